This design comes from an exercise in tuning for small area on the open sky130 flow, not from production work.
Function was checked by simulation only, so behaviour that the tests miss may differ from the original.
Runs are listed by start time; runs that overlapped did not see each other's results, and the first one shown may already differ from the original design.
Not every run is shown, and edits may drop behaviour that the tests do not exercise.
No activity file was given, so power comes from the tool's default toggle rates.

==> run.sh <==
#!/bin/bash
# synth_recipe.tcl (not shown) runs the flow's synth.tcl, then flattens the netlist and writes it again
# the make line also repeats each setting of config.mk as NAME=value (left out here)
make -C /OpenROAD-flow-scripts/flow DESIGN_CONFIG=/design/flow/config.mk WORK_HOME=/design/flow/orfs CLKGATE_MAP_FILE= SYNTH_SCRIPT=/design/flow/synth_recipe.tcl finish
==> config.mk <==
export PLATFORM = sky130hd
export DESIGN_NAME = peak_top
export DESIGN_NICKNAME = peak_top
export VERILOG_FILES = /design/flow/design.v
export SDC_FILE = /design/flow/constraint.sdc
export NUM_CORES = 4
export LEC_CHECK = 0
export ABC_AREA = 0
export CAP_MARGIN = 20
export CORE_MARGIN = 2
export CORE_UTILIZATION = 40
export SLEW_MARGIN = 20
export SYNTH_HIERARCHICAL = 1
==> constraint.sdc <==
create_clock -name core_clock -period 20.0 [get_ports {CLK}]
set_input_delay 4.0000 -clock core_clock [delete_from_list [all_inputs] [get_ports {CLK}]]
set_output_delay 4.0000 -clock core_clock [all_outputs]
set_load 0.01 [all_outputs]
==> design.v <==
package peak_pkg;
  typedef logic [31:0] word_t;
  typedef logic [4:0]  reg_num_t;
  localparam logic [6:0] OPC_LUI    = 7'b0110111;
  localparam logic [6:0] OPC_AUIPC  = 7'b0010111;
  localparam logic [6:0] OPC_JAL    = 7'b1101111;
  localparam logic [6:0] OPC_JALR   = 7'b1100111;
  localparam logic [6:0] OPC_BRANCH = 7'b1100011;
  localparam logic [6:0] OPC_LOAD   = 7'b0000011;
  localparam logic [6:0] OPC_STORE  = 7'b0100011;
  localparam logic [6:0] OPC_OP_IMM = 7'b0010011;
  localparam logic [6:0] OPC_OP     = 7'b0110011;
  localparam logic [6:0] OPC_SYSTEM = 7'b1110011;
  localparam logic [7:0] DBG_REG_PAGE = 8'h10;
endpackage
`timescale 1ns/1ps
module peak_decode (
  input  logic [31:0] inst,
  output logic        lui,
  output logic        auipc,
  output logic        jal,
  output logic        jalr,
  output logic        branch,
  output logic        load,
  output logic        store,
  output logic        alu,       
  output logic        use_rs2,   
  output logic        sub,       
  output logic        ebreak,
  output logic        wr_rd      
);
  logic [6:0] opc;
  logic [6:0] f7;
  logic [2:0] f3;
  logic       op_imm_opc;
  logic       op_opc;
  logic       imm_ok;
  logic       reg_ok;
  assign opc = inst[6:0];
  assign f3  = inst[14:12];
  assign f7  = inst[31:25];
  assign op_imm_opc = (opc == peak_pkg::OPC_OP_IMM);
  assign op_opc     = (opc == peak_pkg::OPC_OP);
  assign imm_ok = (f3[1:0] != 2'b01) | (f7 == 7'h00) | ((f7 == 7'h20) & f3[2]);
  assign reg_ok = (f7 == 7'h00) | ((f7 == 7'h20) & ((f3 == 3'b000) | (f3 == 3'b101)));
  assign lui    = (opc == peak_pkg::OPC_LUI);
  assign auipc  = (opc == peak_pkg::OPC_AUIPC);
  assign jal    = (opc == peak_pkg::OPC_JAL);
  assign jalr   = (opc == peak_pkg::OPC_JALR) & (f3 == 3'b000);
  assign branch = (opc == peak_pkg::OPC_BRANCH) & (f3[2:1] != 2'b01);
  assign load   = (opc == peak_pkg::OPC_LOAD) & (f3 != 3'b011) & (f3[2:1] != 2'b11);
  assign store  = (opc == peak_pkg::OPC_STORE) & ~f3[2] & (f3[1:0] != 2'b11);
  assign alu    = (op_imm_opc & imm_ok) | (op_opc & reg_ok);
  assign ebreak = (inst == 32'h0010_0073);
  assign wr_rd  = lui | auipc | jal | jalr | load | alu;
  assign use_rs2 = (inst[5] & inst[4]) | (inst[6] & ~inst[2]);
  assign sub     = (inst[6] & ~inst[2]) |
                   (inst[4] & ~inst[2] & ((f3[2:1] == 2'b01) | (inst[5] & (f3 == 3'b000) & f7[5])));
endmodule
`timescale 1ns/1ps
module peak_alu (
  input  logic [31:0] a,
  input  logic [31:0] b,
  input  logic        sub,
  input  logic [2:0]  f3,
  input  logic        arith,
  output logic [31:0] sum,
  output logic [31:0] res,
  output logic        cond
);
  logic [31:0] bx;
  logic [31:0] p;
  logic [31:0] g;
  logic [31:0] pp;
  logic [31:0] gg;
  logic [32:0] c;
  logic        ltu;
  logic        lt;
  logic        eq;
  logic        left;
  logic [31:0] sh_in;
  logic [31:0] sh_out;
  logic [31:0] sh_res;
  logic        fill;
  assign bx = b ^ {32{sub}};
  assign p  = a ^ bx;
  assign g  = a & bx;
  always_comb begin
    gg    = g;
    pp    = p;
    gg[0] = g[0] | (p[0] & sub);
    for (int i = 1; i <= 5; i++) begin
      for (int j = (1 << i) - 1; j < 32; j += (1 << i)) begin
        gg[j] = gg[j] | (pp[j] & gg[j - (1 << (i - 1))]);
        pp[j] = pp[j] & pp[j - (1 << (i - 1))];
      end
    end
    for (int i = 5; i > 0; i--) begin
      for (int j = (1 << i) + (1 << (i - 1)) - 1; j < 32; j += (1 << i)) begin
        gg[j] = gg[j] | (pp[j] & gg[j - (1 << (i - 1))]);
        pp[j] = pp[j] & pp[j - (1 << (i - 1))];
      end
    end
  end
  assign c   = {gg, sub};
  assign sum = p ^ c[31:0];
  assign ltu = ~c[32];
  assign lt  = (a[31] ^ b[31]) ? a[31] : sum[31];
  assign eq  = &p;
  always_comb begin
    case (f3[2:1])
      2'b00:   cond = eq;
      2'b10:   cond = lt;
      default: cond = ltu;
    endcase
    cond = cond ^ f3[0];
  end
  assign left = ~f3[2];
  assign fill = arith & a[31];
  always_comb begin
    for (int i = 0; i < 32; i++) begin
      sh_in[i] = left ? a[31 - i] : a[i];
    end
  end
  assign sh_out = $signed({fill, sh_in}) >>> b[4:0];
  always_comb begin
    for (int i = 0; i < 32; i++) begin
      sh_res[i] = left ? sh_out[31 - i] : sh_out[i];
    end
  end
  always_comb begin
    case (f3)
      3'b000:  res = sum;
      3'b010:  res = {31'd0, lt};
      3'b011:  res = {31'd0, ltu};
      3'b100:  res = p;
      3'b110:  res = p | g;
      3'b111:  res = g;
      default: res = sh_res;
    endcase
  end
endmodule
`timescale 1ns/1ps
module peak_regfile (
  input  logic        CLK,
  input  logic [4:0]  ra,
  input  logic        ra_en,
  output logic [31:0] ra_val,
  input  logic [4:0]  rb,
  output logic [31:0] rb_val,
  input  logic        we,
  input  logic [4:0]  wa,
  input  logic [31:0] wd
);
  logic [31:0] regs [1:31];
  logic [31:1] sel_a;
  logic [31:1] sel_b;
  logic [31:1] sel_w;
  always_comb begin
    for (int r = 1; r < 32; r++) begin
      sel_a[r] = ra_en & (ra == 5'(r));
      sel_b[r] = (rb == 5'(r));
      sel_w[r] = we & (wa == 5'(r));
    end
  end
  for (genvar r = 1; r < 32; r++) begin : g_reg
    always_ff @(posedge CLK) begin
      if (sel_w[r]) begin
        regs[r] <= wd;
      end
    end
  end
  for (genvar b = 0; b < 32; b++) begin : g_bit
    logic [31:1] col;
    for (genvar r = 1; r < 32; r++) begin : g_col
      assign col[r] = regs[r][b];
    end
    peak_rdsel u_ra (.sel(sel_a), .d(col), .q(ra_val[b]));
    peak_rdsel u_rb (.sel(sel_b), .d(col), .q(rb_val[b]));
  end
endmodule
module peak_rdsel (
  input  logic [31:1] sel,
  input  logic [31:1] d,
  output logic        q
);
  logic [10:0] n;
  for (genvar k = 0; k < 10; k++) begin : g_k
    peak_aoi222 u_aoi (.a(sel[3*k+1 +: 3]), .b(d[3*k+1 +: 3]), .y(n[k]));
  end
  peak_nand2 u_last (.a(sel[31]), .b(d[31]), .y(n[10]));
  peak_nand11 u_or (.n(n), .y(q));
endmodule
module peak_aoi222 (
  input  logic [2:0] a,
  input  logic [2:0] b,
  output logic       y
);
  assign y = ~|(a & b);
endmodule
module peak_nand2 (
  input  logic a,
  input  logic b,
  output logic y
);
  assign y = ~(a & b);
endmodule
module peak_nand11 (
  input  logic [10:0] n,
  output logic        y
);
  assign y = ~&n;
endmodule
`timescale 1ns/1ps
module peak_lsu (
  input  logic [2:0]  f3,
  input  logic        store,
  input  logic [1:0]  lane,
  input  logic [31:0] rs2_val,
  input  logic [31:0] rdata,
  output logic [31:0] wdata,
  output logic [3:0]  wstb,
  output logic [31:0] load_val
);
  logic        byte_op;
  logic        half_op;
  logic [1:0]  ld_lane;
  logic [31:0] shifted;
  logic        sign;
  assign byte_op = (f3[1:0] == 2'b00);
  assign half_op = (f3[1:0] == 2'b01);
  assign wdata[7:0]   = rs2_val[7:0];
  assign wdata[15:8]  = byte_op ? rs2_val[7:0] : rs2_val[15:8];
  assign wdata[23:16] = f3[1] ? rs2_val[23:16] : rs2_val[7:0];
  assign wdata[31:24] = byte_op ? rs2_val[7:0] : (half_op ? rs2_val[15:8] : rs2_val[31:24]);
  always_comb begin
    if (!store) begin
      wstb = 4'b0000;
    end else if (byte_op) begin
      wstb = 4'b0001 << lane;
    end else if (half_op) begin
      wstb = lane[1] ? 4'b1100 : 4'b0011;
    end else begin
      wstb = 4'b1111;
    end
  end
  assign ld_lane = f3[1] ? 2'b00 : lane;
  assign shifted = rdata >> {ld_lane, 3'b000};
  assign sign    = ~f3[2] & (byte_op ? shifted[7] : shifted[15]);
  assign load_val[7:0]   = shifted[7:0];
  assign load_val[15:8]  = byte_op ? {8{sign}} : shifted[15:8];
  assign load_val[31:16] = f3[1] ? shifted[31:16] : {16{sign}};
endmodule
`timescale 1ns/1ps
module peak_sequencer #(
  parameter logic [31:0] START_ADDR = 32'h0000_0000
) (
  input  logic        CLK,
  input  logic        RST_N,
  input  logic        fetch_ready,
  input  logic        ls,
  input  logic        data_ready,
  input  logic        ebreak,
  input  logic        taken,
  input  logic [31:1] target,
  input  logic        halt_req,
  input  logic        resume_req,
  output logic [31:1] pc,
  output logic [31:1] pc_inc,
  output logic        active,
  output logic        halted,
  output logic        resuming,
  output logic        running,
  output logic        retire
);
  typedef enum logic [1:0] {
    S_RESET,
    S_EXEC,
    S_HALT,
    S_RESUME
  } state_e;
  state_e state;
  logic   halt_req_q;
  assign pc_inc   = {pc[31:2] + 30'd1, pc[1]};
  assign active   = (state == S_EXEC);
  assign halted   = (state == S_HALT);
  assign resuming = (state == S_RESUME);
  assign running  = (state == S_RESET) | active;
  assign retire = active & fetch_ready & (~ls | data_ready);
  always_ff @(posedge CLK) begin
    if (!RST_N) begin
      halt_req_q <= 1'b0;
    end else begin
      halt_req_q <= halt_req;
    end
  end
  always_ff @(posedge CLK) begin
    if (!RST_N) begin
      state <= S_RESET;
      pc    <= START_ADDR[31:1];
    end else begin
      if (retire) begin
        pc <= taken ? target : pc_inc;
      end
      case (state)
        S_RESET:  state <= halt_req_q ? S_HALT : S_EXEC;
        S_EXEC: begin
          if (retire && (halt_req_q || ebreak)) begin
            state <= S_HALT;
          end
        end
        S_HALT: begin
          if (resume_req) begin
            state <= S_RESUME;
          end
        end
        default: begin
          if (!resume_req) begin
            state <= S_RESET;
          end
        end
      endcase
    end
  end
endmodule
`timescale 1ns/1ps
module peak_core #(
  parameter logic [31:0] START_ADDR = 32'h0000_0000
) (
  input  logic        CLK,
  input  logic        RST_N,
  output logic        fetch_req_valid,
  output logic [31:0] fetch_req_addr,
  input  logic        fetch_rsp_ready,
  input  logic [31:0] fetch_rsp_rdata,
  output logic        data_req_valid,
  output logic [3:0]  data_req_wstb,
  output logic [31:0] data_req_addr,
  output logic [31:0] data_req_wdata,
  input  logic        data_rsp_ready,
  input  logic [31:0] data_rsp_rdata,
  input  logic        halt_req,
  input  logic        resume_req,
  output logic        halted,
  output logic        resuming,
  output logic        running,
  input  logic        dbg_req_en,
  input  logic        dbg_req_wr,
  input  logic [15:0] dbg_req_addr,
  input  logic [31:0] dbg_req_wdata,
  output logic [31:0] dbg_rdata
);
  logic [31:0] inst;
  logic        lui, auipc, jal, jalr, branch, load, store, alu;
  logic        use_rs2, sub, ebreak, wr_rd;
  logic [31:0] rs1_val;
  logic [31:0] rs2_val;
  logic [31:0] imm;
  logic [31:0] op_b;
  logic [31:0] sum;
  logic [31:0] res;
  logic        cond;
  logic [31:0] pc_imm;
  logic [31:0] pc_sum;
  logic [31:1] pc;
  logic [31:1] pc_inc;
  logic        taken;
  logic [31:1] target;
  logic [31:0] load_val;
  logic        active;
  logic        retire;
  logic        dbg_hit;
  logic        exec;
  logic [31:0] rd_val;
  logic        we;
  logic [4:0]  wa;
  assign inst = fetch_rsp_rdata;
  peak_decode u_decode (
    .inst    (inst),
    .lui     (lui),
    .auipc   (auipc),
    .jal     (jal),
    .jalr    (jalr),
    .branch  (branch),
    .load    (load),
    .store   (store),
    .alu     (alu),
    .use_rs2 (use_rs2),
    .sub     (sub),
    .ebreak  (ebreak),
    .wr_rd   (wr_rd)
  );
  assign dbg_hit = dbg_req_en & halted & (dbg_req_addr[15:8] == peak_pkg::DBG_REG_PAGE);
  peak_regfile u_regfile (
    .CLK    (CLK),
    .ra     (halted ? dbg_req_addr[4:0] : inst[19:15]),
    .ra_en  (~halted | dbg_hit),
    .ra_val (rs1_val),
    .rb     (inst[24:20]),
    .rb_val (rs2_val),
    .we     (we),
    .wa     (wa),
    .wd     (rd_val)
  );
  assign dbg_rdata = {32{halted}} & rs1_val;
  assign imm  = {{21{inst[31]}}, inst[30:25], (store ? inst[11:7] : inst[24:20])};
  assign op_b = use_rs2 ? rs2_val : imm;
  peak_alu u_alu (
    .a     (rs1_val),
    .b     (op_b),
    .sub   (sub),
    .f3    (inst[14:12]),
    .arith (inst[30]),
    .sum   (sum),
    .res   (res),
    .cond  (cond)
  );
  always_comb begin
    if (branch) begin
      pc_imm = {{20{inst[31]}}, inst[7], inst[30:25], inst[11:8], 1'b0};
    end else if (jal) begin
      pc_imm = {{12{inst[31]}}, inst[19:12], inst[20], inst[30:21], 1'b0};
    end else begin
      pc_imm = {inst[31:12], 12'd0};
    end
  end
  assign pc_sum = {pc, 1'b0} + pc_imm;
  assign taken  = (branch & cond) | jal | jalr;
  assign target = jalr ? sum[31:1] : pc_sum[31:1];
  peak_lsu u_lsu (
    .f3       (inst[14:12]),
    .store    (store),
    .lane     (sum[1:0]),
    .rs2_val  (rs2_val),
    .rdata    (data_rsp_rdata),
    .wdata    (data_req_wdata),
    .wstb     (data_req_wstb),
    .load_val (load_val)
  );
  peak_sequencer #(
    .START_ADDR (START_ADDR)
  ) u_sequencer (
    .CLK         (CLK),
    .RST_N       (RST_N),
    .fetch_ready (fetch_rsp_ready),
    .ls          (load | store),
    .data_ready  (data_rsp_ready),
    .ebreak      (ebreak),
    .taken       (taken),
    .target      (target),
    .halt_req    (halt_req),
    .resume_req  (resume_req),
    .pc          (pc),
    .pc_inc      (pc_inc),
    .active      (active),
    .halted      (halted),
    .resuming    (resuming),
    .running     (running),
    .retire      (retire)
  );
  assign fetch_req_valid = active;
  assign fetch_req_addr  = {pc, 1'b0};
  assign data_req_valid  = active & (load | store);
  assign data_req_addr   = sum;
  assign exec   = ~halted;
  assign rd_val = ({32{exec & alu}}          & res) |
                  ({32{exec & load}}         & load_val) |
                  ({32{exec & auipc}}        & pc_sum) |
                  ({32{exec & lui}}          & {inst[31:12], 12'd0}) |
                  ({32{exec & (jal | jalr)}} & {pc_inc, 1'b0}) |
                  ({32{halted}}              & dbg_req_wdata);
  assign we     = (retire & wr_rd) | (dbg_hit & dbg_req_wr);
  assign wa     = halted ? dbg_req_addr[4:0] : inst[11:7];
endmodule
`timescale 1ns/1ps
module peak_top (
  input  logic        CLK,
  input  logic        RST_N,
  output logic        fetch_req_valid,
  output logic [31:0] fetch_req_addr,
  input  logic        fetch_rsp_ready,
  input  logic [31:0] fetch_rsp_rdata,
  output logic        data_req_valid,
  output logic [3:0]  data_req_wstb,
  output logic [31:0] data_req_addr,
  output logic [31:0] data_req_wdata,
  input  logic        data_rsp_ready,
  input  logic [31:0] data_rsp_rdata,
  input  logic        halt_req,
  input  logic        resume_req,
  output logic        halted,
  output logic        resuming,
  output logic        running,
  input  logic        dbg_req_en,
  input  logic        dbg_req_wr,
  input  logic [15:0] dbg_req_addr,
  input  logic [31:0] dbg_req_wdata,
  output logic [31:0] dbg_rdata
);
  peak_core #(
    .START_ADDR (32'h0000_0100)
  ) u_core (
    .CLK             (CLK),
    .RST_N           (RST_N),
    .fetch_req_valid (fetch_req_valid),
    .fetch_req_addr  (fetch_req_addr),
    .fetch_rsp_ready (fetch_rsp_ready),
    .fetch_rsp_rdata (fetch_rsp_rdata),
    .data_req_valid  (data_req_valid),
    .data_req_wstb   (data_req_wstb),
    .data_req_addr   (data_req_addr),
    .data_req_wdata  (data_req_wdata),
    .data_rsp_ready  (data_rsp_ready),
    .data_rsp_rdata  (data_rsp_rdata),
    .halt_req        (halt_req),
    .resume_req      (resume_req),
    .halted          (halted),
    .resuming        (resuming),
    .running         (running),
    .dbg_req_en      (dbg_req_en),
    .dbg_req_wr      (dbg_req_wr),
    .dbg_req_addr    (dbg_req_addr),
    .dbg_req_wdata   (dbg_req_wdata),
    .dbg_rdata       (dbg_rdata)
  );
endmodule
==> run summary, run 1 <==
status timing/DRC/antenna clean; CTS root buffer clkbuf_16; clock share of power 0.217; Peak VDD IR 95.88 uV; io pins 257; synth top area cells edfxtp_1 (56%), a222oi_1 (12%), nand2_1 (2.4%), ha_1 (2.4%), mux4_2 (2.2%); area grow syn2layout 17.74%; WS Path Type primary input to output pin; max cap viols 0; total die area 136200 um^2; max-slew violations 0; Overflow after GRT 0; Setup crit end kind output pin; die width 369.1 um; largest net degree at the start of global routing 69; RSZ-0062 raised after global routing no; area leader, netlist edfxtp_1; Hold Fails Final Rpt 0; Ys Warns 12; Slew @ Worst Pin 1.158 ns; Starting Density 0.4045; Async SR Flop Fraction 0; worst-skew pair later-pin latency between 0.7 and 0.8 ns; register bit total from synthesis around 1000; min-delay src u_core.u_sequencer.pc[31]; Placer Congestion 1.052; Initial DRC Count 11352; clock buffer depth 3; number of global-route vias before repair 43355; setup_tns 0 ns; FF-to-FF Start u_core.u_sequencer.state[0]; Clock Skew between 0.08 and 0.09 ns; period utilisation layout 0.8480; P_int 4.952 mW; Synth top area share 0.5588; Power Density 138.9 nW/um^2; final setup vio count 0; Core Footprint 131800 um^2; CTS hold repair buffers 0; WL final around 240000 um; routed length per instance 38.22 um; sw frac 0.4321; 1st-pass router iterations 14; Final min period approximately 17 ns; NumNets Final around 4800; via count 46705; CTS H-tree lvls 3; CTS tree built; netlist area before placement 53310 um^2; most instantiated library cell after synthesis edfxtp_1; Worst Path Required ~16 ns; reg-to-reg slack, setup 8.94 ns; first-pass GRT wire length 331000 um; Gate Count Post-Synth about 4200; share of cells above drive strength 1 0.1345; NetSw ~3.8 mW; Seq/Total Area, Yosys 0.5716; CTS resizes 0; Core Rows about 130; Logic pwr share 0.498; maximum clock rate 58.96 MHz; Synth Net Count 4397; routed vias/inst about 7.3; Post-CTS Setup Inserts 0; Worst EP arrival between 10 and 15 ns; Min-Delay Path Class register to register; DRC viols 0; synth unique cells 102; hpwl dp 154700 um; total CTS buffers 104; Setup crit start kind primary input; gr usage total 0.3421; worst hold margin ~0.57 ns; initial antenna violation count 12; Post-synth EDFFs 992; static leakage roughly 21 nW; Clock Pin Slew Worst Setup and Hold Paths 0.07 ns; Post-Syn Area per Cell 12.82 um^2; Die Height 369.1 um; CTS Sinks 1026; # port buffers 252; register share of total power 0.285; Worst slew margin 0.2273; commonest cells in the netlist edfxtp_1 (992), a222oi_1 (662), nand2_1 (342); top_reg_cell synth edfxtp_1; Worst Setup SP dbg_req_addr[11]; Post-DRT Antenna Nets 0; crit-path max FO 18
registers in the layout, summed over array words and instances (netlist names):
register,cells
u_core.u_sequencer.state,2
u_core.u_regfile.regs,992
u_core.u_sequencer.halt_req_q,1
u_core.u_sequencer.pc,31
cells in the final DEF, fill, tap and decap left out, types with 41 or more instances in the layout:
master and count:
clkdlybuf4s50_1 249, mux2i_1 67, xor2_1 73, mux4_2 52, edfxtp_1 992, nand4_1 155, a22oi_1 57, buf_4 195
a21o_1 48, ha_1 100, mux2_2 41, nor2_4 71, clkbuf_16 105, and2_1 43, o21ai_0 147, or3_1 73
a222oi_1 662, nand2_1 341, nand3_1 112, nor2_1 132, a21oi_1 133, inv_1 119
per-module statistics from Yosys (local to each module, per instance), excerpt:
module	cell area (um^2)	times used
peak_decode	301.5	1
peak_alu	6694	1
peak_nand2	3.754	64
peak_regfile	30480	1
peak_aoi222	10.01	640
peak_lsu	1250	1
peak_nand11	23.77	64
cells by family (layout without fill, tap and decap cells):
kind of cell	Yosys count	in the layout	share of synthesized area
compound gates	1304	1304	0.2044
simple gates	1124	1124	0.1054
other cells	1	7	0.00007035
xor+xnor	108	108	0.01774
mux	166	166	0.04617
fa+ha+maj	118	118	0.03009
flops	1026	1026	0.5716
buf+inv	312	756	0.02455
power by group through the flow:
stage / logic [mW] / registers, mW / clock network (mW)
finish: 4.34 / 2.49 / 1.89
floorplan: 2.06 / 2.54 / 0
global route: 4.41 / 2.48 / 1.99
global placement: 4.09 / 2.53 / 0
CTS: 4.14 / 2.48 / 1.91
detailed placement: 4.12 / 2.53 / 0
final timing paths:
path | endpoint | depth (start not counted)
max | data_req_addr[29] | 21
min | u_core.u_sequencer.pc[31] | 2
max reg2reg | u_core.u_sequencer.pc[20] | 33
min reg2reg | u_core.u_sequencer.pc[31] | 2
layer usage:
metal | track usage | share of wire | routed length (um) | vias to the layer above
met1 | 0.4208 | 0.34 | 82230 | 23008
met4 | 0.2407 | 0.086 | 20930 | 8
met3 | 0.1155 | 0.15 | 37350 | 815
met2 | 0.5044 | 0.42 | 102700 | 4121
li1 | - | - | - | 18753
met5 | 0 | 0.00023 | 57 | -
worst max-delay path, stage by stage:
cell and delay [ns]:
clkdlybuf4s50_1 0.39, or4b_2 0.66, nor4_1 0.92, nand2b_1 0.38, or4b_1 0.63, nor2_4 0.83
buf_4 0.44, a222oi_1 0.16, nand4_1 0.14, or3_1 0.54, inv_1 0.24, ha_1 0.45
a21o_1 0.19, a21o_1 0.17, a221o_1 0.34, a31o_2 0.31, a21bo_2 0.27, a211o_1 0.29
fa_1 0.44, xor2_1 0.49, clkdlybuf4s50_1 0.64
final cells by class:
cell class | count | area, um^2
antenna | 6 | 15.01
clock buffer | 127 | 2710
clock inverter | 60 | 544.3
fill | 11809 | 69030
inverter | 124 | 465.4
multi-input combinational | 2821 | 22400
sequential | 1026 | 30470
tap | 1755 | 2196
timing repair buffer | 445 | 3961
stage by stage:
step	power [mW]	utilization	area [um^2]	instances	setup WS, ns
floorplan	4.595	-	53310	4159	5.732
global placement	6.625	0.4514	59490	6171	3.455
detailed placement	6.652	0.4514	59490	6171	3.454
CTS	8.527	0.4761	62750	6358	3.442
global route	8.886	0.4761	62750	6359	3.168
finish	8.721	0.4762	62760	6364	3.039
==> run 2, diff against run 1 <==
--- a/design.v
+++ b/design.v
@@ -15,2 +15,54 @@
 endpackage
+module cl_inv (input logic a, output logic y);
+  assign y = ~a;
+endmodule
+module cl_nand2 (input logic a, input logic b, output logic y);
+  assign y = ~(a & b);
+endmodule
+module cl_nor2 (input logic a, input logic b, output logic y);
+  assign y = ~(a | b);
+endmodule
+module cl_and2 (input logic a, input logic b, output logic y);
+  assign y = a & b;
+endmodule
+module cl_xor2 (input logic a, input logic b, output logic y);
+  assign y = a ^ b;
+endmodule
+module cl_xnor2 (input logic a, input logic b, output logic y);
+  assign y = ~(a ^ b);
+endmodule
+module cl_nand3 (input logic a, input logic b, input logic c, output logic y);
+  assign y = ~(a & b & c);
+endmodule
+module cl_nand4 (input logic a, input logic b, input logic c, input logic d, output logic y);
+  assign y = ~(a & b & c & d);
+endmodule
+module cl_a21oi (input logic a1, input logic a2, input logic b1, output logic y);
+  assign y = ~((a1 & a2) | b1);
+endmodule
+module cl_o21ai (input logic a1, input logic a2, input logic b1, output logic y);
+  assign y = ~((a1 | a2) & b1);
+endmodule
+module cl_a22oi (input logic a1, input logic a2, input logic b1, input logic b2, output logic y);
+  assign y = ~((a1 & a2) | (b1 & b2));
+endmodule
+module cl_a222oi (
+  input  logic a1, input logic a2,
+  input  logic b1, input logic b2,
+  input  logic c1, input logic c2,
+  output logic y
+);
+  assign y = ~((a1 & a2) | (b1 & b2) | (c1 & c2));
+endmodule
+module cl_mux2i (input logic a0, input logic a1, input logic s, output logic y);
+  assign y = ~(s ? a1 : a0);
+endmodule
+module cl_ha (input logic a, input logic b, output logic s, output logic co);
+  assign s  = a ^ b;
+  assign co = a & b;
+endmodule
+module cl_fa (input logic a, input logic b, input logic ci, output logic s, output logic co);
+  assign s  = a ^ b ^ ci;
+  assign co = (a & b) | (ci & (a ^ b));
+endmodule
 `timescale 1ns/1ps
@@ -25,7 +77,12 @@
   output logic        store,
-  output logic        alu,       
+  output logic        ebreak,
+  output logic        wr_rd,     
   output logic        use_rs2,   
   output logic        sub,       
-  output logic        ebreak,
-  output logic        wr_rd      
+  output logic        r_sum,     
+  output logic        r_p,
+  output logic        r_g,
+  output logic        r_shl,
+  output logic        r_shr,
+  output logic        r_slt
 );
@@ -38,2 +95,3 @@
   logic       reg_ok;
+  logic       alu;
   assign opc = inst[6:0];
@@ -55,5 +113,11 @@
   assign wr_rd  = lui | auipc | jal | jalr | load | alu;
-  assign use_rs2 = (inst[5] & inst[4]) | (inst[6] & ~inst[2]);
-  assign sub     = (inst[6] & ~inst[2]) |
-                   (inst[4] & ~inst[2] & ((f3[2:1] == 2'b01) | (inst[5] & (f3 == 3'b000) & f7[5])));
+  assign use_rs2 = (opc[5] & opc[4]) | (opc[6] & ~opc[2]);
+  assign sub     = (opc[6] & ~opc[2]) |
+                   (opc[4] & ~opc[2] & ((f3[2:1] == 2'b01) | (opc[5] & (f3 == 3'b000) & f7[5])));
+  assign r_sum = alu & (f3 == 3'b000);
+  assign r_p   = alu & ((f3 == 3'b100) | (f3 == 3'b110));
+  assign r_g   = alu & ((f3 == 3'b111) | (f3 == 3'b110));
+  assign r_shl = alu & (f3 == 3'b001);
+  assign r_shr = alu & (f3 == 3'b101);
+  assign r_slt = alu & (f3[2:1] == 2'b01);
 endmodule
@@ -61,82 +125,87 @@
 module peak_alu (
-  input  logic [31:0] a,
-  input  logic [31:0] b,
+  input  logic [31:0] a,         
+  input  logic [31:0] rs2,
+  input  logic [31:0] inst,      
+  input  logic        use_rs2,
+  input  logic        store,
   input  logic        sub,
-  input  logic [2:0]  f3,
-  input  logic        arith,
   output logic [31:0] sum,
-  output logic [31:0] res,
-  output logic        cond
+  output logic [31:0] p,         
+  output logic [31:0] g,         
+  output logic [31:0] sh,        
+  output logic        ltu,
+  output logic        lt,
+  output logic        eq
 );
-  logic [31:0] bx;
-  logic [31:0] p;
-  logic [31:0] g;
-  logic [31:0] pp;
-  logic [31:0] gg;
-  logic [32:0] c;
-  logic        ltu;
-  logic        lt;
-  logic        eq;
+  logic        use_i;
+  logic        use_s;
+  logic        sgn;
   logic        left;
-  logic [31:0] sh_in;
-  logic [31:0] sh_out;
-  logic [31:0] sh_res;
   logic        fill;
-  assign bx = b ^ {32{sub}};
-  assign p  = a ^ bx;
-  assign g  = a & bx;
-  always_comb begin
-    gg    = g;
-    pp    = p;
-    gg[0] = g[0] | (p[0] & sub);
-    for (int i = 1; i <= 5; i++) begin
-      for (int j = (1 << i) - 1; j < 32; j += (1 << i)) begin
-        gg[j] = gg[j] | (pp[j] & gg[j - (1 << (i - 1))]);
-        pp[j] = pp[j] & pp[j - (1 << (i - 1))];
-      end
-    end
-    for (int i = 5; i > 0; i--) begin
-      for (int j = (1 << i) + (1 << (i - 1)) - 1; j < 32; j += (1 << i)) begin
-        gg[j] = gg[j] | (pp[j] & gg[j - (1 << (i - 1))]);
-        pp[j] = pp[j] & pp[j - (1 << (i - 1))];
-      end
+  logic        fill_n;
+  logic [31:0] obn;              
+  logic [31:0] bx;               
+  logic [32:0] c;                
+  logic [4:0]  shamt;
+  assign use_i = ~use_rs2 & ~store;
+  assign use_s = ~use_rs2 & store;
+  assign sgn   = ~use_rs2 & inst[31];
+  for (genvar i = 0; i < 5; i++) begin : g_ob_lo
+    cl_a222oi u_ob (
+      .a1(use_rs2), .a2(rs2[i]),
+      .b1(use_i),   .b2(inst[20 + i]),
+      .c1(use_s),   .c2(inst[7 + i]),
+      .y(obn[i])
+    );
+  end
+  for (genvar i = 5; i < 11; i++) begin : g_ob_mid
+    cl_a22oi u_ob (.a1(use_rs2), .a2(rs2[i]), .b1(~use_rs2), .b2(inst[20 + i]), .y(obn[i]));
+  end
+  for (genvar i = 11; i < 32; i++) begin : g_ob_hi
+    cl_a21oi u_ob (.a1(use_rs2), .a2(rs2[i]), .b1(sgn), .y(obn[i]));
+  end
+  for (genvar i = 0; i < 32; i++) begin : g_bx
+    cl_xnor2 u_bx (.a(obn[i]), .b(sub), .y(bx[i]));
+  end
+  assign c[0] = sub;
+  for (genvar i = 0; i < 32; i++) begin : g_add
+    cl_xor2 u_p (.a(a[i]), .b(bx[i]), .y(p[i]));
+    if (i % 2 == 0) begin : g_even
+      cl_and2  u_g (.a(a[i]), .b(bx[i]), .y(g[i]));
+      cl_a21oi u_c (.a1(p[i]), .a2(c[i]), .b1(g[i]), .y(c[i + 1]));
+      cl_xor2  u_s (.a(p[i]), .b(c[i]), .y(sum[i]));
+    end else begin : g_odd
+      logic gn;
+      logic k;
+      cl_nand2 u_gn (.a(a[i]), .b(bx[i]), .y(gn));
+      cl_nor2  u_k  (.a(a[i]), .b(bx[i]), .y(k));
+      cl_o21ai u_c  (.a1(k), .a2(c[i]), .b1(gn), .y(c[i + 1]));
+      cl_xnor2 u_s  (.a(p[i]), .b(c[i]), .y(sum[i]));
+      cl_inv   u_g  (.a(gn), .y(g[i]));
     end
   end
-  assign c   = {gg, sub};
-  assign sum = p ^ c[31:0];
   assign ltu = ~c[32];
-  assign lt  = (a[31] ^ b[31]) ? a[31] : sum[31];
+  assign lt  = p[31] ? sum[31] : a[31];
   assign eq  = &p;
-  always_comb begin
-    case (f3[2:1])
-      2'b00:   cond = eq;
-      2'b10:   cond = lt;
-      default: cond = ltu;
-    endcase
-    cond = cond ^ f3[0];
-  end
-  assign left = ~f3[2];
-  assign fill = arith & a[31];
-  always_comb begin
-    for (int i = 0; i < 32; i++) begin
-      sh_in[i] = left ? a[31 - i] : a[i];
-    end
-  end
-  assign sh_out = $signed({fill, sh_in}) >>> b[4:0];
-  always_comb begin
-    for (int i = 0; i < 32; i++) begin
-      sh_res[i] = left ? sh_out[31 - i] : sh_out[i];
+  assign left   = ~inst[14];
+  assign fill   = inst[30] & inst[14] & a[31];
+  assign fill_n = ~fill;
+  for (genvar i = 0; i < 5; i++) begin : g_shamt
+    cl_inv u_sa (.a(obn[i]), .y(shamt[i]));
+  end
+  logic [5:0][31:0] lv;
+  for (genvar i = 0; i < 32; i++) begin : g_rev
+    cl_mux2i u_r (.a0(a[i]), .a1(a[31 - i]), .s(left), .y(lv[0][i]));
+  end
+  for (genvar k = 0; k < 5; k++) begin : g_lvl
+    for (genvar i = 0; i < 32; i++) begin : g_bit
+      if (i + (1 << k) < 32) begin : g_in
+        cl_mux2i u_m (.a0(lv[k][i]), .a1(lv[k][i + (1 << k)]), .s(shamt[k]), .y(lv[k + 1][i]));
+      end else begin : g_fill
+        cl_mux2i u_m (.a0(lv[k][i]), .a1((k % 2 == 0) ? fill_n : fill), .s(shamt[k]),
+                      .y(lv[k + 1][i]));
+      end
     end
   end
-  always_comb begin
-    case (f3)
-      3'b000:  res = sum;
-      3'b010:  res = {31'd0, lt};
-      3'b011:  res = {31'd0, ltu};
-      3'b100:  res = p;
-      3'b110:  res = p | g;
-      3'b111:  res = g;
-      default: res = sh_res;
-    endcase
-  end
+  assign sh = lv[5];
 endmodule
@@ -188,20 +257,11 @@
   for (genvar k = 0; k < 10; k++) begin : g_k
-    peak_aoi222 u_aoi (.a(sel[3*k+1 +: 3]), .b(d[3*k+1 +: 3]), .y(n[k]));
+    cl_a222oi u_aoi (
+      .a1(sel[3*k+1]), .a2(d[3*k+1]),
+      .b1(sel[3*k+2]), .b2(d[3*k+2]),
+      .c1(sel[3*k+3]), .c2(d[3*k+3]),
+      .y(n[k])
+    );
   end
-  peak_nand2 u_last (.a(sel[31]), .b(d[31]), .y(n[10]));
-  peak_nand11 u_or (.n(n), .y(q));
-endmodule
-module peak_aoi222 (
-  input  logic [2:0] a,
-  input  logic [2:0] b,
-  output logic       y
-);
-  assign y = ~|(a & b);
-endmodule
-module peak_nand2 (
-  input  logic a,
-  input  logic b,
-  output logic y
-);
-  assign y = ~(a & b);
+  cl_nand2 u_last (.a(sel[31]), .b(d[31]), .y(n[10]));
+  peak_nand11 u_or (.n(n), .q(q));
 endmodule
@@ -209,5 +269,5 @@
   input  logic [10:0] n,
-  output logic        y
+  output logic        q
 );
-  assign y = ~&n;
+  assign q = ~&n;
 endmodule
@@ -259,3 +319,7 @@
   input  logic        RST_N,
+  input  logic [31:0] inst,
   input  logic        fetch_ready,
+  input  logic        branch,
+  input  logic        jal,
+  input  logic        jalr,
   input  logic        ls,
@@ -263,4 +327,4 @@
   input  logic        ebreak,
-  input  logic        taken,
-  input  logic [31:1] target,
+  input  logic        cond,        
+  input  logic [31:0] alu_sum,     
   input  logic        halt_req,
@@ -268,3 +332,4 @@
   output logic [31:1] pc,
-  output logic [31:1] pc_inc,
+  output logic [31:1] pc_sum,      
+  output logic [31:1] pc_inc,      
   output logic        active,
@@ -281,5 +346,13 @@
   } state_e;
-  state_e state;
-  logic   halt_req_q;
-  assign pc_inc   = {pc[31:2] + 30'd1, pc[1]};
+  state_e      state;
+  logic        halt_req_q;
+  logic [31:1] imm;
+  logic [31:1] nxt_n;
+  logic [31:1] pc_d;
+  logic        pc_en;
+  logic        rst;
+  logic        taken;
+  logic        sel_alu;
+  logic        sel_pcs;
+  logic        sel_inc;
   assign active   = (state == S_EXEC);
@@ -289,2 +362,70 @@
   assign retire = active & fetch_ready & (~ls | data_ready);
+  always_comb begin
+    if (branch) begin
+      imm = {{20{inst[31]}}, inst[7], inst[30:25], inst[11:8]};
+    end else if (jal) begin
+      imm = {{12{inst[31]}}, inst[19:12], inst[20], inst[30:21]};
+    end else begin
+      imm = {inst[31:12], 11'd0};
+    end
+  end
+  logic [31:2] c;
+  cl_ha u_s1 (.a(pc[1]), .b(imm[1]), .s(pc_sum[1]), .co(c[2]));
+  for (genvar i = 2; i < 16; i++) begin : g_pa
+    logic p;
+    cl_xor2 u_p (.a(pc[i]), .b(imm[i]), .y(p));
+    if (i % 2 == 0) begin : g_even
+      logic g;
+      cl_and2  u_g (.a(pc[i]), .b(imm[i]), .y(g));
+      cl_a21oi u_c (.a1(p), .a2(c[i]), .b1(g), .y(c[i + 1]));
+      cl_xor2  u_s (.a(p), .b(c[i]), .y(pc_sum[i]));
+    end else begin : g_odd
+      logic gn;
+      logic k;
+      cl_nand2 u_gn (.a(pc[i]), .b(imm[i]), .y(gn));
+      cl_nor2  u_k  (.a(pc[i]), .b(imm[i]), .y(k));
+      cl_o21ai u_c  (.a1(k), .a2(c[i]), .b1(gn), .y(c[i + 1]));
+      cl_xnor2 u_s  (.a(p), .b(c[i]), .y(pc_sum[i]));
+    end
+  end
+  for (genvar i = 16; i < 32; i++) begin : g_pf
+    if (i < 31) begin : g_fa
+      cl_fa u_fa (.a(pc[i]), .b(imm[i]), .ci(c[i]), .s(pc_sum[i]), .co(c[i + 1]));
+    end else begin : g_top
+      logic p;
+      cl_xor2 u_p (.a(pc[i]), .b(imm[i]), .y(p));
+      cl_xor2 u_s (.a(p), .b(c[i]), .y(pc_sum[i]));
+    end
+  end
+  logic [32:3] ci;
+  assign pc_inc[1] = pc[1];
+  cl_inv u_i2 (.a(pc[2]), .y(pc_inc[2]));
+  assign ci[3] = pc[2];
+  for (genvar i = 3; i < 32; i++) begin : g_inc
+    cl_ha u_h (.a(pc[i]), .b(ci[i]), .s(pc_inc[i]), .co(ci[i + 1]));
+  end
+  assign taken   = (branch & cond) | jal | jalr;
+  assign sel_alu = taken & jalr;
+  assign sel_pcs = taken & ~jalr;
+  assign sel_inc = ~taken;
+  assign rst     = ~RST_N;
+  assign pc_en   = retire | rst;
+  for (genvar i = 1; i < 32; i++) begin : g_nxt
+    cl_a222oi u_n (
+      .a1(sel_alu), .a2(alu_sum[i]),
+      .b1(sel_pcs), .b2(pc_sum[i]),
+      .c1(sel_inc), .c2(pc_inc[i]),
+      .y(nxt_n[i])
+    );
+    if (START_ADDR[i]) begin : g_one
+      cl_nand2 u_r (.a(RST_N), .b(nxt_n[i]), .y(pc_d[i]));
+    end else begin : g_zero
+      cl_nor2 u_r (.a(rst), .b(nxt_n[i]), .y(pc_d[i]));
+    end
+  end
+  always_ff @(posedge CLK) begin
+    if (pc_en) begin
+      pc <= pc_d;
+    end
+  end
   always_ff @(posedge CLK) begin
@@ -299,7 +440,3 @@
       state <= S_RESET;
-      pc    <= START_ADDR[31:1];
     end else begin
-      if (retire) begin
-        pc <= taken ? target : pc_inc;
-      end
       case (state)
@@ -353,17 +490,17 @@
   logic [31:0] inst;
-  logic        lui, auipc, jal, jalr, branch, load, store, alu;
-  logic        use_rs2, sub, ebreak, wr_rd;
+  logic        lui, auipc, jal, jalr, branch, load, store, ebreak, wr_rd;
+  logic        use_rs2, sub;
+  logic        r_sum, r_p, r_g, r_shl, r_shr, r_slt;
   logic [31:0] rs1_val;
   logic [31:0] rs2_val;
-  logic [31:0] imm;
-  logic [31:0] op_b;
   logic [31:0] sum;
-  logic [31:0] res;
+  logic [31:0] p;
+  logic [31:0] g;
+  logic [31:0] sh;
+  logic        ltu, lt, eq;
   logic        cond;
-  logic [31:0] pc_imm;
-  logic [31:0] pc_sum;
+  logic        slt_val;
   logic [31:1] pc;
+  logic [31:1] pc_sum;
   logic [31:1] pc_inc;
-  logic        taken;
-  logic [31:1] target;
   logic [31:0] load_val;
@@ -376,2 +513,3 @@
   logic [4:0]  wa;
+  logic        q_sum, q_p, q_g, q_shl, q_shr, q_slt, q_ld, q_auipc, q_link, q_lui, q_dbg;
   assign inst = fetch_rsp_rdata;
@@ -386,7 +524,12 @@
     .store   (store),
-    .alu     (alu),
+    .ebreak  (ebreak),
+    .wr_rd   (wr_rd),
     .use_rs2 (use_rs2),
     .sub     (sub),
-    .ebreak  (ebreak),
-    .wr_rd   (wr_rd)
+    .r_sum   (r_sum),
+    .r_p     (r_p),
+    .r_g     (r_g),
+    .r_shl   (r_shl),
+    .r_shr   (r_shr),
+    .r_slt   (r_slt)
   );
@@ -405,26 +548,19 @@
   assign dbg_rdata = {32{halted}} & rs1_val;
-  assign imm  = {{21{inst[31]}}, inst[30:25], (store ? inst[11:7] : inst[24:20])};
-  assign op_b = use_rs2 ? rs2_val : imm;
   peak_alu u_alu (
-    .a     (rs1_val),
-    .b     (op_b),
-    .sub   (sub),
-    .f3    (inst[14:12]),
-    .arith (inst[30]),
-    .sum   (sum),
-    .res   (res),
-    .cond  (cond)
+    .a       (rs1_val),
+    .rs2     (rs2_val),
+    .inst    (inst),
+    .use_rs2 (use_rs2),
+    .store   (store),
+    .sub     (sub),
+    .sum     (sum),
+    .p       (p),
+    .g       (g),
+    .sh      (sh),
+    .ltu     (ltu),
+    .lt      (lt),
+    .eq      (eq)
   );
-  always_comb begin
-    if (branch) begin
-      pc_imm = {{20{inst[31]}}, inst[7], inst[30:25], inst[11:8], 1'b0};
-    end else if (jal) begin
-      pc_imm = {{12{inst[31]}}, inst[19:12], inst[20], inst[30:21], 1'b0};
-    end else begin
-      pc_imm = {inst[31:12], 12'd0};
-    end
-  end
-  assign pc_sum = {pc, 1'b0} + pc_imm;
-  assign taken  = (branch & cond) | jal | jalr;
-  assign target = jalr ? sum[31:1] : pc_sum[31:1];
+  assign cond    = (inst[14] ? (inst[13] ? ltu : lt) : eq) ^ inst[12];
+  assign slt_val = inst[12] ? ltu : lt;
   peak_lsu u_lsu (
@@ -444,3 +580,7 @@
     .RST_N       (RST_N),
+    .inst        (inst),
     .fetch_ready (fetch_rsp_ready),
+    .branch      (branch),
+    .jal         (jal),
+    .jalr        (jalr),
     .ls          (load | store),
@@ -448,4 +588,4 @@
     .ebreak      (ebreak),
-    .taken       (taken),
-    .target      (target),
+    .cond        (cond),
+    .alu_sum     (sum),
     .halt_req    (halt_req),
@@ -453,2 +593,3 @@
     .pc          (pc),
+    .pc_sum      (pc_sum),
     .pc_inc      (pc_inc),
@@ -464,11 +605,98 @@
   assign data_req_addr   = sum;
-  assign exec   = ~halted;
-  assign rd_val = ({32{exec & alu}}          & res) |
-                  ({32{exec & load}}         & load_val) |
-                  ({32{exec & auipc}}        & pc_sum) |
-                  ({32{exec & lui}}          & {inst[31:12], 12'd0}) |
-                  ({32{exec & (jal | jalr)}} & {pc_inc, 1'b0}) |
-                  ({32{halted}}              & dbg_req_wdata);
-  assign we     = (retire & wr_rd) | (dbg_hit & dbg_req_wr);
-  assign wa     = halted ? dbg_req_addr[4:0] : inst[11:7];
+  assign exec    = ~halted;
+  assign q_sum   = exec & r_sum;
+  assign q_p     = exec & r_p;
+  assign q_g     = exec & r_g;
+  assign q_shl   = exec & r_shl;
+  assign q_shr   = exec & r_shr;
+  assign q_slt   = exec & r_slt;
+  assign q_ld    = exec & load;
+  assign q_auipc = exec & auipc;
+  assign q_link  = exec & (jal | jalr);
+  assign q_lui   = exec & lui;
+  assign q_dbg   = halted;
+  peak_wmux u_wmux (
+    .q_sum   (q_sum),
+    .q_p     (q_p),
+    .q_g     (q_g),
+    .q_shl   (q_shl),
+    .q_shr   (q_shr),
+    .q_slt   (q_slt),
+    .q_ld    (q_ld),
+    .q_auipc (q_auipc),
+    .q_link  (q_link),
+    .q_lui   (q_lui),
+    .q_dbg   (q_dbg),
+    .sum     (sum),
+    .p       (p),
+    .g       (g),
+    .sh      (sh),
+    .slt_val (slt_val),
+    .ld      (load_val),
+    .pc_sum  (pc_sum),
+    .pc_inc  (pc_inc),
+    .inst    (inst),
+    .dbgw    (dbg_req_wdata),
+    .rd_val  (rd_val)
+  );
+  assign we = (retire & wr_rd) | (dbg_hit & dbg_req_wr);
+  assign wa = halted ? dbg_req_addr[4:0] : inst[11:7];
+endmodule
+module peak_wmux (
+  input  logic        q_sum,
+  input  logic        q_p,
+  input  logic        q_g,
+  input  logic        q_shl,
+  input  logic        q_shr,
+  input  logic        q_slt,
+  input  logic        q_ld,
+  input  logic        q_auipc,
+  input  logic        q_link,
+  input  logic        q_lui,
+  input  logic        q_dbg,
+  input  logic [31:0] sum,
+  input  logic [31:0] p,
+  input  logic [31:0] g,
+  input  logic [31:0] sh,
+  input  logic        slt_val,
+  input  logic [31:0] ld,
+  input  logic [31:1] pc_sum,
+  input  logic [31:1] pc_inc,
+  input  logic [31:0] inst,
+  input  logic [31:0] dbgw,
+  output logic [31:0] rd_val
+);
+  for (genvar i = 0; i < 32; i++) begin : g_bit
+    logic n1, n2, n3;
+    cl_a222oi u_1 (
+      .a1(q_sum), .a2(sum[i]),
+      .b1(q_p),   .b2(p[i]),
+      .c1(q_g),   .c2(g[i]),
+      .y(n1)
+    );
+    cl_a222oi u_2 (
+      .a1(q_shr), .a2(sh[i]),
+      .b1(q_shl), .b2(sh[31 - i]),
+      .c1(q_ld),  .c2(ld[i]),
+      .y(n2)
+    );
+    if (i == 0) begin : g_b0
+      cl_a22oi u_3 (.a1(q_dbg), .a2(dbgw[i]), .b1(q_slt), .b2(slt_val), .y(n3));
+      cl_nand3 u_o (.a(n1), .b(n2), .c(n3), .y(rd_val[i]));
+    end else begin : g_bn
+      cl_a222oi u_3 (
+        .a1(q_auipc), .a2(pc_sum[i]),
+        .b1(q_link),  .b2(pc_inc[i]),
+        .c1(q_dbg),   .c2(dbgw[i]),
+        .y(n3)
+      );
+      if (i < 12) begin : g_lo
+        cl_nand3 u_o (.a(n1), .b(n2), .c(n3), .y(rd_val[i]));
+      end else begin : g_hi
+        logic n4;
+        cl_nand2 u_4 (.a(q_lui), .b(inst[i]), .y(n4));
+        cl_nand4 u_o (.a(n1), .b(n2), .c(n3), .d(n4), .y(rd_val[i]));
+      end
+    end
+  end
 endmodule
--- a/config.mk
+++ b/config.mk
@@ -11,2 +11,3 @@
 export CORE_UTILIZATION = 40
+export CTS_BUF_LIST = sky130_fd_sc_hd__clkbuf_4 sky130_fd_sc_hd__clkbuf_8
 export SLEW_MARGIN = 20
==> run summary, run 2 <==
Peak VDD IR 104.0 uV; Largest regs u_core.u_regfile.regs x992, u_core.u_sequencer.pc x31, u_core.u_sequencer.state x2; WL final 209200 um; reg-to-reg slack, setup 7.23 ns; Final min period just under 20 ns; area leader, netlist edfxtp_1; largest net degree at the start of global routing 69; first-pass GRT wire length 284500 um; Synth top area share 0.6269; netlist area before placement 49000 um^2; Post-Syn Area per Cell approximately 15 um^2; Crit-path slowest cell o21ai_0; CP max stage delay 0.75 ns; top_reg_cell synth edfxtp_1; Async SR Flop Fraction 0; Tot Pwr approximately 8 mW; period utilisation layout 0.9634; critical path capture point data_req_addr[31]; Gate Count Post-Synth 3310; NumNets Final 4014; Initial DRC Count 10163; Worst Path Required 16.00 ns; Overflow after GRT 0; CTS H-tree lvls 4; DRC viols 0; most instantiated library cell after synthesis edfxtp_1; total die area about 130000 um^2; Starting Density 0.4026; placed instance area 55160 um^2; synth top area cells edfxtp_1 (63%), a222oi_1 (16%), mux2i_1 (4.1%), nand4_1 (2.1%), xor2_1 (1.3%); max cap viols 0; Ys Warns 10; Worst slew margin 0.2128; synth unique cells 79; number of global-route vias before repair 37904; CTS resizes 0; # port buffers 252; status timing/DRC/antenna clean; Die Height between 300 and 400 um; total CTS buffers between 150 and 200; clock buffer depth 3; routed vias/inst about 7; commonest cells in the netlist edfxtp_1 (1023), a222oi_1 (771), mux2i_1 (201); share of cells above drive strength 1 0.1688; 1st-pass router iterations 21; die width 354.0 um; Synth Net Count 3479; Post-synth EDFFs just over 1000; Setup crit start kind primary input; Core Footprint 121700 um^2; via count 40326; CP most frequent cell a21oi_2; Setup crit end kind output pin; maximum clock rate 51.90 MHz; crit-path max FO 16; Post-CTS Setup Inserts 0; Seq/Total Area, Yosys 0.6281; CTS root buffer clkbuf_8; RR Endpoint u_core.u_sequencer.pc[3]; most frequent cells in the layout edfxtp_1 (1023), a222oi_1 (771), clkdlybuf4s50_1 (250); CTS tree built; CTS hold repair buffers 0; area grow syn2layout 19.37%; RSZ-0062 raised after global routing no; routed length per instance 37.34 um; R2R depth 50; Worst Setup SP fetch_rsp_rdata[19]; Hold Fails Final Rpt 0; WS Path Type primary input to output pin; Power Density 133.3 nW/um^2; gr usage total 0.3196; max-slew violations 0; worst-skew pair later-pin latency 0.91 ns; Top reg by flops u_core.u_regfile.regs; Design Area, Final 58500 um^2; register bit total from synthesis 1026; hpwl dp 136100 um; Clock Skew approximately 0.087 ns; Worst EP arrival 15.27 ns; Clock Pin Slew Worst Setup and Hold Paths 0.06 ns; Min-Delay Path Class register to register; Placer Congestion ~0.97; Slew @ Worst Pin between 1 and 1.5 ns; Post-DRT Antenna Nets 0; CTS Sinks 1026; most common cell after layout, fill and taps aside edfxtp_1; static leakage a little under 20 nW; fillers roughly 11000; io pins 257; setup_tns 0 ns; Core Rows 128; Largest register FFs 992; final setup vio count 0; initial antenna violation count 14; FF-to-FF Start u_core.u_sequencer.state[0]
==> run 2: cell types whose count changed after synthesis, moves of 44 or more <==
| cell | change |
|---|---|
| mux4_2 | -45 |
| ha_1 | -67 |
| nor2_1 | -64 |
| a22oi_1 | -50 |
| o21ai_0 | -135 |
| a21oi_2 | +44 |
| inv_1 | -66 |
| a222oi_1 | +109 |
| a21oi_1 | -120 |
| nand2_1 | -184 |
| mux2i_1 | +134 |
| clkbuf_1 | -105 |
==> run 2: modules after synthesis (local to each module, per instance), a selection <==
module        cells inside  copies in the design  flops+latches
peak_alu                52                     1              0
cl_xnor2                 1                    55              0
cl_inv                   1                    22              0
peak_lsu               159                     1              0
peak_regfile          1133                     1            992
peak_decode             57                     1              0
peak_nand11              4                    64              0
cl_nor2                  1                    53              0
cl_o21ai                 1                    23              0
cl_ha                    1                    30              0
cl_fa                    1                    15              0
cl_and2                  1                    23              0
cl_xor2                  1                    71              0
cl_mux2i                 1                   192              0
cl_nand4                 1                    20              0
cl_nand2                 1                   108              0
==> run 2: layout make-up <==
cell class | count | area, um^2 | share of cell area
flip-flops and latches | 1026 | 30780 | 0.5262
inverters | 56 | 210.2 | 0.003593
multi-input cells | 2147 | 18170 | 0.3107
repair buffers | 445 | 3976 | 0.06797
well taps | 1625 | 2033 | 0.03476
clock inverters | 68 | 480.5 | 0.008213
diodes | 2 | 5.005 | 0.00008556
clock buffers | 234 | 2839 | 0.04853
==> run 2: cell families (layout without fill, tap and decap cells) <==
logic type               Yosys count  after routing  share of synthesized area
adder cells (fa/ha/maj)           49             49                    0.01481
XOR/XNOR                         128            128                    0.02288
AO/OA/AOI/OAI                    962            962                     0.1869
multiplexers                     227            227                    0.04864
AND/OR/NAND/NOR                  780            780                    0.08388
flip-flops                      1026           1026                     0.6281
buffers and inverters            137            803                    0.01473
other                              1              3                 0.00007653
==> run 2: how the worst min path moves through the flow <==
stage	from	end	cells after the start
6_report	u_core.u_sequencer.state[0]	u_core.u_sequencer.state[0]	2
5_1_grt	u_core.u_sequencer.state[0]	u_core.u_sequencer.state[0]	2
4_1_cts	u_core.u_sequencer.state[0]	u_core.u_sequencer.state[0]	2
3_5_place_dp	u_core.u_sequencer.state[0]	u_core.u_sequencer.state[0]	2
3_3_place_gp	u_core.u_sequencer.state[0]	u_core.u_sequencer.state[0]	2
2_1_floorplan	u_core.u_sequencer.state[0]	u_core.u_sequencer.state[0]	2
==> run 2: report_power, final <==
| group | switching, mW | internal (mW) |
|---|---|---|
| Clock | 0.864 | 0.974 |
| Combinational | 2.34 | 1.11 |
| Sequential | 0.0179 | 2.50 |
==> run 2: critical path: cells and delay by family <==
family                    cells  cell delay [ns]
AOI/OAI and AO/OA            33             6.79
and+or+nand+nor               4             2.00
buffers and inverters         3             1.52
xor gates and xnor gates      2             0.96
==> run 2: stage by stage <==
stage	cells	worst slack [ns]	hold slack [ns]	utilization
finish	5603	0.7310	0.5520	0.4806
global placement	5296	1.288	0.5224	0.4529
global route	5602	0.4406	0.6130	0.4806
CTS	5600	1.200	0.5569	0.4805
floorplan	3310	3.458	0.4898	-
detailed placement	5298	1.215	0.5479	0.4532
==> run 2: routing by layer <==
metal	track usage	share of wire	vias up
met5	0	0.00032	-
met4	0.1847	0.065	10
met3	0.08237	0.14	593
met2	0.4908	0.44	3571
met1	0.4104	0.36	19906
li1	-	-	16246
==> run 3, diff against run 2 <==
--- a/design.v
+++ b/design.v
@@ -284,13 +284,13 @@
 );
-  logic        byte_op;
-  logic        half_op;
-  logic [1:0]  ld_lane;
-  logic [31:0] shifted;
-  logic        sign;
+  logic       byte_op;
+  logic       half_op;
+  logic       word_op;
+  logic [3:0] l;           
+  logic [2:0] h;           
+  logic       sign;
+  logic       bs_n;        
+  logic       sx;          
   assign byte_op = (f3[1:0] == 2'b00);
   assign half_op = (f3[1:0] == 2'b01);
-  assign wdata[7:0]   = rs2_val[7:0];
-  assign wdata[15:8]  = byte_op ? rs2_val[7:0] : rs2_val[15:8];
-  assign wdata[23:16] = f3[1] ? rs2_val[23:16] : rs2_val[7:0];
-  assign wdata[31:24] = byte_op ? rs2_val[7:0] : (half_op ? rs2_val[15:8] : rs2_val[31:24]);
+  assign word_op = f3[1];
   always_comb begin
@@ -306,8 +306,59 @@
   end
-  assign ld_lane = f3[1] ? 2'b00 : lane;
-  assign shifted = rdata >> {ld_lane, 3'b000};
-  assign sign    = ~f3[2] & (byte_op ? shifted[7] : shifted[15]);
-  assign load_val[7:0]   = shifted[7:0];
-  assign load_val[15:8]  = byte_op ? {8{sign}} : shifted[15:8];
-  assign load_val[31:16] = f3[1] ? shifted[31:16] : {16{sign}};
+  logic byte_n;
+  logic word_n;
+  assign byte_n = ~byte_op;
+  assign word_n = ~word_op;
+  assign wdata[7:0] = rs2_val[7:0];
+  for (genvar j = 0; j < 8; j++) begin : g_st
+    logic [5:0] t;
+    cl_nand2 u_1a (.a(byte_op), .b(rs2_val[j]),      .y(t[0]));
+    cl_nand2 u_1b (.a(byte_n),  .b(rs2_val[8 + j]),  .y(t[1]));
+    cl_nand2 u_1  (.a(t[0]),    .b(t[1]),            .y(wdata[8 + j]));
+    cl_nand2 u_2a (.a(word_op), .b(rs2_val[16 + j]), .y(t[2]));
+    cl_nand2 u_2b (.a(word_n),  .b(rs2_val[j]),      .y(t[3]));
+    cl_nand2 u_2  (.a(t[2]),    .b(t[3]),            .y(wdata[16 + j]));
+    cl_nand2 u_3a (.a(word_op), .b(rs2_val[24 + j]), .y(t[4]));
+    cl_nand2 u_3b (.a(word_n),  .b(wdata[8 + j]),    .y(t[5]));
+    cl_nand2 u_3  (.a(t[4]),    .b(t[5]),            .y(wdata[24 + j]));
+  end
+  assign l[0] = word_op | (lane == 2'd0);
+  assign l[1] = ~word_op & (lane == 2'd1);
+  assign l[2] = ~word_op & (lane == 2'd2);
+  assign l[3] = ~word_op & (lane == 2'd3);
+  assign h[0] = ~byte_op & l[0];
+  assign h[1] = half_op & l[1];
+  assign h[2] = half_op & l[2];
+  always_comb begin
+    if (byte_op) begin
+      sign = rdata[{lane, 3'd7}];
+    end else begin
+      case (lane)
+        2'd0:    sign = rdata[15];
+        2'd1:    sign = rdata[23];
+        2'd2:    sign = rdata[31];
+        default: sign = 1'b0;
+      endcase
+    end
+    sign = sign & ~f3[2];
+  end
+  assign bs_n = ~(byte_op & sign);
+  assign sx   = ~word_op & sign;
+  for (genvar j = 0; j < 8; j++) begin : g_ld
+    logic n0, n1, n2;
+    cl_a22oi u_l0 (.a1(l[0]), .a2(rdata[j]),      .b1(l[1]), .b2(rdata[8 + j]),  .y(n0));
+    cl_a22oi u_l1 (.a1(l[2]), .a2(rdata[16 + j]), .b1(l[3]), .b2(rdata[24 + j]), .y(n1));
+    cl_nand2 u_lo (.a(n0), .b(n1), .y(load_val[j]));
+    cl_a222oi u_h (
+      .a1(h[0]), .a2(rdata[8 + j]),
+      .b1(h[1]), .b2(rdata[16 + j]),
+      .c1(h[2]), .c2(rdata[24 + j]),
+      .y(n2)
+    );
+    cl_nand2 u_ho (.a(n2), .b(bs_n), .y(load_val[8 + j]));
+  end
+  for (genvar j = 16; j < 32; j++) begin : g_up
+    logic n3;
+    cl_a21oi u_u (.a1(word_op), .a2(rdata[j]), .b1(sx), .y(n3));
+    cl_inv   u_i (.a(n3), .y(load_val[j]));
+  end
 endmodule
==> flow/run.sh (new file) <==
#!/bin/bash
# Layout: the standard synthesis and layout steps, with 1x buffers on
# the ports and a clock tree of larger sink clusters without dummy loads.
# Each call's full output goes to its own log in this folder; ORFS keeps
# every step's log under orfs/logs.
set -euo pipefail
bash standard.sh synth > synth.log 2>&1
bash standard.sh \
  'BUFFER_PORTS_ARGS=-buffer_cell sky130_fd_sc_hd__buf_1' \
  'CTS_ARGS=-sink_clustering_enable -repair_clock_nets -dont_use_dummy_load -sink_clustering_size 20 -sink_clustering_max_diameter 100' \
  finish > layout.log 2>&1
==> standard.sh (new file) <==
#!/bin/bash
# synth_recipe.tcl (not shown) runs the flow's synth.tcl, then flattens the netlist and writes it again
# the make line also repeats each setting of config.mk as NAME=value (left out here)
make -C /OpenROAD-flow-scripts/flow DESIGN_CONFIG=/design/flow/config.mk WORK_HOME=/design/flow/orfs CLKGATE_MAP_FILE= SYNTH_SCRIPT=/design/flow/synth_recipe.tcl "${@:-finish}"
--- a/config.mk
+++ b/config.mk
@@ -11,3 +11,4 @@
 export CORE_UTILIZATION = 40
-export CTS_BUF_LIST = sky130_fd_sc_hd__clkbuf_4 sky130_fd_sc_hd__clkbuf_8
+export CTS_CLUSTER_DIAMETER = 100
+export CTS_CLUSTER_SIZE = 20
 export SLEW_MARGIN = 20
removed: run.sh
==> run summary, run 3 <==
status timing/DRC/antenna clean; area leader, netlist edfxtp_1; Synth Net Count ~3500; clock share of power 0.174; CTS hold repair buffers 0; routed vias/inst 7.352; Die Height 353.4 um; Top reg by flops u_core.u_regfile.regs; Setup crit start kind primary input; CTS resizes 0; Power Density 127.2 nW/um^2; Overflow after GRT 0; crit-path max FO 15; hpwl dp 141000 um; # placed instances roughly 5300; Gate Count Post-Synth about 3300; Core Footprint 121400 um^2; Peak VDD IR 87.04 uV; Worst Path Required 16.00 ns; M1 GR Usage 0.4015; CTS tree built; most common cell after layout, fill and taps aside edfxtp_1; WL final ~220000 um; P_int approximately 3.9 mW; static leakage ~18 nW; commonest cells in the netlist edfxtp_1 (1023), a222oi_1 (779), nand2_1 (216); max cap viols 0; Synth top area share 0.6290; Core Rows 128; GR peak layer met2; total die area approximately 120000 um^2; Largest regs u_core.u_regfile.regs x992, u_core.u_sequencer.pc x31, u_core.u_sequencer.state x2; synth top area cells edfxtp_1 (63%), a222oi_1 (16%), mux2i_1 (4.0%), nand4_1 (2.1%), nand2_1 (1.7%); WS Path Type primary input to output pin; worst hold margin roughly 0.55 ns; NetSw 3.127 mW; total CTS buffers 61; most instantiated library cell after synthesis edfxtp_1; Worst EP arrival between 10 and 15 ns; number of global-route vias before repair 37379; Clock Pin Slew Worst Setup and Hold Paths 0.06 ns; 1st-pass router iterations 14; io pins 257; Post-synth EDFFs 1023; Logic pwr share 0.469; via count 39865; setup_tns 0 ns; Initial DRC Count 10475; sw frac 0.4455; Hold Fails Final Rpt 0; maximum clock rate 53.20 MHz; met3 Usage GRT 0.09175; final setup vio count 0; Post-Syn Area per Cell ~15 um^2; largest net degree at the start of global routing slightly below 70; Placer Congestion 1.006; Crit-path slowest cell nand2b_1; clock buffer depth 3; Min-Delay Path Class register to register; CP max stage delay 0.76 ns; most frequent cells in the layout edfxtp_1 (1023), a222oi_1 (779), buf_1 (251); register share of total power 0.358; # port buffers ~250; gr usage total 0.3289; max-slew violations 0; Final min period 18.80 ns; Slew @ Worst Pin 1.259 ns; top_reg_cell synth edfxtp_1; netlist area before placement 48840 um^2; Tot Pwr 7.018 mW; CTS Sinks about 1000; Async SR Flop Fraction 0; Clock Skew 0.07030 ns; RSZ-0062 raised after global routing no; die width 353.4 um; fin worst setup slack 1.204 ns; setup slack at placement 1.681 ns; GRT met2 Usage 0.5065; CTS H-tree lvls 2; share of cells above drive strength 1 0.1266; first-pass GRT wire length 290100 um; Worst slew margin 0.1604; Largest register FFs 992; Seq/Total Area, Yosys 0.6302; synth unique cells between 70 and 80; Setup crit end kind output pin; NumNets Final 3955; Post-DRT Antenna Nets 0; Post-CTS Setup Inserts 0; worst-skew pair later-pin latency 0.74 ns; routed length per instance 39.68 um; Starting Density 0.4023; register bit total from synthesis 1026; area grow syn2layout 12.94%; Final Non-Filler Cells 5422; period utilisation layout 0.9398; initial antenna violation count 10; CTS root buffer clkbuf_16; DRC viols 0; Ys Warns 10
## run 3: cell type report
class | count | area, um^2
tap | 1625 | 2033
fill | 10939 | 66240
sequential | 1026 | 30780
inverter | 73 | 274.0
timing repair buffer | 456 | 2476
clock buffer | 61 | 1526
antenna | 13 | 32.53
multi-input combinational | 2168 | 18040
## run 3: stage by stage
stage / area [um^2] / utilization
after floorplan: 48840 / -
after global placement: 53580 / 0.4413
after detailed placement: 53590 / 0.4415
after CTS: 55120 / 0.4540
after global routing: 55130 / 0.4541
final: 55160 / 0.4544
## run 3: per-module statistics from Yosys (local to each module, per instance), a selection
module        flops+latches  times used  cell area [um^2]  cells inside
cl_fa                     0          15             20.02             1
cl_xnor2                  0          55             8.758             1
peak_alu                  0           1             356.6            52
cl_ha                     0          30             12.51             1
cl_a21oi                  0          60             8.758             1
cl_nand4                  0          20             6.256             1
cl_a222oi                 0         779             10.01             1
peak_lsu                  0           1             275.3            38
peak_regfile            992           1             30480          1133
cl_inv                    0          38             3.754             1
cl_o21ai                  0          23             5.005             1
cl_nand2                  0         196             3.754             1
cl_xor2                   0          71             8.758             1
cl_nand3                  0          12             5.005             1
cl_mux2i                  0         192             10.01             1
cl_nor2                   0          53             3.754             1
## run 3: final timing paths
path,startpoint,to,slack [ns],cells past startpoint
max,fetch_rsp_rdata[21],data_req_addr[30],1.20,42
min,u_core.u_sequencer.state[0],u_core.u_sequencer.state[0],0.55,2
max reg2reg,u_core.u_sequencer.state[0],u_core.u_sequencer.pc[30],6.68,55
min reg2reg,u_core.u_sequencer.state[0],u_core.u_sequencer.state[0],0.55,2
## run 3: power groups by stage
stage | logic, mW | clock network [mW] | registers [mW]
final | 3.29 | 1.22 | 2.51
after global routing | 3.35 | 1.29 | 2.51
after CTS | 3.13 | 1.22 | 2.51
after detailed placement | 3.12 | 0 | 2.56
after global placement | 3.11 | 0 | 2.56
after floorplan | 1.69 | 0 | 2.56
## run 3: logic make-up after synthesis
logic type / synth area share
AOI/OAI and AO/OA: 0.1879
xor gates and xnor gates: 0.02295
adders and majority gates: 0.01486
buffers and inverters: 0.01442
DFF: 0.6302
muxes: 0.04076
other: 0.00007678
and+or+nand+nor: 0.08882
## run 3: per-layer routing
layer,part of all wire,vias up
met1,0.33,19639
met3,0.15,613
met2,0.44,3591
met4,0.082,14
li1,-,16008
met5,0.00094,-
## run 3: critical path: cells and delay by family
family	cells	cell delay (ns)
AOI/OAI and AO/OA	32	6.80
and+or+nand+nor	4	1.83
xor gates and xnor gates	3	1.31
buffers and inverters	3	0.84
==> run 4, diff against run 3 <==
==> run.sh (new file) <==
#!/bin/bash
# synth_recipe.tcl (not shown) runs the flow's synth.tcl, then flattens the netlist and writes it again
# the make line also repeats each setting of config.mk as NAME=value (left out here)
make -C /OpenROAD-flow-scripts/flow DESIGN_CONFIG=/design/flow/config.mk WORK_HOME=/design/flow/orfs CLKGATE_MAP_FILE= SYNTH_SCRIPT=/design/flow/synth_recipe.tcl finish
removed: flow/run.sh
removed: standard.sh
==> run summary, run 4 <==
status timing/DRC/antenna clean; Post-CTS Setup Inserts 0; Gate Count Post-Synth 3333; Worst Path Required roughly 16 ns; gr usage total 0.3332; CTS hold repair buffers 0; Setup crit start kind primary input; CTS tree built; setup_tns 0 ns; max cap viols 0; initial antenna violation count 11; Synth top area share 0.6290; Tot Pwr 7.305 mW; register bit total from synthesis roughly 1000; Post-synth EDFFs 1023; Seq/Total Area, Yosys 0.6302; RR Endpoint u_core.u_sequencer.pc[20]; Worst Setup SP fetch_rsp_rdata[24]; Power Density 128.3 nW/um^2; Slew @ Worst Pin 1.291 ns; # port buffers 252; Largest regs u_core.u_regfile.regs x992, u_core.u_sequencer.pc x31, u_core.u_sequencer.state x2; most common cell after layout, fill and taps aside edfxtp_1; most instantiated library cell after synthesis edfxtp_1; Crit-path slowest cell clkdlybuf4s50_1; Overflow after GRT 0; top_reg_cell synth edfxtp_1; area leader, netlist edfxtp_1; R2R depth 53; Async SR Flop Fraction 0; CTS root buffer clkbuf_16; final setup vio count 0; Post-DRT Antenna Nets 0; Die Height 353.4 um; CTS H-tree lvls 2; first-pass GRT wire length ~290000 um; share of cells above drive strength 1 0.1299; CTS resizes 0; crit-path max FO 12; period utilisation layout 0.9660; CP most frequent cell a21oi_2; hpwl dp 143100 um; final core utilization 0.4689; Core Footprint 121400 um^2; 1st-pass router iterations 14; Clock Skew 0.07290 ns; fillers 10778; io pins around 260; Setup crit end kind output pin; Worst slew margin 0.1395; area grow syn2layout 16.55%; worst-skew pair later-pin latency between 0.7 and 0.8 ns; synth unique cells 71; routed length per instance 40.06 um; critical path capture point data_req_addr[31]; die width 353.4 um; routed vias/inst between 7 and 8; CTS Sinks 1026; Initial DRC Count roughly 10000; Synth Net Count 3502; Clock Pin Slew Worst Setup and Hold Paths 0.08 ns; FF-to-FF Start u_core.u_sequencer.state[0]; Min-Delay Path Class register to register; DRC viols 0; max-slew violations 0; WL final 217700 um; total die area 124900 um^2; total CTS buffers 60; clock buffer depth 3; Starting Density 0.4023; Placer Congestion 1.016; largest net degree at the start of global routing 66; Hold Fails Final Rpt 0; CP max stage delay 0.71 ns; WS Path Type primary input to output pin; commonest cells in the netlist edfxtp_1 (1023), a222oi_1 (779), nand2_1 (216); Ys Warns 10; Post-Syn Area per Cell 14.65 um^2; netlist area before placement 48840 um^2; Top reg by flops u_core.u_regfile.regs; most frequent cells in the layout edfxtp_1 (1023), a222oi_1 (779), clkdlybuf4s50_1 (251); static leakage 18.79 nW; NumNets Final 3962; maximum clock rate about 52 MHz; Peak VDD IR 109.9 uV; Largest register FFs 992; synth top area cells edfxtp_1 (63%), a222oi_1 (16%), mux2i_1 (4.0%), nand4_1 (2.1%), nand2_1 (1.7%); Worst EP arrival 15.32 ns; via count 40292; reg-to-reg slack, setup 6.74 ns; Final min period roughly 19 ns; Core Rows between 100 and 150; RSZ-0062 raised after global routing no; number of global-route vias before repair ~38000
## run 4: cell types whose count changed in the layout (fill, tap and decap cells not counted), sizes merged
cell / delta
buf: -242
clkbuf: -1
clkdlybuf4s50: +251
clkinv: +6
diode: -6
inv: +4
## run 4: logic make-up after synthesis
logic type | synth area share
AO/OA/AOI/OAI | 0.1879
XOR/XNOR | 0.02295
adder cells (fa/ha/maj) | 0.01486
buffers and inverters | 0.01442
flip-flops | 0.6302
multiplexers | 0.04076
other | 0.00007678
AND/OR/NAND/NOR | 0.08882
## run 4: routing by layer
layer,up-vias,GRT usage,share of wire
met2,3650,0.5107,0.44
met4,6,0.2259,0.079
met1,20001,0.4097,0.34
met3,620,0.09485,0.14
li1,16015,-,-
met5,-,0,0.00019
## run 4: layout make-up
class	count	area, um^2	area share
flip-flops and latches	1026	30780	0.5407
inverters	73	274.0	0.004814
clock buffers	61	1505	0.02644
clock inverters	10	161.4	0.002835
well taps	1625	2033	0.03572
repair buffers	464	4119	0.07236
multi-input cells	2168	18030	0.3168
diodes	7	17.52	0.0003077
## run 4: Yosys stat by module (local to each module, per instance), excerpt
module	cells	cell area, um^2
peak_regfile	1133	30480
cl_and2	1	6.256
cl_inv	1	3.754
cl_nand4	1	6.256
cl_a21oi	1	8.758
cl_mux2i	1	10.01
peak_alu	52	356.6
## run 4: worst min-delay path by stage
stage	to	cells past startpoint	slack (ns)	start
detailed placement	u_core.u_sequencer.state[0]	2	0.53	u_core.u_sequencer.state[0]
CTS	u_core.u_sequencer.state[0]	2	0.54	u_core.u_sequencer.state[0]
floorplan	u_core.u_sequencer.state[0]	2	0.49	u_core.u_sequencer.state[0]
global placement	u_core.u_sequencer.state[0]	2	0.53	u_core.u_sequencer.state[0]
global route	u_core.u_sequencer.state[0]	2	0.62	u_core.u_sequencer.state[0]
finish	u_core.u_sequencer.state[0]	2	0.54	u_core.u_sequencer.state[0]
## run 4: report_power, final
group	switching (mW)	internal [mW]
combinational	2.43	1.10
clock	0.715	0.547
sequential	0.0183	2.49
## run 4: critical path, delay by kind of cell
| kind | cells | cell delay, ns |
|---|---|---|
| AO/OA/AOI/OAI | 33 | 6.88 |
| AND/OR/NAND/NOR | 4 | 1.78 |
| XOR/XNOR | 3 | 1.23 |
| buffers and inverters | 2 | 1.38 |
## run 4: through the flow
step	instances	setup slack, ns	instance area, um^2	hold WS, ns
2_1_floorplan	3333	3.458	48840	0.4898
3_3_place_gp	5355	1.256	55220	0.5308
3_5_place_dp	5356	1.183	55230	0.5330
4_1_cts	5427	1.159	56900	0.5443
5_1_grt	5428	0.3985	56910	0.6183
6_report	5434	0.6800	56920	0.5442
==> run 5, diff against run 4 <==
--- a/design.v
+++ b/design.v
@@ -227,8 +227,20 @@
   logic [31:1] sel_w;
+  logic [7:0] hi_a_n, hi_b_n, hi_w_n;
+  logic [3:0] lo_a_n, lo_b_n, lo_w_n;
   always_comb begin
-    for (int r = 1; r < 32; r++) begin
-      sel_a[r] = ra_en & (ra == 5'(r));
-      sel_b[r] = (rb == 5'(r));
-      sel_w[r] = we & (wa == 5'(r));
+    for (int h = 0; h < 8; h++) begin
+      hi_a_n[h] = ~(ra_en & (ra[4:2] == 3'(h)));
+      hi_b_n[h] = ~(rb[4:2] == 3'(h));
+      hi_w_n[h] = ~(we & (wa[4:2] == 3'(h)));
     end
+    for (int l = 0; l < 4; l++) begin
+      lo_a_n[l] = ~(ra[1:0] == 2'(l));
+      lo_b_n[l] = ~(rb[1:0] == 2'(l));
+      lo_w_n[l] = ~(wa[1:0] == 2'(l));
+    end
+  end
+  for (genvar r = 1; r < 32; r++) begin : g_dec
+    cl_nor2 u_a (.a(hi_a_n[r >> 2]), .b(lo_a_n[r & 3]), .y(sel_a[r]));
+    cl_nor2 u_b (.a(hi_b_n[r >> 2]), .b(lo_b_n[r & 3]), .y(sel_b[r]));
+    cl_nor2 u_w (.a(hi_w_n[r >> 2]), .b(lo_w_n[r & 3]), .y(sel_w[r]));
   end
@@ -291,3 +303,3 @@
   logic       bs_n;        
-  logic       sx;          
+  logic       sx_n;        
   assign byte_op = (f3[1:0] == 2'b00);
@@ -344,7 +356,12 @@
   assign bs_n = ~(byte_op & sign);
-  assign sx   = ~word_op & sign;
+  assign sx_n = ~(~word_op & sign);
   for (genvar j = 0; j < 8; j++) begin : g_ld
     logic n0, n1, n2;
-    cl_a22oi u_l0 (.a1(l[0]), .a2(rdata[j]),      .b1(l[1]), .b2(rdata[8 + j]),  .y(n0));
-    cl_a22oi u_l1 (.a1(l[2]), .a2(rdata[16 + j]), .b1(l[3]), .b2(rdata[24 + j]), .y(n1));
+    cl_a222oi u_l0 (
+      .a1(l[0]), .a2(rdata[j]),
+      .b1(l[1]), .b2(rdata[8 + j]),
+      .c1(l[2]), .c2(rdata[16 + j]),
+      .y(n0)
+    );
+    cl_nand2 u_l1 (.a(l[3]), .b(rdata[24 + j]), .y(n1));
     cl_nand2 u_lo (.a(n0), .b(n1), .y(load_val[j]));
@@ -360,4 +377,4 @@
     logic n3;
-    cl_a21oi u_u (.a1(word_op), .a2(rdata[j]), .b1(sx), .y(n3));
-    cl_inv   u_i (.a(n3), .y(load_val[j]));
+    cl_nand2 u_u (.a(word_op), .b(rdata[j]), .y(n3));
+    cl_nand2 u_i (.a(n3), .b(sx_n), .y(load_val[j]));
   end
==> flow/run.sh (new file) <==
#!/bin/bash
# Layout: the standard synthesis and layout steps, with 1x buffers on
# the ports and a clock tree of larger sink clusters without dummy loads.
# Each call's full output goes to its own log in this folder; ORFS keeps
# every step's log under orfs/logs.
set -euo pipefail
bash standard.sh synth > synth.log 2>&1
bash standard.sh \
  'BUFFER_PORTS_ARGS=-buffer_cell sky130_fd_sc_hd__buf_1' \
  'CTS_ARGS=-sink_clustering_enable -repair_clock_nets -dont_use_dummy_load -sink_clustering_size 14 -sink_clustering_max_diameter 70 -buf_list sky130_fd_sc_hd__clkbuf_8' \
  finish > layout.log 2>&1
==> standard.sh (new file) <==
#!/bin/bash
# synth_recipe.tcl (not shown) runs the flow's synth.tcl, then flattens the netlist and writes it again
# the make line also repeats each setting of config.mk as NAME=value (left out here)
make -C /OpenROAD-flow-scripts/flow DESIGN_CONFIG=/design/flow/config.mk WORK_HOME=/design/flow/orfs CLKGATE_MAP_FILE= SYNTH_SCRIPT=/design/flow/synth_recipe.tcl "${@:-finish}"
removed: run.sh
==> run summary, run 5 <==
Ys Warns 10; largest family of logic cells by synthesized area compound AO/OA/AOI/OAI gates; XOR/XNOR share of the synthesized area 0.02307; setup_tns 0 ns; Worst Path Required 16.00 ns; Seq/Total Area, Yosys 0.6333; critical path capture point data_req_addr[31]; maximum clock rate 54.15 MHz; Post-DRT Antenna Nets 0; worst-skew pair later-pin latency 0.77 ns; Setup crit start kind primary input; most common cell after layout, fill and taps aside edfxtp_1; area grow syn2layout 12.37%; Synth Net Count 3489; number of global-route vias before repair between 30000 and 40000; top_reg_cell synth edfxtp_1; static leakage 17.85 nW; worst hold margin 0.5419 ns; commonest cells in the netlist edfxtp_1 (1023), a222oi_1 (787), nand2_1 (256); routed length per instance 38.87 um; CTS resizes 0; Post-Syn Area per Cell 14.64 um^2; adder-cell area share of the yosys netlist 0.01493; gr usage total 0.3239; max-slew violations 0; most frequent cells in the layout edfxtp_1 (1023), a222oi_1 (787), nand2_1 (255); CTS Sinks roughly 1000; Largest regs u_core.u_regfile.regs x992, u_core.u_sequencer.pc x31, u_core.u_sequencer.state x2; Largest register FFs 992; Compound-Gate Fraction of Synth Area 0.1838; setup slack at placement 1.947 ns; Placer Congestion 1.033; Post-synth EDFFs 1023; die width 352.6 um; CTS root buffer clkbuf_8; post-synthesis mux area share 0.04091; synth top area cells edfxtp_1 (63%), a222oi_1 (16%), mux2i_1 (4.0%), nand4_1 (2.1%), nand2_1 (2.0%); routed vias/inst 7.386; Gate Count Post-Synth 3320; period utilisation layout 0.9233; first-pass GRT wire length 286500 um; Core Footprint 120300 um^2; netlist area before placement 48600 um^2; CTS hold repair buffers 0; CTS H-tree lvls 3; Worst Setup SP fetch_rsp_rdata[17]; Starting Density 0.4041; fin worst setup slack 1.534 ns; Clock Skew 0.1159 ns; FF-to-FF Start u_core.u_sequencer.state[0]; R2R depth 51; Initial DRC Count about 10000; Slew @ Worst Pin 1.271 ns; via count approximately 40000; reg-to-reg slack, setup 6.91 ns; Worst slew margin 0.1530; largest net degree at the start of global routing 55; total CTS buffers 88; hpwl dp 140800 um; initial antenna violation count 19; Clock Pin Slew Worst Setup and Hold Paths ~0.050 ns; Peak VDD IR 91.67 uV; Power Density around 120 nW/um^2; Final min period 18.47 ns; WS Path Type primary input to output pin; crit-path max FO 20; Overflow after GRT 0; Post-CTS Setup Inserts 0; CTS tree built; clock buffer depth 3; Die Height 352.6 um; Crit-path slowest cell nor2_4; RR Endpoint u_core.u_sequencer.pc[27]; register bit total from synthesis a little over 1000; RSZ-0062 raised after global routing no; synth unique cells 70; Synth top area share 0.6320; io pins approximately 260; Setup crit end kind output pin; max cap viols 0; Hold Fails Final Rpt 0; status timing/DRC/antenna clean; share of cells above drive strength 1 0.1233; final setup vio count 0; total die area between 100000 and 150000 um^2; area leader, netlist edfxtp_1; # port buffers between 200 and 300; most instantiated library cell after synthesis edfxtp_1; Min-Delay Path Class register to register; Core Rows 127; area share of and/or/nand/nor cells after synthesis 0.09141; DRC viols 0; NumNets Final 3975; CP max stage delay about 0.8 ns; 1st-pass router iterations 13; Top reg by flops u_core.u_regfile.regs; WL final 211100 um; CP most frequent cell a21oi_2; Worst EP arrival 14.47 ns; Async SR Flop Fraction 0
[run 5: cell count changes after synthesis, sizes merged, moves of 6 or more]
| cell | before | now |
|---|---|---|
| nand2 | 216 | 256 |
| a21oi | 69 | 52 |
| a22oi | 23 | 7 |
| inv | 71 | 55 |
| clkbuf | 19 | 9 |
| a222oi | 779 | 787 |
| nor3 | 9 | 1 |
| nor2 | 160 | 166 |
[run 5: worst max-delay path, delay by kind of cell]
family / cells / cell delay [ns]
buffers and inverters: 3 / 0.97
XOR/XNOR: 2 / 0.97
AND/OR/NAND/NOR: 4 / 1.90
AO/OA/AOI/OAI: 33 / 6.59
[run 5: logic make-up (layout without fill, tap and decap cells)]
| group | count (synthesis) | in the layout |
|---|---|---|
| AOI/OAI and AO/OA | 930 | 930 |
| adders and majority gates | 49 | 49 |
| DFF | 1026 | 1026 |
| xor gates and xnor gates | 128 | 128 |
| buffers and inverters | 113 | 597 |
| muxes | 197 | 197 |
| other | 1 | 16 |
| and+or+nand+nor | 876 | 876 |
[run 5: per-layer routing]
layer	up-vias	track usage	share of wire
met5	-	0	0.00045
met4	10	0.2586	0.095
met3	725	0.09314	0.14
met2	3573	0.4869	0.43
met1	19793	0.3893	0.34
li1	16012	-	-
[run 5: Yosys stat by module, one instance, submodules excluded, excerpt]
module / area, um^2 / flip-flops and latches
peak_nand11: 23.77 / 0
cl_xnor2: 8.758 / 0
cl_nand4: 6.256 / 0
peak_lsu: 267.8 / 0
peak_regfile: 30070 / 992
cl_xor2: 8.758 / 0
cl_nand2: 3.754 / 0
cl_mux2i: 10.01 / 0
cl_a22oi: 12.51 / 0
cl_nor2: 3.754 / 0
peak_decode: 364.1 / 0
[run 5: final cells by class]
class | count | area (um^2)
repair buffers | 452 | 2446
diodes | 15 | 37.54
flip-flops and latches | 1026 | 30780
clock buffers | 88 | 1211
multi-input cells | 2181 | 17910
fillers | 10821 | 65670
inverters | 57 | 214.0
well taps | 1612 | 2017
[run 5: metrics by stage]
| stage | instance area (um^2) | power, mW | instances | utilization |
|---|---|---|---|---|
| after CTS | 54570 | 6.609 | 5416 | 0.4536 |
| after global placement | 53350 | 5.569 | 5327 | 0.4435 |
| after floorplan | 48600 | 4.217 | 3320 | - |
| final | 54620 | 6.757 | 5431 | 0.4540 |
| after detailed placement | 53360 | 5.584 | 5328 | 0.4436 |
| after global routing | 54590 | 6.875 | 5420 | 0.4538 |
[run 5: worst min-delay path by stage]
stage,startpoint,to,slack [ns],depth (start not counted)
2_1_floorplan,u_core.u_sequencer.state[0],u_core.u_sequencer.state[0],0.49,2
3_3_place_gp,u_core.u_sequencer.state[0],u_core.u_sequencer.state[0],0.53,2
3_5_place_dp,u_core.u_sequencer.state[0],u_core.u_sequencer.state[0],0.53,2
4_1_cts,u_core.u_sequencer.state[0],u_core.u_sequencer.state[0],0.54,2
5_1_grt,u_core.u_sequencer.state[0],u_core.u_sequencer.state[0],0.57,2
6_report,u_core.u_sequencer.state[0],u_core.u_sequencer.state[0],0.54,2
[run 5: power by group]
| group | switching (mW) | internal [mW] |
|---|---|---|
| logic | 2.39 | 0.804 |
| registers | 0.0170 | 2.49 |
| clock network | 0.665 | 0.392 |
| total | 3.07 | 3.69 |

afterwards: timing with drivers on the ports:
The flow's constraints put no driver on any port. The routed layouts listed below were extracted and timed again, unchanged, in two steps. Step 1: set_driving_cell puts a clkbuf_16 on CLK and a buf_2 on each other input, an assumption about the parent block. Step 2 moves the port delays by t, midway between the first and last clock arrival at a register: inputs arrive t later, outputs are due t later. That takes back most of the time a late clock gives input paths. a / b / c = no drivers / after step 1 / after step 2; a / b = the first two.
run | t, ns | slack for setup (ns) | worst setup path after step 2 | clock arrival spread, ns | slew at the worst register clock pin (ns)
run 1 | 0.794 | 3.039 / 3.015 / 3.015 | input to output | 0.082 / 0.083 | 0.07 / 0.07
run 2 | 0.934 | 0.731 / 0.704 / 0.704 | input to output | 0.087 / 0.087 | 0.07 / 0.07
run 3 | 0.775 | 1.204 / 1.182 / 1.182 | input to output | 0.071 / 0.070 | 0.09 / 0.09
run 4 | 0.790 | 0.680 / 0.649 / 0.649 | input to output | 0.072 / 0.073 | 0.09 / 0.09
run 5 | 0.780 | 1.534 / 1.501 / 1.501 | input to output | 0.115 / 0.116 | 0.10 / 0.10
After both steps setup and hold are still met in every run listed. For run 5, which loses most, drivers alone change the setup slack by -0.033 ns; drivers and shift together by -0.033 ns.
